What follows belongs to an exercise in optimizing a design on an open flow for small area and a short achievable clock period; a production flow would make more cautious choices.
Where RTL was checked, it was by simulation tests only, not by an equivalence proof against the original.
Order is by start time. A run may have started before the one above it ended, and the first run may already hold edits.
The series may have gaps, and a smaller design here may also do less where the tests do not look.
Only the layout flow was run in runs 2 to 5 and 13; the RTL was not checked for function there.
Power figures rest on the tool's default switching activity, not on a simulated workload.

$ cat config.mk
export PLATFORM = sky130hd
export DESIGN_NAME = d_mem_sized
export DESIGN_NICKNAME = d_mem_sized
export VERILOG_FILES = /design/flow/design.v
export SDC_FILE = /design/flow/constraint.sdc
export NUM_CORES = 4
export LEC_CHECK = 0
export CAP_MARGIN = 20
export CORE_MARGIN = 2
export CORE_UTILIZATION = 40
export SLEW_MARGIN = 20
$ cat constraint.sdc
create_clock -name core_clock -period 5.5 [get_ports {clk}]
set_input_delay 1.1000 -clock core_clock [delete_from_list [all_inputs] [get_ports {clk}]]
set_output_delay 1.1000 -clock core_clock [all_outputs]
set_load 0.01 [all_outputs]
$ cat design.v
package d_mem_pkg;
  localparam int NUM_LANES = 4;
  localparam int VEC_W     = 8;
  localparam int DATA_W    = NUM_LANES * VEC_W;
  typedef enum logic [1:0] {
    SZ_BYTE = 2'b00,
    SZ_HALF = 2'b01,
    SZ_WORD = 2'b10,
    SZ_RSVD = 2'b11
  } size_e;
  typedef struct packed {
    size_e      size;
    logic       is_unsigned;
    logic [1:0] lane;
  } ld_ctx_t;
endpackage
import d_mem_pkg::*;
module d_mem_lane_align (
  input  d_mem_pkg::size_e                 size,
  input  logic [1:0]                       lane,
  input  logic [DATA_W-1:0]                wdata,
  output logic [NUM_LANES-1:0]             be,
  output logic [NUM_LANES-1:0][VEC_W-1:0]  wdata_rep,
  input  logic [DATA_W-1:0]                rword,
  input  d_mem_pkg::ld_ctx_t               ctx,
  output logic [DATA_W-1:0]                rdata
);
  logic [NUM_LANES-1:0][VEC_W-1:0] wd;
  function automatic logic [NUM_LANES-1:0] byte_en(logic [1:0] sz, logic [1:0] lane);
    case (sz)
      SZ_BYTE: byte_en = 4'b0001 << lane;
      SZ_HALF: byte_en = lane[1] ? 4'b1100 : 4'b0011;
      SZ_WORD: byte_en = 4'b1111;
      default: byte_en = 4'b0000;
    endcase
  endfunction
  function automatic logic [DATA_W-1:0] load_extend(logic [DATA_W-1:0] word, logic [1:0] ctx_size,
                                                     logic ctx_is_unsigned, logic [1:0] ctx_lane);
    logic [DATA_W-1:0] sh;
    logic              sb;
    sh = word >> {ctx_lane, 3'b000};
    sb = 1'b0;
    case (ctx_size)
      SZ_BYTE: begin
        sb = ~ctx_is_unsigned & sh[7];
        load_extend = {{(DATA_W-8){sb}}, sh[7:0]};
      end
      SZ_HALF: begin
        sb = ~ctx_is_unsigned & sh[15];
        load_extend = {{(DATA_W-16){sb}}, sh[15:0]};
      end
      default: load_extend = word;
    endcase
  endfunction
  assign wd = wdata;
  assign be = byte_en(size, lane);
  for (genvar i = 0; i < NUM_LANES; i++) begin : g_lane
    assign wdata_rep[i] = (size == SZ_BYTE) ? wd[0] :
                          (size == SZ_HALF) ? wd[i % 2] : wd[i];
  end
  assign rdata = load_extend(rword, ctx.size, ctx.is_unsigned, ctx.lane);
endmodule
import d_mem_pkg::*;
module d_mem_sized #(
  parameter int MEM_WORDS  = 64,
  parameter int ADDR_WIDTH = 32
) (
  input  logic                  clk,
  input  logic                  rst_n,
  input  logic                  req,
  input  logic                  we,
  input  logic [1:0]            size,
  input  logic                  is_unsigned,
  input  logic [ADDR_WIDTH-1:0] addr,
  input  logic [DATA_W-1:0]     wdata,
  output logic [DATA_W-1:0]     rdata,
  output logic                  rvalid,
  output logic                  err
);
  localparam int IDX_W  = $clog2(MEM_WORDS);
  localparam int STAGES = 1;
  function automatic logic is_aligned(logic [1:0] sz, logic [1:0] lane);
    case (sz)
      SZ_BYTE: is_aligned = 1'b1;
      SZ_HALF: is_aligned = ~lane[0];
      SZ_WORD: is_aligned = (lane == 2'b00);
      default: is_aligned = 1'b0;
    endcase
  endfunction
  logic [NUM_LANES-1:0][VEC_W-1:0] mem [MEM_WORDS];
  d_mem_pkg::size_e                sz;
  logic [1:0]                      lane;
  logic [IDX_W-1:0]                idx;
  logic [ADDR_WIDTH-1:0]           addr_hi;
  logic                            in_range;
  logic                            legal;
  logic                            acc_st, acc_ld, acc_bad;
  logic [NUM_LANES-1:0]            be;
  logic [NUM_LANES-1:0][VEC_W-1:0] wdata_rep;
  logic [DATA_W-1:0]               rword_q;
  d_mem_pkg::ld_ctx_t              ctx_q;
  logic [STAGES:1]                 vld_pipe, err_pipe;
  assign sz      = d_mem_pkg::size_e'(size);
  assign lane    = addr[1:0];
  assign idx     = addr[IDX_W+1:2];
  assign addr_hi = addr >> (IDX_W + 2);
  logic unused_addr_hi;
  assign unused_addr_hi = |addr_hi;
  assign in_range       = 1'b1;
  assign legal   = is_aligned(sz, lane) & in_range;
  assign acc_st  = req &  we & legal;
  assign acc_ld  = req & ~we & legal;
  assign acc_bad = req & ~legal;
  d_mem_lane_align u_align (
    .size      (sz),
    .lane      (lane),
    .wdata     (wdata),
    .be        (be),
    .wdata_rep (wdata_rep),
    .rword     (rword_q),
    .ctx       (ctx_q),
    .rdata     (rdata)
  );
  always_ff @(posedge clk) begin
    if (acc_st) begin
      for (int b = 0; b < NUM_LANES; b++) begin
        if (be[b]) mem[idx][b] <= wdata_rep[b];
      end
    end
  end
  always_ff @(posedge clk or negedge rst_n) begin
    if (!rst_n) begin
      rword_q <= '0;
      ctx_q   <= '0;
    end else if (acc_ld) begin
      rword_q <= mem[idx];
      ctx_q   <= {sz, is_unsigned, lane};
    end
  end
  always_ff @(posedge clk or negedge rst_n) begin
    if (!rst_n) begin
      vld_pipe <= '0;
      err_pipe <= '0;
    end else begin
      vld_pipe <= STAGES'({vld_pipe, acc_ld});
      err_pipe <= STAGES'({err_pipe, acc_bad});
    end
  end
  assign rvalid = vld_pipe[STAGES];
  assign err    = err_pipe[STAGES];
endmodule
$ cat run.sh
#!/bin/bash
# synth_recipe.tcl (not shown) runs the flow's synth.tcl, then flattens the netlist and writes it again
# the make line also repeats each setting of config.mk as NAME=value (left out here)
make -C /OpenROAD-flow-scripts/flow DESIGN_CONFIG=/design/flow/config.mk WORK_HOME=/design/flow/orfs CLKGATE_MAP_FILE= SYNTH_SCRIPT=/design/flow/synth_recipe.tcl finish
==> results_dict.tcl, run 1 <==
set metrics [dict create \
    htree_num_levels 4 \
    final_area_mm2 0.09471 \
    slew_violations 0 \
    core_mm2 0.2027 \
    finalHoldViolations 0 \
    grt_max_degree 109 \
    drc 0 \
    post-place-ws_ns 0.4581 \
    synth_edf_count 2048 \
    cts.sinks 2087 \
    worst_pin_slew_ns 1.183 \
    layout.nets 5044 \
    power.leakage_nw 30.37 \
    r2r_cells 5 \
    startpoint_type "register" \
    via_count 48960 \
    yosysWarnings 2 \
    wl_met1_um 100900 \
    drv_cap 0 \
    drtIter0Drc 7179 \
    area_growth_pct 15.82 \
    critPathCaptureType "primary output" \
    syn_area_mm2 0.08178 \
    placed_cell_area_mm2 0.08807 \
    combPwrFrac 0.078 \
    io_pins 105 \
    rsz0062_at_grt "no" \
    route.met2.wl_um 121900 \
    first_pass_iters 8 \
    gr-total-overflow 0 \
    synth_seq_area_share 0.7640 \
    swShare 0.2391 \
    max-slew-margin-rel 0.2112 \
    path_clk_slew_ns 0.06 \
    synthArstFlopShare 0.01869 \
    status "no timing/DRC/antenna violations" \
    p_seq_frac 0.523 \
    synthesis.nets 4645 \
    synthTopCellsByArea "edfxtp_1 (75%), mux4_2 (5.3%), mux2i_1 (3.4%)" \
    peakVddDrop_v 0.0003514 \
    viasPerCell 6.254 \
    synth_cell_types 76 \
    cellPowerDensity_mw_per_mm2 361.2 \
    tns_ns 0 \
    start_util 0.4034 \
    cp_data_required_time_ns 4.40 \
    clk_path_buf_depth 3 \
    fillers 17070 \
    min_period_ns 4.927 \
    dp_hpwl_um 175700 \
    postCtsSetupRepairBufs 0 \
    whs_ns 0.3387 \
    grt_pass1_vias 46290 \
    setup_slack_ns 0.5727 \
    hold_class "in2async" \
    synthCells 4574 \
    die_h_um 456.2 \
    cts.repair.resized 0 \
    pwr-share-clk 0.399 \
    routed.top_layer "met5" \
    wl_per_cell_um 35.15 \
    critPathKind "reg2out" \
    grt_usage 0.2589 \
    fin_cells 7829 \
    antenna_found_initial 19 \
    die_w_um 456.2 \
    row_count 165 \
    wirelength_um 275200 \
    port_buffers 80 \
    critPathMaxFanout 51 \
    numCtsBuffers 207 \
    finalClockSkew_ns 0.05195 \
    post-route-period-util 0.8959 \
    grt_pass1_wl_um 375500 \
    ctsRootBufferMaster "clkbuf_16" \
    fmax_mhz 203.0 \
    synth_top_area_share 0.7520 \
    ys_ff_latch 2087 \
    gp_congestion 0.9284 \
    cts_tree "done" \
    arrival_ns 3.83 \
    clock_latency_ns 0.88 \
    yosys.area.top_type "edfxtp_1" \
    ant_nets 0 \
    intPower_mw 26.03 \
    p_switching_mw 8.181 \
    synthFlopType "edfxtp_1" \
    dp.cells 7433 \
    drive_gt1_frac 0.2072 \
    wl_met3_um 34250 \
    avgSynthCellArea_um2 17.88 \
    total_power_mw 34.21 \
    die_area_mm2 0.2081 \
    setup_viol 0 \
    cts_hold_buf 0 \
    utilization 0.4672 \
]
[sequential cells by signal, summed over array words and instances (netlist names)]
register and flops:
mem 2048, rword_q 32, ctx_q 5, err_pipe 1
vld_pipe 1
[routing by layer]
layer	up-vias	track usage
met4	28	0.1425
met3	682	0.07482
li1	19500	-
met2	3341	0.3839
met5	-	0.009874
met1	25410	0.3427
[power by group through the flow]
stage / Clock [mW] / Sequential [mW] / Combinational [mW]
finish: 13.6 / 17.9 / 2.66
floorplan: 0 / 18.0 / 1.29
detailed placement: 0 / 18.2 / 2.59
global route: 14.4 / 17.9 / 2.73
CTS: 13.8 / 17.9 / 2.60
global placement: 0 / 18.2 / 2.55
[cells by family (layout without fill, tap and decap cells)]
logic type,Yosys count,after routing,share of synthesized area
flops,2087,2087,0.7640
compound gates,872,872,0.07872
simple gates,707,707,0.03588
mux,564,564,0.1001
buf+inv,343,915,0.02122
xor+xnor,1,1,0.0001071
other cells,0,11,0
[critical path, cell delays in order (launching register included)]
cell	delay, ns
dfrtp_2	1.02
nor2b_1	0.34
a221oi_1	0.87
clkdlybuf4s50_1	0.69
[placed cells by master (no fill, tap or decap), drive strengths merged, types with 7 or more instances in the layout]
| master | Yosys | layout |
|---|---|---|
| nor3 | 12 | 12 |
| diode | 0 | 11 |
| o2111ai | 7 | 7 |
| a211oi | 10 | 10 |
| nand2 | 176 | 176 |
| o21ai | 128 | 128 |
| o32a | 22 | 22 |
| and3 | 9 | 9 |
| a21o | 18 | 18 |
| buf | 201 | 454 |
| o211ai | 13 | 13 |
| nor2 | 417 | 417 |
| or3 | 7 | 7 |
| clkdlybuf4s50 | 0 | 67 |
| o2bb2ai | 9 | 9 |
| o22ai | 112 | 112 |
| dfrtp | 39 | 39 |
| nand2b | 7 | 7 |
| a31oi | 22 | 22 |
| clkinv | 2 | 87 |
| a221o | 7 | 7 |
| nand3 | 29 | 29 |
| nor2b | 9 | 9 |
| a21oi | 71 | 71 |
| nand4 | 15 | 15 |
| clkbuf | 130 | 276 |
| a22oi | 101 | 101 |
| edfxtp | 2048 | 2048 |
| mux4 | 194 | 194 |
| inv | 10 | 19 |
| a221oi | 273 | 273 |
| a22o | 28 | 28 |
| mux2 | 91 | 91 |
| bufinv | 0 | 8 |
| mux2i | 279 | 279 |
| o221ai | 9 | 9 |
[cell type report]
| type | count | area (um2) | share of cell area |
|---|---|---|---|
| Inverter | 12 | 53.80 | 0.0005681 |
| Timing Repair Buffer | 521 | 4502 | 0.04753 |
| Sequential cell | 2087 | 62480 | 0.6596 |
| Multi-Input combinational cell | 2144 | 17780 | 0.1878 |
| Antenna cell | 11 | 27.53 | 0.0002906 |
| Tap cell | 2672 | 3343 | 0.03530 |
| Clock inverter | 106 | 964.7 | 0.01019 |
| Clock buffer | 276 | 5560 | 0.05871 |
[Yosys cell counts (all sizes together) (28+ instances only)]
cell    instances
nand2         176
nor2          417
clkbuf        130
o21ai         128
a21oi          71
mux2i         279
buf           201
a22oi         101
mux4          194
edfxtp       2048
a221oi        273
a22o           28
dfrtp          39
nand3          29
mux2           91
o22ai         112
[final timing paths]
kind	startpoint	slack [ns]	end
worst max register to register	mem[46][21]	3.19	rword_q[21]
max in group asynchronous	rst_n	4.16	ctx_q[4]
min in group core_clock	rword_q[20]	0.55	rword_q[20]
worst max-delay path	ctx_q[4]	0.57	rdata[3]
worst min-delay path	rst_n	0.34	err_pipe
worst min register to register	rword_q[20]	0.55	rword_q[20]
==> run 2: changes to the inputs <==
==> design.v (replaced) <==
package d_mem_pkg;
  localparam int NUM_LANES = 4;
  localparam int VEC_W     = 8;
  localparam int DATA_W    = NUM_LANES * VEC_W;
  typedef enum logic [1:0] {
    SZ_BYTE = 2'b00,
    SZ_HALF = 2'b01,
    SZ_WORD = 2'b10,
    SZ_RSVD = 2'b11
  } size_e;
  typedef struct packed {
    size_e      size;
    logic       is_unsigned;
    logic [1:0] lane;
  } ld_ctx_t;
endpackage
import d_mem_pkg::*;
module d_mem_lane_align (
  input  logic [DATA_W-1:0] rword,
  input  logic [1:0]        ld_size,
  input  logic              ld_unsigned,
  input  logic [1:0]        ld_lane,
  output logic [DATA_W-1:0] rdata
);
  logic [7:0]  b0, b1;
  logic        sb;
  always_comb begin
    case (ld_lane)
      2'd0: b0 = rword[7:0];
      2'd1: b0 = rword[15:8];
      2'd2: b0 = rword[23:16];
      default: b0 = rword[31:24];
    endcase
    b1 = ld_lane[1] ? rword[31:24] : rword[15:8];
    sb = ~ld_unsigned & (ld_size[0] ? b1[7] : b0[7]);
    rdata[7:0]   = b0;
    rdata[15:8]  = (ld_size == 2'b00) ? {8{sb}} : b1;
    rdata[31:16] = ld_size[1] ? rword[31:16] : {16{sb}};
  end
endmodule
import d_mem_pkg::*;
module d_mem_sized #(
  parameter int MEM_WORDS  = 64,
  parameter int ADDR_WIDTH = 32
) (
  input  logic                  clk,
  input  logic                  rst_n,
  input  logic                  req,
  input  logic                  we,
  input  logic [1:0]            size,
  input  logic                  is_unsigned,
  input  logic [ADDR_WIDTH-1:0] addr,
  input  logic [DATA_W-1:0]     wdata,
  output logic [DATA_W-1:0]     rdata,
  output logic                  rvalid,
  output logic                  err
);
  localparam int IDX_W = $clog2(MEM_WORDS);
  logic [1:0]       lane;
  logic [IDX_W-1:0] idx;
  logic             legal;
  logic             acc_st, acc_ld, acc_bad;
  logic [3:0]       be;
  logic [7:0]       wd [4];
  logic [MEM_WORDS-1:0] row;
  assign lane = addr[1:0];
  assign idx  = addr[IDX_W+1:2];
  always_comb begin
    case (size)
      2'b00:   legal = 1'b1;
      2'b01:   legal = ~lane[0];
      2'b10:   legal = (lane == 2'b00);
      default: legal = 1'b0;
    endcase
  end
  assign acc_st  = req &  we & legal;
  assign acc_ld  = req & ~we & legal;
  assign acc_bad = req & ~legal;
  assign be[0] = ~lane[1] & ~lane[0] | size[1];
  assign be[1] = ~lane[1] & (lane[0] | size[0]) | size[1];
  assign be[2] =  lane[1] & ~lane[0] | size[1];
  assign be[3] =  lane[1] & (lane[0] | size[0]) | size[1];
  assign wd[0] = wdata[7:0];
  assign wd[1] = (size == 2'b00) ? wdata[7:0] : wdata[15:8];
  assign wd[2] = size[1] ? wdata[23:16] : wdata[7:0];
  assign wd[3] = (size == 2'b00) ? wdata[7:0] : (size[1] ? wdata[31:24] : wdata[15:8]);
  for (genvar w = 0; w < MEM_WORDS; w++) begin : g_row
    assign row[w] = (idx == w);
  end
  logic [31:0] mem [MEM_WORDS];
  for (genvar w = 0; w < MEM_WORDS; w++) begin : g_w
    for (genvar b = 0; b < 4; b++) begin : g_b
      always_ff @(posedge clk) begin
        if (acc_st & row[w] & be[b]) mem[w][8*b +: 8] <= wd[b];
      end
    end
  end
  logic [31:0] rword;
  always_comb begin
    rword = '0;
    for (int w = 0; w < MEM_WORDS; w++) rword |= mem[w] & {32{row[w]}};
  end
  logic [31:0] rword_q;
  logic [1:0]  ld_size_q;
  logic        ld_unsigned_q;
  logic [1:0]  ld_lane_q;
  always_ff @(posedge clk or negedge rst_n) begin
    if (!rst_n) begin
      rword_q       <= '0;
      ld_size_q     <= '0;
      ld_unsigned_q <= 1'b0;
      ld_lane_q     <= '0;
    end else if (acc_ld) begin
      rword_q       <= rword;
      ld_size_q     <= size;
      ld_unsigned_q <= is_unsigned;
      ld_lane_q     <= lane;
    end
  end
  d_mem_lane_align u_align (
    .rword       (rword_q),
    .ld_size     (ld_size_q),
    .ld_unsigned (ld_unsigned_q),
    .ld_lane     (ld_lane_q),
    .rdata       (rdata)
  );
  always_ff @(posedge clk or negedge rst_n) begin
    if (!rst_n) begin
      rvalid <= 1'b0;
      err    <= 1'b0;
    end else begin
      rvalid <= acc_ld;
      err    <= acc_bad;
    end
  end
endmodule
==> results_dict.tcl, run 2 <==
set metrics [dict create \
    critPathCaptureType "primary output" \
    crit_start "ld_lane_q[1]" \
    wirelength_um 355300 \
    cp_data_required_time_ns 4.40 \
    largest_reg_flops 2048 \
    grt_pass1_vias 49000 \
    peakVddDrop_v 0.0002716 \
    synth_compound_area_frac 0.1045 \
    synth_edf_count 2048 \
    hold_class "in2async" \
    yosys-mux-area-fraction 0.01288 \
    intPower_mw 26.44 \
    total_power_mw 34.15 \
    synthArstFlopShare 0.01869 \
    finalHoldViolations 0 \
    row_count 161 \
    clock_latency_ns 0.87 \
    viasPerCell 6.989 \
    syn_area_mm2 0.07774 \
    r2r-start "mem[22][8]" \
    max-slew-margin-rel 0.1346 \
    critPathMaxFanout 17 \
    yosys.area.top_type "edfxtp_1" \
    postCtsSetupRepairBufs 0 \
    path_buf_inv 2 \
    die_area_mm2 0.1979 \
    port_buffers 80 \
    synth_seq_area_share 0.8037 \
    cellPowerDensity_mw_per_mm2 369.2 \
    gr-total-overflow 0 \
    p_seq_frac 0.523 \
    grt_max_degree 65 \
    cts.sinks 2087 \
    cts_tree "done" \
    via_count 54440 \
    fmax_mhz 197.8 \
    swShare 0.2258 \
    numCtsBuffers 203 \
    area_growth_pct 18.99 \
    critical_path.max_stage_delay_ns 0.68 \
    top_register "mem" \
    wl_per_cell_um 45.61 \
    multi_input_area_mm2 0.01466 \
    io_pins 105 \
    drtIter0Drc 11680 \
    pwr-share-clk 0.423 \
    worst_pin_slew_ns 1.298 \
    grt_pass1_wl_um 458200 \
    critPathKind "reg2out" \
    synthAdderAreaFrac 0 \
    synthesis.nets 4578 \
    start_util 0.4032 \
    startpoint_type "register" \
    layout.nets 5128 \
    synth_cell_types 58 \
    drv_cap 0 \
    path_clk_slew_ns 0.07 \
    post-route-period-util 0.9191 \
    min_period_ns 5.055 \
    setup_viol 0 \
    register_area_mm2 0.06247 \
    drc 0 \
    synthSimpleGateAreaFrac 0.06303 \
    synthTopCellsByCount "edfxtp_1 (2048), a22oi_1 (721), nor2_1 (319), nand2_1 (184), nand4_1 (145)" \
    ctsRootBufferMaster "clkbuf_16" \
    status "no timing/DRC/antenna violations" \
    core_mm2 0.1928 \
    combPwrFrac 0.054 \
    slowest_stage "dfrtp_1" \
    die_w_um 444.8 \
    cts.repair.resized 0 \
    clk_path_buf_depth 3 \
    antenna_found_initial 40 \
    drive_gt1_frac 0.1926 \
    yosysWarnings 4 \
    gp_congestion 1.019 \
    ant_nets 0 \
    ys_ff_latch 2087 \
    rsz0062_at_grt "no" \
    arrival_ns 3.95 \
    die_h_um 444.8 \
    tns_ns 0 \
    finalClockSkew_ns 0.02741 \
    htree_num_levels 4 \
    synthFlopType "edfxtp_1" \
    cts_hold_buf 0 \
    synthCells 4507 \
    synth_xor_area_frac 0.0001127 \
    first_pass_iters 10 \
    layout.cells.most_common "edfxtp_1" \
    power.leakage_nw 29.62 \
    top_regs "mem: 2048 flops, rword_q: 32 flops" \
    slew_violations 0 \
    synthTopCellsByArea "edfxtp_1 (79%), a22oi_1 (7.0%), nor2_1 (1.5%)" \
    p_switching_mw 7.711 \
    synth_comb_area_leader "compound AO/OA/AOI/OAI gates" \
    path_cells "buf_4, mux2_2, mux2i_1, or3_1, or2_2, o21ai_0, clkdlybuf4s50_1" \
    synth_top_area_share 0.7911 \
    grt_usage 0.3527 \
    final_cell_mix "edfxtp_1 (2048), a22oi_1 (721), buf_4 (519), nor2_1 (298), clkbuf_16 (209)" \
    fillers 16080 \
    yosys.cell_count.top_type "edfxtp_1" \
    dp_hpwl_um 226800 \
    avgSynthCellArea_um2 17.25 \
    crit_family "buffers and inverters" \
]
## run 2: power groups by stage
stage	sequential, mW	combinational, mW	clock [mW]
after detailed placement	18.2	1.80	0
after global routing	17.8	1.88	15.0
after CTS	17.8	1.80	14.3
final	17.9	1.86	14.4
after floorplan	18.0	0.703	0
after global placement	18.2	1.77	0
## run 2: through the flow
stage | util | hold slack [ns] | std cells | cell area, um2 | setup slack (ns)
after floorplan | - | 0.4390 | 4507 | 77740 | 0.3414
after global placement | 0.4436 | 0.4657 | 7376 | 85520 | 0.6497
after detailed placement | 0.4438 | 0.4723 | 7378 | 85560 | 0.7129
after CTS | 0.4794 | 0.3431 | 7761 | 92430 | 0.4346
after global routing | 0.4795 | 0.3541 | 7762 | 92430 | 0.3292
final | 0.4798 | 0.3469 | 7790 | 92500 | 0.4451
## run 2: final cells by class
class                   count  area share
well taps                2526     0.03417
flip-flops and latches   2087      0.6754
clock buffers             271     0.06079
clock inverters           112     0.01342
multi-input cells        2132      0.1585
inverters                   2  0.00008116
diodes                     29   0.0007845
repair buffers            631     0.05687
## run 2: final timing paths
path | end | slack [ns] | cells past startpoint
max | rdata[8] | 0.45 | 7
min | rword_q[31] | 0.35 | 1
max reg2reg | rword_q[8] | 2.81 | 7
min reg2reg | ld_unsigned_q | 0.48 | 2
max in group asynchronous | ld_unsigned_q | 4.02 | 2
min in group core_clock | ld_unsigned_q | 0.48 | 2
## run 2: kinds of logic (layout without fill, tap and decap cells)
logic type	count (synthesis)	count (layout)
flip-flops	2087	2087
AO/OA/AOI/OAI	1064	1064
AND/OR/NAND/NOR	974	974
buffers and inverters	288	1016
multiplexers	93	93
XOR/XNOR	1	1
other	0	29
## run 2: layer usage
metal	GRT usage	routed length, um	share of wire	vias to the layer above
li1	-	-	-	19760
met1	0.4535	118600	0.33	27430
met2	0.5031	148500	0.42	5912
met3	0.1321	60240	0.17	1311
met4	0.2227	27800	0.078	26
met5	0	180	0.00051	-
==> run 3: changes to the inputs <==
--- a/design.v
+++ b/design.v
@@ -101,28 +101,16 @@
     for (int w = 0; w < MEM_WORDS; w++) rword |= mem[w] & {32{row[w]}};
   end
-  logic [31:0] rword_q;
-  logic [1:0]  ld_size_q;
-  logic        ld_unsigned_q;
-  logic [1:0]  ld_lane_q;
+  logic [31:0] rdata_d;
+  d_mem_lane_align u_align (
+    .rword       (rword),
+    .ld_size     (size),
+    .ld_unsigned (is_unsigned),
+    .ld_lane     (lane),
+    .rdata       (rdata_d)
+  );
   always_ff @(posedge clk or negedge rst_n) begin
-    if (!rst_n) begin
-      rword_q       <= '0;
-      ld_size_q     <= '0;
-      ld_unsigned_q <= 1'b0;
-      ld_lane_q     <= '0;
-    end else if (acc_ld) begin
-      rword_q       <= rword;
-      ld_size_q     <= size;
-      ld_unsigned_q <= is_unsigned;
-      ld_lane_q     <= lane;
-    end
+    if (!rst_n)      rdata <= '0;
+    else if (acc_ld) rdata <= rdata_d;
   end
-  d_mem_lane_align u_align (
-    .rword       (rword_q),
-    .ld_size     (ld_size_q),
-    .ld_unsigned (ld_unsigned_q),
-    .ld_lane     (ld_lane_q),
-    .rdata       (rdata)
-  );
   always_ff @(posedge clk or negedge rst_n) begin
     if (!rst_n) begin
--- a/config.mk
+++ b/config.mk
@@ -9,3 +9,4 @@
 export CORE_MARGIN = 2
 export CORE_UTILIZATION = 40
+export SETUP_SLACK_MARGIN = 2.5
 export SLEW_MARGIN = 20
==> results_dict.tcl, run 3 <==
set metrics [dict create \
    cellPowerDensity_mw_per_mm2 331.1 \
    htree_num_levels 4 \
    top_regs "mem: 2048 flops, rdata: 32 flops" \
    hold_class "in2async" \
    area_growth_pct 28.02 \
    numCtsBuffers 202 \
    die_w_um 450.0 \
    drc 0 \
    grt_pass1_vias 52610 \
    total_power_mw 33.72 \
    antenna_found_initial 21 \
    tns_ns 0 \
    crit_family "buffers and inverters" \
    synth_cell_types 70 \
    drive_gt1_frac 0.2745 \
    wl_per_cell_um 43.02 \
    synth_seq_area_share 0.7837 \
    synthCells 5049 \
    max-slew-margin-rel 0.2109 \
    min_period_ns 3.350 \
    io_pins 105 \
    drv_cap 0 \
    drtIter0Drc 11740 \
    port_buffers 80 \
    synthFlopType "edfxtp_1" \
    start_util 0.4030 \
    gr-total-overflow 0 \
    synth_top_area_share 0.7730 \
    rsz0062_at_grt "yes" \
    layout.nets 5714 \
    dp_hpwl_um 221000 \
    grt_usage 0.3475 \
    p_seq_frac 0.523 \
    wirelength_um 364100 \
    yosys.cell_count.top_type "edfxtp_1" \
    setup_viol 0 \
    ctsRootBufferMaster "clkbuf_16" \
    synthArstFlopShare 0.01633 \
    finalHoldViolations 0 \
    combPwrFrac 0.065 \
    fillers 15880 \
    row_count 163 \
    yosysWarnings 4 \
    finalClockSkew_ns 0.04734 \
    clk_path_buf_depth 3 \
    power.leakage_nw 33.19 \
    via_count 58000 \
    top_register "mem" \
    critPathKind "in2reg" \
    layout.cells.most_common "edfxtp_1" \
    die_area_mm2 0.2025 \
    arrival_ns 4.16 \
    critical_path.max_stage_delay_ns 0.52 \
    cts_tree "done" \
    viasPerCell 6.853 \
    status "no timing/DRC/antenna violations" \
    cp_data_required_time_ns 6.32 \
    first_pass_iters 7 \
    final_cell_mix "edfxtp_1 (2048), nand3_1 (733), a22oi_1 (394), buf_4 (388), nor2_4 (275)" \
    critPathMaxFanout 13 \
    synthTopCellsByArea "edfxtp_1 (77%), nand3_1 (4.7%), a22oi_1 (3.9%)" \
    avgSynthCellArea_um2 15.76 \
    synthTopCellsByCount "edfxtp_1 (2048), nand3_1 (748), a22oi_1 (417), nor2_1 (286), clkbuf_1 (251)" \
    cts.sinks 2082 \
    path_buf_inv 6 \
    synth_edf_count 2048 \
    register_area_mm2 0.06235 \
    path_clk_slew_ns 0.07 \
    largest_reg_flops 2048 \
    ant_nets 0 \
    post-route-period-util 0.6090 \
    intPower_mw 25.98 \
    ys_ff_latch 2082 \
    worst_pin_slew_ns 1.179 \
    p_switching_mw 7.737 \
    gp_congestion 1.029 \
    clock_latency_ns 0.91 \
    syn_area_mm2 0.07956 \
    fmax_mhz 298.5 \
    startpoint_type "input pin" \
    critPathCaptureType "register" \
    synthesis.nets 5120 \
    slew_violations 0 \
    grt_pass1_wl_um 473200 \
    grt_max_degree 68 \
    swShare 0.2294 \
    die_h_um 450.0 \
    path_cells "buf_16, buf_6, nand4b_1, buf_4, nor2_4, buf_4, a22oi_1, and3_1, nand4_1, buf_6, o311ai_2, a2111o_1, buf_8, nand3_1" \
    peakVddDrop_v 0.0003280 \
    core_mm2 0.1974 \
    pwr-share-clk 0.411 \
    yosys.area.top_type "edfxtp_1" \
    slowest_stage "a2111o_1" \
    multi_input_area_mm2 0.01999 \
]
==> run 3: power by group through the flow <==
| stage | registers [mW] | clock network [mW] | logic (mW) |
|---|---|---|---|
| floorplan | 18.0 | 0 | 0.753 |
| global placement | 18.0 | 0 | 1.74 |
| detailed placement | 18.0 | 0 | 1.76 |
| CTS | 17.7 | 13.8 | 2.01 |
| global route | 17.6 | 14.4 | 2.18 |
| finish | 17.7 | 13.9 | 2.20 |
==> run 3: metal layers <==
metal	up-vias	GRT usage	routed length, um
met5	-	0.008523	354
met4	14	0.2434	31160
met3	1352	0.1292	57930
met2	5764	0.4936	153300
met1	29200	0.4382	121400
li1	21670	-	-
==> run 3: kinds of logic (layout without fill, tap and decap cells) <==
kind of cell | Yosys count | in the layout | share of synthesized area
other | 0 | 17 | 0
flip-flops | 2082 | 2082 | 0.7837
XOR/XNOR | 1 | 1 | 0.0001101
AND/OR/NAND/NOR | 1831 | 1834 | 0.1198
AO/OA/AOI/OAI | 698 | 699 | 0.06961
multiplexers | 41 | 41 | 0.005489
buffers and inverters | 396 | 1150 | 0.02131
==> run 3: final cells by class <==
| type | instances | area share |
|---|---|---|
| flip-flops and latches | 2082 | 0.6122 |
| multi-input cells | 2575 | 0.1963 |
| repair buffers | 778 | 0.09472 |
| clock buffers | 245 | 0.05122 |
| well taps | 2640 | 0.03243 |
| clock inverters | 123 | 0.01257 |
| diodes | 17 | 0.0004177 |
| inverters | 4 | 0.0001843 |
==> run 3: path summary, 6_finish.rpt <==
path	start	slack, ns	endpoint	cells after the start
worst max register to register	mem[11][31]	2.67	rdata[14]	10
worst min register to register	rdata[22]	0.49	rdata[22]	2
worst min-delay path	rst_n	0.39	rdata[31]	1
max in group asynchronous	rst_n	4.47	rdata[24]	1
worst max-delay path	addr[7]	2.15	rdata[30]	14
min in group core_clock	rdata[22]	0.49	rdata[22]	2
==> run 3: through the flow <==
stage / hold slack [ns] / utilization / cell area, um2 / setup slack [ns] / instances
finish: 0.3933 / 0.5159 / 101800 / 2.150 / 8464
global route: 0.4403 / 0.5158 / 101800 / 2.135 / 8454
CTS: 0.3820 / 0.5074 / 100200 / 2.312 / 8380
detailed placement: 0.4816 / 0.4449 / 87840 / 0.07325 / 7706
global placement: 0.4797 / 0.4449 / 87840 / 0.08365 / 7706
floorplan: 0.5291 / - / 83270 / 2.071 / 5049
==> run 3: repair_timing <==
item | 4_1_cts | 5_1_grt
pin swaps | 212 | 116
endpoints found under the setup margin | 1936 | 1100
gates resized for setup | 342 | 119
hold endpoints to repair | 0 | 0
cloned | 21 | 4
hold buffers | 0 | 0
setup buffers | 285 | 62
==> run 4: changes to the inputs <==
--- a/config.mk
+++ b/config.mk
@@ -9,4 +9,4 @@
 export CORE_MARGIN = 2
 export CORE_UTILIZATION = 40
-export SETUP_SLACK_MARGIN = 2.5
+export SETUP_SLACK_MARGIN = 3.2
 export SLEW_MARGIN = 20
==> results_dict.tcl, run 4 <==
set metrics [dict create \
    synthArstFlopShare 0.01633 \
    critPathCaptureType "register" \
    setup_slack_ns 2.109 \
    antenna_found_initial 21 \
    grt_pass1_wl_um 487200 \
    fmax_mhz 294.9 \
    first_pass_iters 9 \
    yosysWarnings 4 \
    post-place-ws_ns -0.05663 \
    avgSynthCellArea_um2 15.76 \
    intPower_mw 25.67 \
    synthFlopType "edfxtp_1" \
    post-route-period-util 0.6165 \
    yosys.area.top_type "edfxtp_1" \
    top_regs "mem: 2048 flops, rdata: 32 flops" \
    layout.cells.most_common "edfxtp_1" \
    synth_seq_area_share 0.7837 \
    synthCells 5049 \
    fillers 15150 \
    ctsRootBufferMaster "clkbuf_16" \
    area_growth_pct 33.60 \
    dp_hpwl_um 216800 \
    critPathKind "in2reg" \
    drc 0 \
    via_count 60700 \
    grt_pass1_vias 54440 \
    clk_path_buf_depth 3 \
    start_util 0.4030 \
    startpoint_type "input pin" \
    worst_pin_slew_ns 1.072 \
    ys_ff_latch 2082 \
    critPathMaxFanout 10 \
    synth_top_area_share 0.7730 \
    synthTopCellsByArea "edfxtp_1 (77%), nand3_1 (4.7%), a22oi_1 (3.9%)" \
    layout.nets 5951 \
    cts_tree "done" \
    power.leakage_nw 34.69 \
    largest_reg_flops 2048 \
    die_h_um 450.0 \
    numCtsBuffers 204 \
    top_register "mem" \
    syn_area_mm2 0.07956 \
    synth_cell_types 70 \
    status "no timing/DRC/antenna violations" \
    p_seq_frac 0.527 \
    drive_gt1_frac 0.3157 \
    swShare 0.2336 \
    drtIter0Drc 13170 \
    row_count 163 \
    peakVddDrop_v 0.0002817 \
    cellPowerDensity_mw_per_mm2 315.1 \
    placed_cell_area_mm2 0.08847 \
    min_period_ns 3.391 \
    setup_viol 0 \
    utilization 0.5384 \
    wirelength_um 382800 \
    cp_data_required_time_ns 6.31 \
    wl_per_cell_um 43.98 \
    path_clk_slew_ns 0.06 \
    combPwrFrac 0.070 \
    cts_hold_buf 0 \
    clock_latency_ns 0.88 \
    io_pins 105 \
    whs_ns 0.4021 \
    grt_usage 0.3570 \
    final_cell_mix "edfxtp_1 (2048), nand3_1 (727), buf_4 (440), a22oi_1 (389), buf_12 (340)" \
    rsz0062_at_grt "yes" \
    pwr-share-clk 0.403 \
    core_mm2 0.1974 \
    hold_class "in2async" \
    cts.sinks 2082 \
    synthTopCellsByCount "edfxtp_1 (2048), nand3_1 (748), a22oi_1 (417), nor2_1 (286), clkbuf_1 (251)" \
    finalHoldViolations 0 \
    die_area_mm2 0.2025 \
    total_power_mw 33.49 \
    p_switching_mw 7.823 \
    finalClockSkew_ns 0.03940 \
    yosys.cell_count.top_type "edfxtp_1" \
    die_w_um 450.0 \
    gr-total-overflow 0 \
    viasPerCell 6.973 \
    ant_nets 0 \
    synth_edf_count 2048 \
    slew_violations 0 \
    port_buffers 80 \
    arrival_ns 4.20 \
    htree_num_levels 4 \
    drv_cap 0 \
    grt_max_degree 66 \
    gp_congestion 1.007 \
    synthesis.nets 5120 \
    max-slew-margin-rel 0.2823 \
    final_area_mm2 0.1063 \
]
[run 4: changes by cell type in the layout (fill, tap and decap cells not counted), moves of 14 or more]
cell / before / now
buf_16: 16 / 31
nand2_2: 30 / 4
clkdlybuf4s50_1: 61 / 25
nand2_8: 0 / 63
mux2_4: 2 / 16
nand2_4: 34 / 1
buf_4: 388 / 440
clkbuf_16: 205 / 223
buf_6: 60 / 87
mux2_2: 19 / 5
buf_12: 204 / 340
buf_2: 9 / 38
[run 4: timing repair]
item | in CTS | in global routing
setup endpoints to repair | 3138 | 1618
pin swaps | 319 | 169
gates resized for setup | 495 | 215
cloned | 31 | 19
setup buffers | 470 | 118
[run 4: power groups by stage]
stage | Combinational [mW] | Clock [mW] | Sequential [mW]
floorplan | 0.828 | 0 | 18.0
finish | 2.35 | 13.5 | 17.7
global placement | 1.76 | 0 | 18.0
global route | 2.32 | 14.0 | 17.7
detailed placement | 1.78 | 0 | 18.0
CTS | 2.04 | 13.4 | 17.7
[run 4: logic make-up after synthesis]
logic type	count (synthesis)	synth area share
flip-flops	2082	0.7837
AND/OR/NAND/NOR	1831	0.1198
AO/OA/AOI/OAI	698	0.06961
buffers and inverters	396	0.02131
multiplexers	41	0.005489
XOR/XNOR	1	0.0001101
[run 4: final timing paths]
kind	from	to	slack, ns	cells after the start
worst max-delay path	addr[6]	rdata[22]	2.11	14
worst min-delay path	rst_n	rdata[31]	0.40	1
worst max register to register	mem[10][31]	rdata[13]	2.55	10
worst min register to register	rdata[18]	rdata[18]	0.52	2
max in group asynchronous	rst_n	rdata[24]	4.46	1
min in group core_clock	rdata[18]	rdata[18]	0.52	2
[run 4: final cells by class]
| type | instances | area [um2] | share of cell area |
|---|---|---|---|
| inverter | 4 | 15.01 | 0.0001413 |
| clock inverter | 109 | 802.0 | 0.007545 |
| timing repair buffer | 1007 | 13420 | 0.1263 |
| clock buffer | 263 | 5460 | 0.05137 |
| tap | 2640 | 3303 | 0.03108 |
| sequential | 2082 | 62350 | 0.5866 |
| multi-input combinational | 2581 | 20890 | 0.1966 |
| antenna | 19 | 47.55 | 0.0004473 |
[run 4: per-stage QoR]
stage / cells / setup TNS, ns
floorplan: 5049 / 0
global placement: 7674 / -1.530
detailed placement: 7676 / -0.3636
CTS: 8549 / 0
global route: 8690 / 0
finish: 8705 / 0
[run 4: worst max-delay path: stages]
cell and delay [ns]:
buf_16 0.13, buf_16 0.14, or4b_4 0.64, nor2_4 0.25, buf_6 0.32, a22oi_2 0.13
nand4_1 0.26, nor4_2 0.09, buf_4 0.16, nand4_1 0.23, buf_6 0.18, buf_4 0.16
nand3_1 0.20, nand3_1 0.15
[run 4: metal layers]
| metal | GRT usage | vias up | share of wire |
|---|---|---|---|
| li1 | - | 22190 | - |
| met1 | 0.4472 | 30440 | 0.33 |
| met2 | 0.5026 | 6377 | 0.41 |
| met3 | 0.1407 | 1681 | 0.17 |
| met4 | 0.2542 | 16 | 0.092 |
| met5 | 0.005445 | - | 0.0012 |
==> run 5: changes to the inputs <==
==> design.v (replaced) <==
package d_mem_pkg;
  localparam int NUM_LANES = 4;
  localparam int VEC_W     = 8;
  localparam int DATA_W    = NUM_LANES * VEC_W;
  typedef enum logic [1:0] {
    SZ_BYTE = 2'b00,
    SZ_HALF = 2'b01,
    SZ_WORD = 2'b10,
    SZ_RSVD = 2'b11
  } size_e;
  typedef struct packed {
    size_e      size;
    logic       is_unsigned;
    logic [1:0] lane;
  } ld_ctx_t;
endpackage
import d_mem_pkg::*;
module d_mem_lane_align (
  input  logic [1:0]        size,
  input  logic [1:0]        lane,
  input  logic              is_unsigned,
  input  logic [DATA_W-1:0] wdata,
  output logic [3:0]        be,
  output logic [DATA_W-1:0] wdata_rep,
  input  logic [DATA_W-1:0] rword,
  output logic [7:0]        ld_lo,
  output logic [7:0]        ld_mid,
  output logic [15:0]       ld_hi,
  output logic              ld_sx8,
  output logic              ld_sx16
);
  logic       sz_byte, sz_half, sz_word;
  logic [7:0] b0, b1;
  logic       sb;
  assign sz_byte = (size == 2'b00);
  assign sz_half = size[0];
  assign sz_word = size[1];
  assign be[0] = ~lane[1] & ~lane[0] | sz_word;
  assign be[1] = ~lane[1] & (lane[0] | sz_half) | sz_word;
  assign be[2] =  lane[1] & ~lane[0] | sz_word;
  assign be[3] =  lane[1] & (lane[0] | sz_half) | sz_word;
  assign wdata_rep[7:0]   = wdata[7:0];
  assign wdata_rep[15:8]  = sz_byte ? wdata[7:0] : wdata[15:8];
  assign wdata_rep[23:16] = sz_word ? wdata[23:16] : wdata[7:0];
  assign wdata_rep[31:24] = sz_byte ? wdata[7:0] : (sz_word ? wdata[31:24] : wdata[15:8]);
  always_comb begin
    case (lane)
      2'd0:    b0 = rword[7:0];
      2'd1:    b0 = rword[15:8];
      2'd2:    b0 = rword[23:16];
      default: b0 = rword[31:24];
    endcase
  end
  assign b1 = lane[1] ? rword[31:24] : rword[15:8];
  assign sb = ~is_unsigned & (sz_half ? b1[7] : b0[7]);
  assign ld_lo   = b0;
  assign ld_mid  = sz_byte ? 8'h00 : b1;
  assign ld_hi   = sz_word ? rword[31:16] : 16'h0000;
  assign ld_sx8  = sz_byte & sb;
  assign ld_sx16 = ~sz_word & sb;
endmodule
import d_mem_pkg::*;
module d_mem_sized #(
  parameter int MEM_WORDS  = 64,
  parameter int ADDR_WIDTH = 32
) (
  input  logic                  clk,
  input  logic                  rst_n,
  input  logic                  req,
  input  logic                  we,
  input  logic [1:0]            size,
  input  logic                  is_unsigned,
  input  logic [ADDR_WIDTH-1:0] addr,
  input  logic [DATA_W-1:0]     wdata,
  output logic [DATA_W-1:0]     rdata,
  output logic                  rvalid,
  output logic                  err
);
  localparam int IDX_W = $clog2(MEM_WORDS);    
  localparam int GRPS  = MEM_WORDS / 8;
  logic [1:0]       lane;
  logic [IDX_W-1:0] idx;
  logic             legal;
  logic             acc_st, acc_ld, acc_bad;
  logic [3:0]       be;
  logic [31:0]      wdata_rep;
  logic [7:0]       sel_lo;                    
  logic [GRPS-1:0]  sel_hi;                    
  assign lane = addr[1:0];
  assign idx  = addr[IDX_W+1:2];
  always_comb begin
    case (size)
      2'b00:   legal = 1'b1;
      2'b01:   legal = ~lane[0];
      2'b10:   legal = (lane == 2'b00);
      default: legal = 1'b0;
    endcase
  end
  assign acc_st  = req &  we & legal;
  assign acc_ld  = req & ~we & legal;
  assign acc_bad = req & ~legal;
  for (genvar i = 0; i < 8; i++) begin : g_sel_lo
    assign sel_lo[i] = (idx[2:0] == i);
  end
  for (genvar i = 0; i < GRPS; i++) begin : g_sel_hi
    assign sel_hi[i] = (idx[IDX_W-1:3] == i);
  end
  logic [7:0]  ld_lo, ld_mid;
  logic [15:0] ld_hi;
  logic        ld_sx8, ld_sx16;
  logic [31:0] rword;
  d_mem_lane_align u_align (
    .size        (size),
    .lane        (lane),
    .is_unsigned (is_unsigned),
    .wdata       (wdata),
    .be          (be),
    .wdata_rep   (wdata_rep),
    .rword       (rword),
    .ld_lo       (ld_lo),
    .ld_mid      (ld_mid),
    .ld_hi       (ld_hi),
    .ld_sx8      (ld_sx8),
    .ld_sx16     (ld_sx16)
  );
  logic [31:0] mem [MEM_WORDS];
  for (genvar w = 0; w < MEM_WORDS; w++) begin : g_w
    for (genvar b = 0; b < 4; b++) begin : g_b
      always_ff @(posedge clk) begin
        if (acc_st & sel_hi[w/8] & sel_lo[w%8] & be[b]) mem[w][8*b +: 8] <= wdata_rep[8*b +: 8];
      end
    end
  end
  logic [31:0] grp [GRPS];
  always_comb begin
    for (int h = 0; h < GRPS; h++) begin
      grp[h] = '0;
      for (int g = 0; g < 8; g++) grp[h] |= mem[8*h+g] & {32{sel_lo[g]}};
    end
    rword = '0;
    for (int h = 0; h < GRPS; h++) rword |= grp[h] & {32{sel_hi[h]}};
  end
  always_ff @(posedge clk or negedge rst_n) begin
    if (!rst_n)      rdata <= '0;
    else if (acc_ld) rdata <= {ld_hi | {16{ld_sx16}}, ld_mid | {8{ld_sx8}}, ld_lo};
  end
  always_ff @(posedge clk or negedge rst_n) begin
    if (!rst_n) begin
      rvalid <= 1'b0;
      err    <= 1'b0;
    end else begin
      rvalid <= acc_ld;
      err    <= acc_bad;
    end
  end
endmodule
--- a/config.mk
+++ b/config.mk
@@ -6,7 +6,8 @@
 export NUM_CORES = 4
 export LEC_CHECK = 0
+export ABC_CLOCK_PERIOD_IN_PS = 2500
 export CAP_MARGIN = 20
 export CORE_MARGIN = 2
 export CORE_UTILIZATION = 40
-export SETUP_SLACK_MARGIN = 3.2
+export SETUP_SLACK_MARGIN = 2.8
 export SLEW_MARGIN = 20
==> results_dict.tcl, run 5 <==
set metrics [dict create \
    status "no timing/DRC/antenna violations" \
    largest_reg_flops 2048 \
    peakVddDrop_v 0.0002989 \
    gr-total-overflow 0 \
    area_growth_pct 27.46 \
    drc 0 \
    setup_viol 0 \
    fillers 15670 \
    first_pass_iters 7 \
    cellPowerDensity_mw_per_mm2 335.4 \
    setup_slack_ns 2.260 \
    grt_max_degree 65 \
    start_util 0.4017 \
    wl_per_cell_um 36.29 \
    ys_ff_latch 2082 \
    yosys.cell_count.top_type "edfxtp_1" \
    synthArstFlopShare 0.01633 \
    register_area_mm2 0.06237 \
    synthCells 4610 \
    rsz0062_at_grt "yes" \
    synthTopCellsByArea "edfxtp_1 (77%), a22oi_1 (3.4%), a221oi_1 (2.0%)" \
    post-route-period-util 0.5890 \
    critPathMaxFanout 7 \
    drv_cap 0 \
    critPathKind "in2reg" \
    yosys.area.top_type "edfxtp_1" \
    startpoint_type "input pin" \
    utilization 0.5120 \
    layout.cells.most_common "edfxtp_1" \
    finalHoldViolations 0 \
    max-slew-margin-rel 0.3122 \
    clk_path_buf_depth 3 \
    via_count 51740 \
    antenna_found_initial 19 \
    drive_gt1_frac 0.3133 \
    avgSynthCellArea_um2 17.36 \
    post-place-ws_ns 0.2548 \
    die_area_mm2 0.2037 \
    critPathCaptureType "register" \
    syn_area_mm2 0.08004 \
    grt_pass1_vias 48970 \
    synth_cell_types 86 \
    path_clk_slew_ns 0.06 \
    multi_input_area_mm2 0.01987 \
    port_buffers 80 \
    tns_ns 0 \
    synth_seq_area_share 0.7790 \
    ctsRootBufferMaster "clkbuf_16" \
    io_pins 105 \
    cts.sinks 2082 \
    whs_ns 0.3688 \
    synth_edf_count 2048 \
    core_mm2 0.1992 \
    drtIter0Drc 8529 \
    min_period_ns 3.240 \
    die_h_um 451.3 \
    layout.nets 5354 \
    numCtsBuffers 205 \
    htree_num_levels 4 \
    row_count 164 \
    fmax_mhz 308.7 \
    cts_tree "done" \
    viasPerCell 6.376 \
    yosysWarnings 4 \
    cp_data_required_time_ns 6.25 \
    arrival_ns 3.99 \
    grt_usage 0.2837 \
    wirelength_um 294500 \
    power.leakage_nw 32.32 \
    final_cell_mix "edfxtp_1 (2048), buf_4 (386), a22oi_1 (354), nor2_4 (263), buf_12 (237)" \
    synthFlopType "edfxtp_1" \
    die_w_um 451.3 \
    worst_pin_slew_ns 1.032 \
    finalClockSkew_ns 0.04435 \
    top_register "mem" \
    dp_hpwl_um 170500 \
    total_power_mw 34.22 \
    regToRegSetupSlack_ns 2.64 \
    synth_top_area_share 0.7684 \
    hold_class "in2async" \
    synthesis.nets 4681 \
    top_regs "mem: 2048 flops, rdata: 32 flops" \
    synthTopCellsByCount "edfxtp_1 (2048), a22oi_1 (359), nor2_1 (339), a221oi_1 (187), mux2i_1 (160)" \
    clock_latency_ns 0.87 \
    ant_nets 0 \
    slew_violations 0 \
    grt_pass1_wl_um 402500 \
    gp_congestion 0.8974 \
]
-- run 5: cell count changes in the layout (fill, tap and decap cells not counted), sizes merged, moves of 57 or more --
| cell | delta |
|---|---|
| a2111oi | -58 |
| a21oi | +90 |
| a221oi | +182 |
| a22oi | -57 |
| a31oi | +59 |
| a32oi | -84 |
| and3 | -188 |
| buf | -221 |
| mux2 | +100 |
| mux2i | +141 |
| nand3 | -707 |
| nand4 | -217 |
| nor4 | -57 |
| o21ai | +94 |
-- run 5: where the power goes --
part           switching [mW]  internal [mW]
registers               0.156           17.6
clock network            6.11           7.52
logic                    1.91          0.915
total                    8.17           26.0
-- run 5: cells by family after synthesis --
family / after synthesis / synth area share
multiplexers: 326 / 0.04959
AO/OA/AOI/OAI: 1186 / 0.1118
AND/OR/NAND/NOR: 681 / 0.03850
buffers and inverters: 335 / 0.02109
flip-flops: 2082 / 0.7790
-- run 5: cell type report --
cell class,count,area share
diodes,5,0.0001226
clock buffers,255,0.05233
clock inverters,123,0.01081
inverters,7,0.0004538
multi-input cells,2202,0.1948
flip-flops and latches,2082,0.6114
well taps,2656,0.03258
repair buffers,785,0.09747
-- run 5: metal layers --
metal | part of all wire | routed length, um | GRT usage | vias up
li1 | - | - | - | 20470
met1 | 0.36 | 107000 | 0.3734 | 26540
met2 | 0.44 | 129800 | 0.4189 | 3898
met3 | 0.12 | 36660 | 0.07683 | 824
met4 | 0.071 | 20890 | 0.1749 | 8
met5 | 0.00031 | 92 | 0 | -
-- run 5: worst max-delay path, stage by stage --
cell,delay (ns)
buf_16,0.12
buf_12,0.17
buf_4,0.15
nand2b_2,0.32
buf_4,0.26
o221ai_1,0.15
o21ai_0,0.50
o221ai_1,0.23
or4_4,0.58
nand3_1,0.28
nand3_2,0.10
-- run 5: what timing repair did --
item                                    in CTS  in global routing
hold buffers                                 0                  0
endpoints found under the hold margin        0                  0
pin swaps                                  256                 50
setup buffers                              383                 45
cloned                                      33                  1
resized for setup                          423                 68
endpoints found under the setup margin    2632               2002
-- run 5: worst paths after layout --
path                             from   endpoint  cells past startpoint
hold / removal                  rst_n  rdata[16]                      1
setup / recovery              addr[3]  rdata[25]                     11
min in group core_clock     rdata[21]  rdata[21]                      2
max in group asynchronous       rst_n  rdata[11]                      1
setup reg to reg           mem[5][12]   rdata[4]                      7
hold reg to reg             rdata[21]  rdata[21]                      2
-- run 5: metrics by stage --
step                      instances  cell area, um2
after global routing           8110          102000
after CTS                      8063          101000
after floorplan                4610           83490
after detailed placement       7269           87470
final                          8115          102000
after global placement         7268           87430
==> run 6: changes to the inputs <==
--- a/design.v
+++ b/design.v
@@ -141,8 +141,23 @@
     for (int h = 0; h < GRPS; h++) rword |= grp[h] & {32{sel_hi[h]}};
   end
+  logic [7:0]  lo_q, mid_q;
+  logic [15:0] hi_q;
+  logic        sx8_q, sx16_q;
   always_ff @(posedge clk or negedge rst_n) begin
-    if (!rst_n)      rdata <= '0;
-    else if (acc_ld) rdata <= {ld_hi | {16{ld_sx16}}, ld_mid | {8{ld_sx8}}, ld_lo};
+    if (!rst_n) begin
+      lo_q   <= '0;
+      mid_q  <= '0;
+      hi_q   <= '0;
+      sx8_q  <= 1'b0;
+      sx16_q <= 1'b0;
+    end else if (acc_ld) begin
+      lo_q   <= ld_lo;
+      mid_q  <= ld_mid;
+      hi_q   <= ld_hi;
+      sx8_q  <= ld_sx8;
+      sx16_q <= ld_sx16;
+    end
   end
+  assign rdata = {hi_q | {16{sx16_q}}, mid_q | {8{sx8_q}}, lo_q};
   always_ff @(posedge clk or negedge rst_n) begin
     if (!rst_n) begin
--- a/config.mk
+++ b/config.mk
@@ -9,5 +9,6 @@
 export CAP_MARGIN = 20
 export CORE_MARGIN = 2
-export CORE_UTILIZATION = 40
+export CORE_UTILIZATION = 55
 export SETUP_SLACK_MARGIN = 2.8
 export SLEW_MARGIN = 20
+export TNS_END_PERCENT = 10
==> results_dict.tcl, run 6 <==
set metrics [dict create \
    clk_path_buf_depth 3 \
    arrival_ns 3.90 \
    final_cell_mix "edfxtp_1 (2048), a22oi_1 (451), buf_4 (410), clkbuf_16 (227), nor2_1 (179)" \
    slew_violations 0 \
    synthTopCellsByArea "edfxtp_1 (78%), a22oi_1 (4.5%), a221oi_1 (2.1%)" \
    drtIter0Drc 7890 \
    yosysWarnings 4 \
    grt_util_met1 0.5119 \
    cts.sinks 2084 \
    total_power_mw 33.74 \
    status "no timing/DRC/antenna violations" \
    core_mm2 0.1431 \
    io_pins 105 \
    grt_usage 0.3588 \
    ys_ff_latch 2084 \
    dp.cells 6559 \
    path_cells "clkbuf_16, buf_16, buf_16, inv_4, buf_12, buf_12, a221oi_1, nor2_1, a221oi_2, o22ai_2, a211o_4, nor3_1, o41ai_2" \
    critPathKind "in2reg" \
    setup_viol 0 \
    yosys.area.top_type "edfxtp_1" \
    grt_pass1_vias 45960 \
    swShare 0.2291 \
    die_h_um 383.0 \
    synth_compound_area_frac 0.1176 \
    worst_pin_slew_ns 1.108 \
    grt_max_degree 73 \
    synthSimpleGateAreaFrac 0.04237 \
    grt_busiest_layer "met2" \
    fin_cells 7148 \
    crit_family "compound AO/OA/AOI/OAI gates" \
    path_buf_inv 6 \
    p_switching_mw 7.728 \
    synthArstFlopShare 0.01727 \
    synth_seq_area_share 0.7899 \
    drive_gt1_frac 0.2783 \
    layout.cells.most_common "edfxtp_1" \
    synth_top_area_share 0.7785 \
    viasPerCell 6.980 \
    cellPowerDensity_mw_per_mm2 350.4 \
    intPower_mw 26.01 \
    first_pass_iters 6 \
    ctsRootBufferMaster "clkbuf_16" \
    post-route-period-util 0.5820 \
    fmax_mhz 312.4 \
    top_regs "mem: 2048 flops, hi_q: 16 flops" \
    met2_usage 0.5276 \
    hold_class "in2async" \
    clock_latency_ns 0.84 \
    drc 0 \
    critPathMaxFanout 14 \
    yosys.cell_count.top_type "edfxtp_1" \
    largest_reg_flops 2048 \
    gp_congestion 0.9430 \
    finalClockSkew_ns 0.02562 \
    syn_area_mm2 0.07900 \
    max-slew-margin-rel 0.2584 \
    finalHoldViolations 0 \
    die_w_um 383.0 \
    antenna_found_initial 14 \
    drv_cap 0 \
    fillers 9502 \
    critical_path.max_stage_delay_ns 0.44 \
    power.leakage_nw 30.68 \
    synth_cell_types 72 \
    port_buffers 80 \
    path_clk_slew_ns 0.06 \
    critPathCaptureType "register" \
    grt_pass1_wl_um 364200 \
    synthTopCellsByCount "edfxtp_1 (2048), a22oi_1 (471), nor2_1 (319), a221oi_1 (186), buf_2 (171)" \
    die_area_mm2 0.1467 \
    tns_ns 0 \
    via_count 49890 \
    synthCells 4520 \
    rsz0062_at_grt "yes" \
    htree_num_levels 4 \
    yosys-mux-area-fraction 0.02936 \
    synthAdderAreaFrac 0 \
    startpoint_type "input pin" \
    start_util 0.5519 \
    top_register "mem" \
    numCtsBuffers 203 \
    synth_comb_area_leader "compound AO/OA/AOI/OAI gates" \
    cp_data_required_time_ns 6.20 \
    ant_nets 0 \
    cts_tree "done" \
    area_growth_pct 21.88 \
    utilization 0.6727 \
    p_seq_frac 0.524 \
    synth_edf_count 2048 \
    avgSynthCellArea_um2 17.48 \
    slowest_stage "a211o_4" \
    register_area_mm2 0.06241 \
    wirelength_um 273000 \
    dp_hpwl_um 154000 \
    combPwrFrac 0.080 \
    min_period_ns 3.201 \
    pwr-share-clk 0.395 \
    met3_usage 0.09275 \
    peakVddDrop_v 0.0003196 \
    whs_ns 0.4079 \
    gr-total-overflow 0 \
    wl_per_cell_um 38.19 \
    row_count 139 \
    synthFlopType "edfxtp_1" \
    synth_xor_area_frac 0 \
    synthesis.nets 4591 \
    multi_input_area_mm2 0.01770 \
    layout.nets 5142 \
]
run 6: cells by family (layout without fill, tap and decap cells):
| logic type | after synthesis | in the layout |
|---|---|---|
| buf+inv | 337 | 1051 |
| flops | 2084 | 2084 |
| simple gates | 683 | 688 |
| other cells | 0 | 6 |
| compound gates | 1221 | 1221 |
| mux | 195 | 195 |
run 6: power groups by stage:
stage / Combinational [mW] / Clock, mW / Sequential, mW
final: 2.71 / 13.3 / 17.7
after global routing: 2.75 / 13.9 / 17.7
after CTS: 2.41 / 13.4 / 17.7
after detailed placement: 2.15 / 0 / 18.0
after global placement: 2.12 / 0 / 18.0
after floorplan: 0.982 / 0 / 18.0
run 6: path summary, 6_finish.rpt:
kind | from | end | slack [ns] | cells past startpoint
setup / recovery | addr[3] | lo_q[6] | 2.30 | 13
hold / removal | rst_n | hi_q[6] | 0.41 | 1
setup reg to reg | mem[50][28] | lo_q[4] | 2.64 | 8
hold reg to reg | mid_q[0] | mid_q[0] | 0.49 | 2
max in group asynchronous | rst_n | err | 4.38 | 1
min in group core_clock | mid_q[0] | mid_q[0] | 0.49 | 2
run 6: final cells by class:
| cell class | count | area share |
|---|---|---|
| Multi-Input combinational cell | 2104 | 0.1838 |
| Tap cell | 1903 | 0.02473 |
| Inverter | 11 | 0.0005068 |
| Clock inverter | 112 | 0.008811 |
| Antenna cell | 6 | 0.0001559 |
| Sequential cell | 2084 | 0.6482 |
| Timing Repair Buffer | 667 | 0.07757 |
| Clock buffer | 261 | 0.05623 |
run 6: per-stage QoR:
| stage | area [um2] | setup WS (ns) |
|---|---|---|
| after global placement | 84480 | 0.6332 |
| after detailed placement | 84510 | 0.6005 |
| after global routing | 96280 | 2.391 |
| after CTS | 93880 | 2.401 |
| after floorplan | 79430 | 2.169 |
| final | 96280 | 2.299 |
run 6: worst register-to-register path: stages (launching register included):
cell and delay (ns):
edfxtp_1 0.36, mux2_4 0.27, a222oi_1 0.51, a21oi_2 0.21
a2111o_1 0.53, nor4_4 0.34, nand2_1 0.13, a21o_1 0.18
a32o_1 0.21
run 6: layer usage:
layer,vias to the layer above,wire length [um]
li1,19940,-
met1,25590,102200
met4,2,12620
met2,3729,121600
met5,-,13
met3,623,36610
run 6: timing repair:
item                                    4_1_cts  5_1_grt
endpoints found under the setup margin     2707     1202
hold buffers                                  0        0
resized for setup                           387      300
pin swaps                                    60      106
setup buffers                                96       66
cloned                                       28       20
==> run 7: changes to the inputs <==
--- a/config.mk
+++ b/config.mk
@@ -9,6 +9,5 @@
 export CAP_MARGIN = 20
 export CORE_MARGIN = 2
-export CORE_UTILIZATION = 55
+export CORE_UTILIZATION = 40
 export SETUP_SLACK_MARGIN = 2.8
 export SLEW_MARGIN = 20
-export TNS_END_PERCENT = 10
==> results_dict.tcl, run 7 <==
set metrics [dict create \
    synth_compound_area_frac 0.1176 \
    fin_cells 7940 \
    synthTopCellsByCount "edfxtp_1 (2048), a22oi_1 (471), nor2_1 (319), a221oi_1 (186), buf_2 (171)" \
    swShare 0.2363 \
    grt_pass1_wl_um 389100 \
    synth_comb_area_leader "compound AO/OA/AOI/OAI gates" \
    status "no timing/DRC/antenna violations" \
    ys_ff_latch 2084 \
    synth_top_area_share 0.7785 \
    largest_reg_flops 2048 \
    p_switching_mw 8.163 \
    synthFlopType "edfxtp_1" \
    hold_class "in2async" \
    yosys.area.top_type "edfxtp_1" \
    ctsRootBufferMaster "clkbuf_16" \
    drtIter0Drc 7874 \
    path_buf_inv 2 \
    arrival_ns 1.99 \
    register_area_mm2 0.06242 \
    start_util 0.4014 \
    top_register "mem" \
    gr-total-overflow 0 \
    synth_seq_area_share 0.7899 \
    power.leakage_nw 31.83 \
    finalHoldViolations 0 \
    via_count 50490 \
    wirelength_um 290500 \
    die_area_mm2 0.2011 \
    synth_cell_types 72 \
    first_pass_iters 10 \
    startpoint_type "register" \
    cts_tree "done" \
    syn_area_mm2 0.07900 \
    grt_max_degree 65 \
    combPwrFrac 0.088 \
    path_clk_slew_ns 0.06 \
    wl_per_cell_um 36.59 \
    gp_congestion 0.8877 \
    synthSimpleGateAreaFrac 0.04237 \
    synthArstFlopShare 0.01727 \
    synthTopCellsByArea "edfxtp_1 (78%), a22oi_1 (4.5%), a221oi_1 (2.1%)" \
    fmax_mhz 323.8 \
    viasPerCell 6.359 \
    critical_path.max_stage_delay_ns 0.58 \
    area_growth_pct 28.74 \
    synthCells 4520 \
    critPathKind "reg2out" \
    dp_hpwl_um 159500 \
    peakVddDrop_v 0.0003215 \
    clock_latency_ns 0.88 \
    synthesis.nets 4591 \
    cellPowerDensity_mw_per_mm2 339.7 \
    rsz0062_at_grt "yes" \
    tns_ns 0 \
    dp.cells 7160 \
    top_regs "mem: 2048 flops, hi_q: 16 flops" \
    intPower_mw 26.38 \
    setup_viol 0 \
    yosys.cell_count.top_type "edfxtp_1" \
    p_seq_frac 0.513 \
    final_cell_mix "edfxtp_1 (2048), a22oi_1 (425), buf_4 (359), nor2_4 (235), clkbuf_16 (225)" \
    synth_edf_count 2048 \
    io_pins 105 \
    synthAdderAreaFrac 0 \
    max-slew-margin-rel 0.2925 \
    htree_num_levels 4 \
    grt_usage 0.2797 \
    critPathCaptureType "primary output" \
    cp_data_required_time_ns 4.40 \
    worst_pin_slew_ns 1.041 \
    multi_input_area_mm2 0.02022 \
    row_count 163 \
    ant_nets 0 \
    avgSynthCellArea_um2 17.48 \
    antenna_found_initial 8 \
    numCtsBuffers 208 \
    die_w_um 448.4 \
    cts.sinks 2084 \
    die_h_um 448.4 \
    post-route-period-util 0.5614 \
    finalClockSkew_ns 0.05074 \
    grt_pass1_vias 47640 \
    fillers 15420 \
    yosysWarnings 4 \
    layout.cells.most_common "edfxtp_1" \
    min_period_ns 3.088 \
    critPathMaxFanout 8 \
    clk_path_buf_depth 3 \
    drc 0 \
    layout.nets 5202 \
    port_buffers 80 \
    slowest_stage "dfrtp_4" \
    drive_gt1_frac 0.3352 \
    crit_family "flip-flops" \
    core_mm2 0.1968 \
    slew_violations 0 \
    synth_xor_area_frac 0 \
    pwr-share-clk 0.399 \
    path_cells "buf_12, or2_4, buf_6" \
    drv_cap 0 \
    yosys-mux-area-fraction 0.02936 \
]
## run 7: cell count changes in the layout (fill, tap and decap cells not counted), sizes merged, moves of 5 or more
cell	previous run	this run
buf	585	636
diode	6	1
inv	13	18
dlymetal6s2s	9	0
clkbuf	290	273
bufbuf	12	26
## run 7: layout make-up
class                   instances  area share
clock buffers                 255     0.05312
multi-input cells            2110      0.1988
flip-flops and latches       2084      0.6137
diodes                          1  0.00002460
inverters                      11   0.0005290
repair buffers                716     0.09040
clock inverters               123     0.01095
well taps                    2640     0.03248
## run 7: kinds of logic (layout without fill, tap and decap cells)
family	count (synthesis)	in the layout
flops	2084	2084
buf+inv	337	1105
mux	195	195
compound gates	1221	1222
simple gates	683	693
other cells	0	1
## run 7: repair_timing
action	CTS	global route
setup buffers	272	58
setup endpoints to repair	2718	358
cloned	59	12
pin swaps	213	130
gates resized for setup	637	208
hold buffers	0	0
## run 7: power by group through the flow
| stage | registers, mW | clock network (mW) | logic (mW) |
|---|---|---|---|
| after floorplan | 18.0 | 0 | 1.13 |
| after global placement | 18.1 | 0 | 2.18 |
| after detailed placement | 18.1 | 0 | 2.21 |
| after CTS | 17.7 | 13.8 | 2.79 |
| after global routing | 17.7 | 14.4 | 3.08 |
| final | 17.7 | 13.8 | 3.04 |
## run 7: path summary, 6_finish.rpt
kind,start,to,slack (ns),cells after the start
max in group asynchronous,rst_n,sx16_q,4.39,1
max,sx16_q,rdata[18],2.41,3
min reg2reg,mid_q[2],mid_q[2],0.49,1
max reg2reg,mem[4][31],sx16_q,2.85,9
min in group core_clock,mid_q[2],mid_q[2],0.49,1
min,rst_n,err,0.36,1
## run 7: routing by layer
layer	GRT usage	routed length (um)	vias to the layer above
met4	0.1655	20020	8
met3	0.06022	31580	714
met2	0.4301	132800	3546
met1	0.3662	106100	26110
li1	-	-	20120
met5	0	45	-
## run 7: stage by stage
step	hold slack, ns	util	worst slack (ns)	area, um2	power [mW]
2_1_floorplan	0.4414	-	2.300	82500	19.11
3_3_place_gp	0.4588	0.4386	0.5080	86320	20.24
3_5_place_dp	0.4616	0.4389	0.5238	86380	20.28
4_1_cts	0.3548	0.5070	2.380	99780	34.34
5_1_grt	0.3994	0.5168	2.390	101700	35.20
6_report	0.3566	0.5168	2.412	101700	34.55
==> run 8: changes to the inputs <==
--- a/config.mk
+++ b/config.mk
@@ -6,5 +6,5 @@
 export NUM_CORES = 4
 export LEC_CHECK = 0
-export ABC_CLOCK_PERIOD_IN_PS = 2500
+export ABC_AREA = 1
 export CAP_MARGIN = 20
 export CORE_MARGIN = 2
==> results_dict.tcl, run 8 <==
set metrics [dict create \
    die_area_mm2 0.2070 \
    p_seq_frac 0.527 \
    path_clk_slew_ns 0.06 \
    synthTopCellsByArea "edfxtp_1 (76%), nand2_1 (12%), nor2_1 (2.3%)" \
    syn_area_mm2 0.08133 \
    slowest_stage "dfrtp_2" \
    slew_violations 0 \
    grt_pass1_wl_um 373000 \
    rsz0062_at_grt "yes" \
    worst_pin_slew_ns 1.008 \
    combPwrFrac 0.072 \
    start_util 0.4024 \
    largest_reg_flops 2048 \
    cp_data_required_time_ns 4.40 \
    fmax_mhz 348.4 \
    final_cell_mix "nand2_1 (2406), edfxtp_1 (2048), buf_4 (353), nor2_1 (347), nand4_1 (225)" \
    gr-total-overflow 0 \
    die_h_um 454.9 \
    peakVddDrop_v 0.0002956 \
    swShare 0.2297 \
    avgSynthCellArea_um2 12.50 \
    first_pass_iters 7 \
    p_switching_mw 7.701 \
    finalClockSkew_ns 0.02902 \
    ant_nets 0 \
    drc 0 \
    yosysWarnings 4 \
    intPower_mw 25.83 \
    synth_seq_area_share 0.7672 \
    viasPerCell 5.548 \
    r2r-start "mem[5][14]" \
    synthArstFlopShare 0.01727 \
    synthTopCellsByCount "nand2_1 (2537), edfxtp_1 (2048), nor2_1 (508), nand4_1 (225), nand3_1 (176)" \
    synth_top_area_share 0.7561 \
    antenna_found_initial 17 \
    cts_tree "done" \
    dp.cells 9324 \
    die_w_um 454.9 \
    drive_gt1_frac 0.1645 \
    synth_edf_count 2048 \
    row_count 165 \
    critPathCaptureType "primary output" \
    drv_cap 0 \
    grt_pass1_vias 50710 \
    arrival_ns 1.77 \
    r2r_cells 12 \
    endpoint "rdata[14]" \
    crit_start "sx8_q" \
    path_cells "buf_6, or2_4, buf_6" \
    path_buf_inv 2 \
    synth_cell_types 38 \
    whs_ns 0.4888 \
    layout.nets 7047 \
    path_common_cell "buf_6" \
    crit_family "flip-flops" \
    startpoint_type "register" \
    grt_max_degree 66 \
    timing.rr.end "lo_q[6]" \
    clk_path_buf_depth 3 \
    drtIter0Drc 7284 \
    critPathKind "reg2out" \
    area_growth_pct 20.08 \
    layout.cells.most_common "nand2_1" \
    hold_class "reg2reg" \
    synthesis.nets 6577 \
    tns_ns 0 \
    htree_num_levels 4 \
    grt_usage 0.2537 \
    numCtsBuffers 204 \
    wl_per_cell_um 27.78 \
    cts.sinks 2084 \
    max-slew-margin-rel 0.3282 \
    cp_num_cells 3 \
    critPathMaxFanout 6 \
    regToRegSetupSlack_ns 3.50 \
    clock_latency_ns 0.86 \
    via_count 54420 \
    fin_cells 9810 \
    synthFlopType "edfxtp_1" \
    pwr-share-clk 0.401 \
    yosys.cell_count.top_type "nand2_1" \
    dp_hpwl_um 161600 \
    status "no timing/DRC/antenna violations" \
    post-route-period-util 0.5219 \
    cts_hold_buf 0 \
    min_period_ns 2.870 \
    gp_congestion 0.9224 \
    ctsRootBufferMaster "clkbuf_16" \
    synthCells 6506 \
    port_buffers 80 \
    top_regs "mem: 2048 flops, hi_q: 16 flops" \
    core_mm2 0.2021 \
    wirelength_um 272500 \
    yosys.area.top_type "edfxtp_1" \
    setup_viol 0 \
    finalHoldViolations 0 \
    top_register "mem" \
    cellPowerDensity_mw_per_mm2 343.3 \
    critical_path.max_stage_delay_ns 0.44 \
    power.leakage_nw 35.10 \
    ys_ff_latch 2084 \
    io_pins 105 \
]
run 8: cell count changes after synthesis, moves of 93 or more:
cell / before / now
nand4_1: 38 / 225
a221oi_1: 186 / 0
nand3_1: 23 / 176
nor2_1: 319 / 508
mux2_2: 93 / 0
a31oi_1: 126 / 0
a22o_1: 131 / 0
a22oi_1: 471 / 103
inv_1: 11 / 140
nand2_1: 114 / 2537
run 8: power by group through the flow:
stage | Combinational [mW] | Clock [mW] | Sequential (mW)
3_5_place_dp | 2.04 | 0 | 18.0
6_report | 2.42 | 13.4 | 17.7
5_1_grt | 2.54 | 14.2 | 17.7
2_1_floorplan | 0.986 | 0 | 18.0
3_3_place_gp | 2.01 | 0 | 18.0
4_1_cts | 2.23 | 13.5 | 17.7
run 8: worst min-delay path, stage by stage, from the launching register on:
cell	delay (ns)
dfrtp_1	0.35
nand2_1	0.06
nand2_1	0.05
run 8: per-stage QoR:
| step | setup slack (ns) | util | cell area [um2] | total power [mW] |
|---|---|---|---|---|
| 6_report | 2.630 | 0.4832 | 97660 | 33.53 |
| 5_1_grt | 2.574 | 0.4831 | 97650 | 34.37 |
| 4_1_cts | 2.591 | 0.4761 | 96230 | 33.43 |
| 3_5_place_dp | 0.6310 | 0.4339 | 87710 | 20.05 |
| 3_3_place_gp | 0.7582 | 0.4338 | 87680 | 20.02 |
| 2_1_floorplan | 2.469 | - | 81720 | 18.98 |
run 8: layout make-up:
class,instances,area [um2]
antenna,6,15.01
clock buffer,262,5365
clock inverter,100,929.6
fill,17420,104500
inverter,153,729.5
multi-input combinational,3968,19080
sequential,2084,62400
tap,2672,3343
timing repair buffer,553,5689
timing repair inverter,12,112.6
run 8: what timing repair did:
action / in CTS / in global routing
setup buffers: 52 / 34
gates cloned: 15 / 17
pin swaps: 45 / 45
gates resized for setup: 516 / 187
endpoints found under the setup margin: 2479 / 1114
run 8: cells by family (layout without fill, tap and decap cells):
logic type	count (synthesis)	count (layout)	synth area share
AND/OR/NAND/NOR	3549	3553	0.1782
other	0	6	0
AO/OA/AOI/OAI	413	415	0.02988
buffers and inverters	460	1080	0.02468
flip-flops	2084	2084	0.7672
run 8: how the worst min path moves through the flow:
stage / startpoint / depth (start not counted) / slack, ns / endpoint
after global placement: sx16_q / 2 / 0.47 / sx16_q
final: lo_q[3] / 2 / 0.49 / lo_q[3]
after detailed placement: lo_q[3] / 2 / 0.48 / lo_q[3]
after global routing: lo_q[5] / 2 / 0.52 / lo_q[5]
after floorplan: mid_q[1] / 2 / 0.44 / mid_q[1]
after CTS: lo_q[3] / 2 / 0.49 / lo_q[3]
run 8: layer usage:
| layer | share of wire | routed length (um) | global-route usage | up-vias |
|---|---|---|---|---|
| met1 | 0.39 | 105200 | 0.3374 | 27000 |
| li1 | - | - | - | 23670 |
| met3 | 0.11 | 29560 | 0.06325 | 595 |
| met4 | 0.058 | 15700 | 0.1367 | 28 |
| met2 | 0.45 | 121600 | 0.3829 | 3130 |
| met5 | 0.0016 | 444 | 0.006204 | - |
==> run 9: changes to the inputs <==
--- a/config.mk
+++ b/config.mk
@@ -10,4 +10,6 @@
 export CORE_MARGIN = 2
 export CORE_UTILIZATION = 40
+export CTS_CLUSTER_DIAMETER = 100
+export CTS_CLUSTER_SIZE = 30
 export SETUP_SLACK_MARGIN = 2.8
 export SLEW_MARGIN = 20
==> results_dict.tcl, run 9 <==
set metrics [dict create \
    drtIter0Drc 7599 \
    worst_pin_slew_ns 1.034 \
    grt_pass1_wl_um 368200 \
    largest_reg_flops 2048 \
    antenna_found_initial 12 \
    fillers 17660 \
    area_growth_pct 16.07 \
    drc 0 \
    met3_usage 0.05744 \
    ys_ff_latch 2084 \
    timing.rr.end "lo_q[6]" \
    arrival_ns 3.56 \
    cts_tree "done" \
    setup_viol 0 \
    hold_path_depth 2 \
    dp_hpwl_um 161600 \
    min_period_ns 2.832 \
    start_util 0.4024 \
    synthArstFlopShare 0.01727 \
    status "no timing/DRC/antenna violations" \
    synth_cell_types 38 \
    register_area_mm2 0.06240 \
    total_power_mw 27.65 \
    cts.sinks 2084 \
    grt_max_degree 66 \
    synthesis.nets 6577 \
    first_pass_iters 13 \
    row_count 165 \
    r2r-start "mem[5][14]" \
    grt_busiest_layer "met2" \
    final_cell_mix "nand2_1 (2382), edfxtp_1 (2048), buf_4 (363), nor2_1 (341), nand4_1 (225)" \
    rsz0062_at_grt "yes" \
    numCtsBuffers 79 \
    ctsRootBufferMaster "clkbuf_16" \
    viasPerCell 5.611 \
    tns_ns 0 \
    regToRegSetupSlack_ns 3.54 \
    cellPowerDensity_mw_per_mm2 292.9 \
    met2_usage 0.3808 \
    grt_util_met1 0.3368 \
    via_count 53830 \
    cts_hold_buf 0 \
    top_regs "mem: 2048 flops, hi_q: 16 flops" \
    finalHoldViolations 0 \
    critPathMaxFanout 24 \
    hold_end "lo_q[3]" \
    clk_path_buf_depth 3 \
    gp_congestion 0.9224 \
    yosys.cell_count.top_type "nand2_1" \
    syn_area_mm2 0.08133 \
    fmax_mhz 353.1 \
    power.leakage_nw 33.46 \
    hold_class "reg2reg" \
    hold_path.startpoint "lo_q[3]" \
    die_w_um 454.9 \
    path_clk_slew_ns 0.11 \
    r2r_cells 12 \
    core_mm2 0.2021 \
    synthCells 6506 \
    ant_nets 0 \
    io_pins 105 \
    synth_seq_area_share 0.7672 \
    htree_num_levels 3 \
    grt_pass1_vias 49330 \
    top_register "mem" \
    critPathCaptureType "register" \
    port_buffers 80 \
    startpoint_type "input pin" \
    yosysWarnings 4 \
    synthFlopType "edfxtp_1" \
    utilization 0.4671 \
    gr-total-overflow 0 \
    synthTopCellsByCount "nand2_1 (2537), edfxtp_1 (2048), nor2_1 (508), nand4_1 (225), nand3_1 (176)" \
    synth_top_area_share 0.7561 \
    synthTopCellsByArea "edfxtp_1 (76%), nand2_1 (12%), nor2_1 (2.3%)" \
    layout.cells.most_common "nand2_1" \
    wl_per_cell_um 28.48 \
    multi_input_area_mm2 0.01942 \
    cp_data_required_time_ns 6.23 \
    yosys.area.top_type "edfxtp_1" \
    slew_violations 0 \
    post-route-period-util 0.5149 \
    critPathKind "in2reg" \
    post-place-ws_ns 0.6310 \
    synth_edf_count 2048 \
    grt_usage 0.2502 \
    die_h_um 454.9 \
    layout.nets 6960 \
    wirelength_um 273200 \
    drv_cap 0 \
    max-slew-margin-rel 0.3104 \
    finalClockSkew_ns 0.03598 \
    avgSynthCellArea_um2 12.50 \
    drive_gt1_frac 0.1562 \
    whs_ns 0.4854 \
    clock_latency_ns 0.80 \
    setup_slack_ns 2.668 \
    die_area_mm2 0.2070 \
    peakVddDrop_v 0.0002562 \
]
-- run 9: layer usage --
metal	vias to the layer above	share of wire
met2	3091	0.45
met1	26820	0.39
li1	23340	-
met5	-	0.00071
met3	566	0.11
met4	19	0.058
-- run 9: timing repair --
item,CTS,global route
gates resized for setup,575,245
setup buffers,65,53
pin swaps,54,69
endpoints found under the setup margin,2728,2131
gates cloned,16,22
-- run 9: worst max-delay path: stages --
cell and delay (ns):
clkdlybuf4s15_1 0.40, buf_4 0.33, nor3_4 0.40, buf_12 0.27
nand2_1 0.17, nand2_1 0.10, nor2_1 0.07, nand2_4 0.16
nand2_1 0.08, nand3_1 0.08, nand2_1 0.08, nand2_1 0.09
nand3_1 0.08, nand2_1 0.07
-- run 9: worst max-delay path by stage --
| stage | from | end | slack [ns] | depth (start not counted) |
|---|---|---|---|---|
| detailed placement | addr[6] | mem[53][13] | 0.63 | 5 |
| global route | addr[5] | sx16_q | 2.60 | 12 |
| finish | addr[5] | sx16_q | 2.67 | 14 |
| floorplan | size[1] | mem[26][10] | 2.47 | 8 |
| global placement | addr[6] | mem[53][11] | 0.76 | 5 |
| CTS | sx8_q | rdata[11] | 2.66 | 3 |
-- run 9: through the flow --
stage / instances / cell area (um2)
floorplan: 6506 / 81720
global placement: 9323 / 87680
detailed placement: 9324 / 87710
CTS: 9510 / 92550
global route: 9586 / 94380
finish: 9594 / 94400
-- run 9: cells by family after synthesis --
family | share of synthesized area
compound gates | 0.02988
buf+inv | 0.02468
flops | 0.7672
simple gates | 0.1782
-- run 9: power by group --
part	total, mW	leakage [nW]	switching, mW	internal (mW)
registers	17.6	18.4	0.0328	17.6
logic	2.50	14.0	1.78	0.721
clock network	7.51	1.07	4.70	2.81
total	27.6	33.5	6.51	21.1
-- run 9: layout make-up --
cell class / instances / area share
flip-flops and latches: 2084 / 0.6610
clock buffers: 99 / 0.02241
diodes: 9 / 0.0002386
well taps: 2672 / 0.03542
multi-input cells: 3973 / 0.2057
inverters: 153 / 0.007807
clock inverters: 6 / 0.0008350
repair inverters: 12 / 0.001299
repair buffers: 586 / 0.06524
==> run 10: changes to the inputs <==
--- a/config.mk
+++ b/config.mk
@@ -12,4 +12,4 @@
 export CTS_CLUSTER_DIAMETER = 100
 export CTS_CLUSTER_SIZE = 30
-export SETUP_SLACK_MARGIN = 2.8
+export SETUP_SLACK_MARGIN = 2.6
 export SLEW_MARGIN = 20
==> results_dict.tcl, run 10 <==
set metrics [dict create \
    layout.nets 7012 \
    met3_usage 0.06372 \
    synthTopCellsByArea "edfxtp_1 (76%), nand2_1 (12%), nor2_1 (2.3%)" \
    gp_congestion 0.9245 \
    synthesis.nets 6577 \
    cp_data_required_time_ns 5.95 \
    utilization 0.4645 \
    critPathCaptureType "register" \
    area_growth_pct 15.42 \
    setup_slack_ns 2.462 \
    setup_viol 0 \
    wl_per_cell_um 28.44 \
    syn_area_mm2 0.08133 \
    numCtsBuffers 81 \
    tns_ns 0 \
    cellPowerDensity_mw_per_mm2 294.0 \
    path_clk_slew_ns 0.11 \
    fillers 17700 \
    min_period_ns 3.038 \
    final_cell_mix "nand2_1 (2431), edfxtp_1 (2048), buf_4 (431), nor2_1 (421), nand4_1 (225)" \
    synthFlopType "edfxtp_1" \
    io_pins 105 \
    via_count 53870 \
    core_mm2 0.2021 \
    hold_class "in2async" \
    drv_cap 0 \
    critPathKind "in2reg" \
    post-place-ws_ns 0.5733 \
    yosysWarnings 4 \
    slew_violations 0 \
    grt_pass1_wl_um 372900 \
    synthTopCellsByCount "nand2_1 (2537), edfxtp_1 (2048), nor2_1 (508), nand4_1 (225), nand3_1 (176)" \
    total_power_mw 27.60 \
    status "no timing/DRC/antenna violations" \
    ys_ff_latch 2084 \
    viasPerCell 5.583 \
    finalClockSkew_ns 0.04167 \
    die_w_um 454.9 \
    dp_hpwl_um 158500 \
    gr-total-overflow 0 \
    die_h_um 454.9 \
    dp.cells 9381 \
    cts_tree "done" \
    fin_cells 9650 \
    drtIter0Drc 8342 \
    synthArstFlopShare 0.01727 \
    top_register "mem" \
    grt_busiest_layer "met2" \
    grt_pass1_vias 49190 \
    synth_top_area_share 0.7561 \
    yosys.cell_count.top_type "nand2_1" \
    ctsRootBufferMaster "clkbuf_16" \
    cts.sinks 2084 \
    synthCells 6506 \
    power.leakage_nw 33.43 \
    port_buffers 80 \
    die_area_mm2 0.2070 \
    max-slew-margin-rel 0.3137 \
    drive_gt1_frac 0.1445 \
    grt_util_met1 0.3446 \
    startpoint_type "input pin" \
    fmax_mhz 329.1 \
    synth_seq_area_share 0.7672 \
    critPathMaxFanout 8 \
    ant_nets 0 \
    start_util 0.4024 \
    wirelength_um 274500 \
    grt_usage 0.2560 \
    antenna_found_initial 22 \
    peakVddDrop_v 0.0002172 \
    layout.cells.most_common "nand2_1" \
    met2_usage 0.3854 \
    grt_max_degree 65 \
    clk_path_buf_depth 3 \
    top_regs "mem: 2048 flops, hi_q: 16 flops" \
    finalHoldViolations 0 \
    clock_latency_ns 0.77 \
    yosys.area.top_type "edfxtp_1" \
    row_count 165 \
    worst_pin_slew_ns 1.029 \
    rsz0062_at_grt "yes" \
    post-route-period-util 0.5524 \
    first_pass_iters 6 \
    synth_edf_count 2048 \
    htree_num_levels 3 \
    drc 0 \
    arrival_ns 3.48 \
    avgSynthCellArea_um2 12.50 \
    synth_cell_types 38 \
    largest_reg_flops 2048 \
]
## run 10: per-stage QoR
step	instance area (um2)	hold slack, ns
2_1_floorplan	81510	0.4410
3_3_place_gp	87930	0.4611
6_report	93880	0.4333
5_1_grt	93860	0.4594
4_1_cts	92200	0.4144
3_5_place_dp	87930	0.4637
## run 10: cell type report
type	count	area, um2	area share
Timing Repair inverter	14	122.6	0.001306
Multi-Input combinational cell	3963	18230	0.1942
Clock buffer	99	2180	0.02322
Timing Repair Buffer	644	6703	0.07140
Inverter	153	745.7	0.007944
Clock inverter	7	113.9	0.001213
Tap cell	2672	3343	0.03561
Antenna cell	14	35.03	0.0003732
Sequential cell	2084	62400	0.6647
## run 10: repair_timing
item	in CTS	in global routing
pin swaps	23	47
hold buffers	0	0
setup endpoints to repair	3097	1192
resized for setup	300	212
setup buffers	43	62
cloned	29	15
## run 10: cells by family (layout without fill, tap and decap cells)
family | after synthesis | after routing | synth area share
simple gates | 3549 | 3549 | 0.1782
flops | 2084 | 2084 | 0.7672
buf+inv | 460 | 917 | 0.02468
compound gates | 413 | 414 | 0.02988
other cells | 0 | 14 | 0
## run 10: metal layers
layer / share of wire / vias up
li1: - / 23400
met1: 0.38 / 26640
met2: 0.44 / 3219
met3: 0.12 / 588
met4: 0.060 / 26
met5: 0.0011 / -
## run 10: power breakdown
group	leakage [nW]	internal (mW)	switching, mW
Clock	1.11	2.87	4.71
Sequential	18.4	17.6	0.0296
Combinational	13.9	0.670	1.71
Total	33.4	21.1	6.45
## run 10: final timing paths
check / end / cells after the start / startpoint / slack [ns]
max: mem[16][26] / 11 / addr[0] / 2.46
min: lo_q[2] / 1 / rst_n / 0.43
max reg2reg: sx16_q / 14 / mem[19][15] / 3.38
min reg2reg: lo_q[4] / 2 / lo_q[4] / 0.49
max in group asynchronous: sx16_q / 1 / rst_n / 4.53
min in group core_clock: lo_q[4] / 2 / lo_q[4] / 0.49
## run 10: critical path, stage by stage
cell and delay, ns:
clkdlybuf4s15_2 0.31, inv_4 0.15, o21ai_0 0.09, nand2_1 0.16, nand3_4 0.21, buf_4 0.23, nor4_4 0.23, buf_4 0.24
nand2_2 0.32, nor2_1 0.19, buf_4 0.24
==> run 11: changes to the inputs <==
--- a/config.mk
+++ b/config.mk
@@ -11,5 +11,5 @@
 export CORE_UTILIZATION = 40
 export CTS_CLUSTER_DIAMETER = 100
-export CTS_CLUSTER_SIZE = 30
-export SETUP_SLACK_MARGIN = 2.6
+export CTS_CLUSTER_SIZE = 25
+export SETUP_SLACK_MARGIN = 2.8
 export SLEW_MARGIN = 20
==> results_dict.tcl, run 11 <==
set metrics [dict create \
    drc 0 \
    synthCells 6506 \
    swShare 0.2369 \
    slowest_stage "nand3_4" \
    setup_viol 0 \
    port_buffers 80 \
    intPower_mw 21.71 \
    dp_hpwl_um 161600 \
    p_seq_frac 0.620 \
    ant_nets 0 \
    combPwrFrac 0.094 \
    worst_pin_slew_ns 1.054 \
    drv_cap 0 \
    grt_pass1_wl_um 370700 \
    htree_num_levels 3 \
    p_switching_mw 6.742 \
    critPathCaptureType "register" \
    synth_comb_area_leader "simple AND/OR/NAND/NOR gates" \
    fmax_mhz 349.2 \
    synth_seq_area_share 0.7672 \
    die_h_um 454.9 \
    utilization 0.4811 \
    first_pass_iters 14 \
    synthesis.nets 6577 \
    clock_latency_ns 0.78 \
    cellPowerDensity_mw_per_mm2 292.6 \
    finalHoldViolations 0 \
    antenna_found_initial 9 \
    gp_congestion 0.9224 \
    grt_pass1_vias 49700 \
    startpoint_type "input pin" \
    syn_area_mm2 0.08133 \
    synthTopCellsByArea "edfxtp_1 (76%), nand2_1 (12%), nor2_1 (2.3%)" \
    grt_max_degree 66 \
    synthFlopType "edfxtp_1" \
    finalClockSkew_ns 0.04035 \
    die_area_mm2 0.2070 \
    cts.sinks 2084 \
    rsz0062_at_grt "yes" \
    synth_xor_area_frac 0 \
    largest_reg_flops 2048 \
    gr-total-overflow 0 \
    clk_path_buf_depth 3 \
    grt_usage 0.2519 \
    wl_per_cell_um 28.99 \
    path_cells "buf_2, buf_6, nor2_1, buf_4, nand2_1, nand3_4" \
    avgSynthCellArea_um2 12.50 \
    critical_path.max_stage_delay_ns 0.55 \
    yosys-mux-area-fraction 0 \
    tns_ns 0 \
    post-route-period-util 0.5207 \
    drtIter0Drc 8216 \
    row_count 165 \
    arrival_ns 3.19 \
    yosys.area.top_type "edfxtp_1" \
    synth_compound_area_frac 0.02988 \
    final_cell_mix "nand2_1 (2326), edfxtp_1 (2048), buf_4 (370), nor2_1 (308), nand4_1 (225)" \
    synth_top_area_share 0.7561 \
    ctsRootBufferMaster "clkbuf_16" \
    pwr-share-clk 0.287 \
    peakVddDrop_v 0.0002889 \
    drive_gt1_frac 0.1855 \
    top_register "mem" \
    yosys.cell_count.top_type "nand2_1" \
    core_mm2 0.2021 \
    top_regs "mem: 2048 flops, hi_q: 16 flops" \
    synthSimpleGateAreaFrac 0.1782 \
    via_count 54640 \
    yosysWarnings 4 \
    path_clk_slew_ns 0.10 \
    die_w_um 454.9 \
    cts_tree "done" \
    critPathMaxFanout 32 \
    power.leakage_nw 34.63 \
    synth_edf_count 2048 \
    synthTopCellsByCount "nand2_1 (2537), edfxtp_1 (2048), nor2_1 (508), nand4_1 (225), nand3_1 (176)" \
    max-slew-margin-rel 0.2971 \
    synth_cell_types 38 \
    io_pins 105 \
    layout.cells.most_common "nand2_1" \
    ys_ff_latch 2084 \
    status "no timing/DRC/antenna violations" \
    synthAdderAreaFrac 0 \
    hold_class "reg2reg" \
    start_util 0.4024 \
    numCtsBuffers 94 \
    critPathKind "in2reg" \
    wirelength_um 281500 \
    layout.nets 7076 \
    viasPerCell 5.628 \
    area_growth_pct 19.55 \
    synthArstFlopShare 0.01727 \
    min_period_ns 2.864 \
    slew_violations 0 \
    cp_data_required_time_ns 5.83 \
]
[run 11: layer usage]
metal  global-route usage  share of wire
met3              0.05191           0.12
met5             0.003447         0.0010
met2               0.3847           0.45
met4               0.1322          0.063
met1               0.3401           0.37
[run 11: repair_timing]
| item | 4_1_cts | 5_1_grt |
|---|---|---|
| setup buffers | 68 | 129 |
| resized for setup | 594 | 479 |
| setup endpoints to repair | 2724 | 2281 |
| pin swaps | 52 | 165 |
| cloned | 18 | 42 |
| hold buffers | 0 | 0 |
[run 11: logic make-up after synthesis]
kind of cell / Yosys count
buffers and inverters: 460
AO/OA/AOI/OAI: 413
AND/OR/NAND/NOR: 3549
flip-flops: 2084
[run 11: area by class of cell]
class                      instances  area (um2)
antenna                            3       7.507
clock buffer                     119        2552
clock inverter                     6       86.33
fill                           17270      104900
inverter                         153       775.7
multi-input combinational       3972       19980
sequential                      2084       62400
tap                             2672        3343
timing repair buffer             684        7913
timing repair inverter            16       172.7
[run 11: worst max-delay path: cells and delay by family]
family                 cells  cell delay (ns)
buffers and inverters      3             0.83
AND/OR/NAND/NOR            3             1.18
[run 11: per-stage QoR]
stage	hold slack [ns]	total power, mW	setup slack, ns	instances	instance area [um2]
floorplan	0.4410	18.98	2.469	6506	81720
detailed placement	0.4754	20.05	0.6310	9324	87710
CTS	0.4959	28.09	2.663	9535	93230
global placement	0.4693	20.02	0.7582	9323	87680
global route	0.5214	29.09	2.630	9706	97230
finish	0.4893	28.45	2.636	9709	97230
[run 11: path summary, 6_finish.rpt]
| check | from | to | slack [ns] | depth (start not counted) |
|---|---|---|---|---|
| max in group asynchronous | rst_n | sx8_q | 4.43 | 2 |
| min reg2reg | lo_q[3] | lo_q[3] | 0.49 | 2 |
| max | size[1] | mem[27][30] | 2.64 | 6 |
| min in group asynchronous | rst_n | hi_q[15] | 0.74 | 2 |
| max reg2reg | mem[6][15] | sx16_q | 3.50 | 14 |
| min | lo_q[3] | lo_q[3] | 0.49 | 2 |
[run 11: power by group through the flow]
stage	Clock (mW)	Sequential (mW)	Combinational, mW
detailed placement	0	18.0	2.04
floorplan	0	18.0	0.986
global route	8.67	17.6	2.78
global placement	0	18.0	2.01
finish	8.15	17.6	2.67
CTS	8.19	17.6	2.26
==> run 12: changes to the inputs <==
--- a/config.mk
+++ b/config.mk
@@ -10,6 +10,6 @@
 export CORE_MARGIN = 2
 export CORE_UTILIZATION = 40
-export CTS_CLUSTER_DIAMETER = 100
-export CTS_CLUSTER_SIZE = 25
+export CTS_CLUSTER_DIAMETER = 60
+export CTS_CLUSTER_SIZE = 30
 export SETUP_SLACK_MARGIN = 2.8
 export SLEW_MARGIN = 20
==> results_dict.tcl, run 12 <==
set metrics [dict create \
    status "no timing/DRC/antenna violations" \
    finalClockSkew_ns 0.03100 \
    first_pass_iters 7 \
    start_util 0.4024 \
    synthTopCellsByCount "nand2_1 (2537), edfxtp_1 (2048), nor2_1 (508), nand4_1 (225), nand3_1 (176)" \
    fillers 17430 \
    drc 0 \
    synth_seq_area_share 0.7672 \
    synthTopCellsByArea "edfxtp_1 (76%), nand2_1 (12%), nor2_1 (2.3%)" \
    layout.nets 7032 \
    arrival_ns 3.43 \
    grt_pass1_vias 49950 \
    synth_cell_types 38 \
    slowest_stage "nand2_2" \
    synthCells 6506 \
    yosys.area.top_type "edfxtp_1" \
    die_h_um 454.9 \
    cts.sinks 2084 \
    crit_family "simple AND/OR/NAND/NOR gates" \
    path_buf_inv 3 \
    die_area_mm2 0.2070 \
    yosysWarnings 4 \
    io_pins 105 \
    tns_ns 0 \
    wl_per_cell_um 28.01 \
    r2r-start "mem[44][15]" \
    cts_tree "done" \
    core_mm2 0.2021 \
    grt_pass1_wl_um 370300 \
    post-route-period-util 0.5196 \
    dp_hpwl_um 161600 \
    drv_cap 0 \
    viasPerCell 5.567 \
    row_count 165 \
    gr-total-overflow 0 \
    clock_latency_ns 0.86 \
    yosys.cell_count.top_type "nand2_1" \
    min_period_ns 2.858 \
    rsz0062_at_grt "yes" \
    layout.cells.most_common "nand2_1" \
    final_cell_mix "nand2_1 (2383), edfxtp_1 (2048), buf_4 (376), nor2_1 (332), nand4_1 (225)" \
    drtIter0Drc 7599 \
    wirelength_um 273400 \
    grt_usage 0.2518 \
    hold_end "lo_q[3]" \
    synthArstFlopShare 0.01727 \
    area_growth_pct 19.36 \
    ant_nets 0 \
    finalHoldViolations 0 \
    via_count 54340 \
    synth_top_area_share 0.7561 \
    avgSynthCellArea_um2 12.50 \
    setup_viol 0 \
    critPathKind "in2reg" \
    drive_gt1_frac 0.1766 \
    hold_path.startpoint "lo_q[3]" \
    utilization 0.4803 \
    syn_area_mm2 0.08133 \
    startpoint_type "input pin" \
    ys_ff_latch 2084 \
    cts_hold_buf 0 \
    power.leakage_nw 34.79 \
    clk_path_buf_depth 3 \
    timing.rr.end "sx16_q" \
    critical_path.max_stage_delay_ns 0.74 \
    hold_path_depth 2 \
    cp_data_required_time_ns 6.08 \
    synthesis.nets 6577 \
    htree_num_levels 4 \
    peakVddDrop_v 0.0003551 \
    die_w_um 454.9 \
    gp_congestion 0.9224 \
    top_regs "mem: 2048 flops, hi_q: 16 flops" \
    regToRegSetupSlack_ns 3.49 \
    cellPowerDensity_mw_per_mm2 324.4 \
    antenna_found_initial 13 \
    port_buffers 80 \
    ctsRootBufferMaster "clkbuf_16" \
    critPathMaxFanout 36 \
    top_register "mem" \
    critPathCaptureType "register" \
    hold_class "reg2reg" \
    r2r_cells 14 \
    numCtsBuffers 138 \
    path_clk_slew_ns 0.08 \
    slew_violations 0 \
    max-slew-margin-rel 0.3131 \
    synthFlopType "edfxtp_1" \
    grt_max_degree 66 \
    synth_edf_count 2048 \
    largest_reg_flops 2048 \
    path_cells "buf_2, buf_6, nand2_1, nand2_2, buf_4" \
    fmax_mhz 349.9 \
    worst_pin_slew_ns 1.030 \
]
[run 12: cell counts after synthesis]
Identical to the previous run, type by type.
[run 12: final cells by class]
class,count,area [um2],share of cell area
Inverter,153,725.7,0.007475
Sequential cell,2084,62400,0.6428
Clock buffer,144,3497,0.03602
Timing Repair Buffer,601,6295,0.06484
Multi-Input combinational cell,3971,19290,0.1988
Antenna cell,10,25.02,0.0002578
Tap cell,2672,3343,0.03444
Clock inverter,113,1384,0.01425
Timing Repair inverter,12,112.6,0.001160
[run 12: worst max path at each step]
stage                       start           to  slack [ns]  depth (start not counted)
after floorplan           size[1]  mem[26][10]        2.47                          8
after global placement    addr[6]  mem[53][11]        0.76                          5
after detailed placement  addr[6]  mem[53][13]        0.63                          5
after CTS                   sx8_q    rdata[14]        2.61                          3
after global routing        sx8_q    rdata[14]        2.60                          3
final                     size[1]   mem[0][19]        2.64                          5
[run 12: repair_timing]
item	4_1_cts	5_1_grt
setup buffers	64	70
setup endpoints to repair	2516	1664
resized for setup	551	241
gates cloned	14	21
pin swaps	50	78
[run 12: per-stage QoR]
stage / worst slack (ns) / total power, mW / cells / cell area [um2] / hold WS (ns)
after detailed placement: 0.6310 / 20.05 / 9324 / 87710 / 0.4754
after CTS: 2.613 / 31.31 / 9659 / 95080 / 0.4912
final: 2.642 / 31.49 / 9760 / 97080 / 0.4894
after global placement: 0.7582 / 20.02 / 9323 / 87680 / 0.4693
after global routing: 2.602 / 32.23 / 9752 / 97060 / 0.5195
after floorplan: 2.469 / 18.98 / 6506 / 81720 / 0.4410
[run 12: kinds of logic (layout without fill, tap and decap cells)]
family	count (synthesis)	in the layout	synth area share
simple gates	3549	3556	0.1782
flops	2084	2084	0.7672
buf+inv	460	1023	0.02468
compound gates	413	415	0.02988
other cells	0	10	0
[run 12: worst min-delay path: cells and delay by family (launching register included)]
family | cells | cell delay (ns)
and+or+nand+nor | 2 | 0.11
DFF | 1 | 0.35
[run 12: power breakdown]
group | total (mW) | internal (mW) | leakage, nW | switching, mW
Sequential | 17.6 | 17.6 | 18.4 | 0.0319
Combinational | 2.49 | 0.715 | 14.0 | 1.77
Clock | 11.4 | 5.27 | 2.36 | 6.10
[run 12: routing by layer]
| metal | global-route usage | up-vias | wire length, um |
|---|---|---|---|
| met5 | 0.003676 | - | 367 |
| met4 | 0.1342 | 22 | 16430 |
| met3 | 0.05713 | 620 | 29410 |
| met2 | 0.3822 | 3037 | 121600 |
| met1 | 0.3377 | 27030 | 105600 |
| li1 | - | 23630 | - |
==> run 13: changes to the inputs <==
--- a/design.v
+++ b/design.v
@@ -24,5 +24,6 @@
   output logic [DATA_W-1:0] wdata_rep,
   input  logic [DATA_W-1:0] rword,
-  output logic [7:0]        ld_lo,
+  output logic [7:0]        ld_lo_even,
+  output logic [7:0]        ld_lo_odd,
   output logic [7:0]        ld_mid,
   output logic [15:0]       ld_hi,
@@ -31,6 +32,6 @@
 );
   logic       sz_byte, sz_half, sz_word;
-  logic [7:0] b0, b1;
-  logic       sb;
+  logic [1:0] sgn_lane;
+  logic [3:0] sel_sx8, sel_sx16, msb;
   assign sz_byte = (size == 2'b00);
   assign sz_half = size[0];
@@ -44,19 +45,16 @@
   assign wdata_rep[23:16] = sz_word ? wdata[23:16] : wdata[7:0];
   assign wdata_rep[31:24] = sz_byte ? wdata[7:0] : (sz_word ? wdata[31:24] : wdata[15:8]);
-  always_comb begin
-    case (lane)
-      2'd0:    b0 = rword[7:0];
-      2'd1:    b0 = rword[15:8];
-      2'd2:    b0 = rword[23:16];
-      default: b0 = rword[31:24];
-    endcase
+  assign ld_lo_even = lane[1] ? rword[23:16] : rword[7:0];
+  assign ld_lo_odd  = lane[1] ? rword[31:24] : rword[15:8];
+  assign sgn_lane = sz_byte ? lane : {lane[1], 1'b1};
+  for (genvar l = 0; l < 4; l++) begin : g_sgn
+    assign sel_sx8[l]  = ~is_unsigned & sz_byte & (lane == l);
+    assign sel_sx16[l] = ~is_unsigned & ~sz_word & (sgn_lane == l);
   end
-  assign b1 = lane[1] ? rword[31:24] : rword[15:8];
-  assign sb = ~is_unsigned & (sz_half ? b1[7] : b0[7]);
-  assign ld_lo   = b0;
-  assign ld_mid  = sz_byte ? 8'h00 : b1;
+  assign msb = {rword[31], rword[23], rword[15], rword[7]};
+  assign ld_mid  = sz_byte ? 8'h00 : ld_lo_odd;
   assign ld_hi   = sz_word ? rword[31:16] : 16'h0000;
-  assign ld_sx8  = sz_byte & sb;
-  assign ld_sx16 = ~sz_word & sb;
+  assign ld_sx8  = |(sel_sx8 & msb);
+  assign ld_sx16 = |(sel_sx16 & msb);
 endmodule
 import d_mem_pkg::*;
@@ -106,5 +104,5 @@
     assign sel_hi[i] = (idx[IDX_W-1:3] == i);
   end
-  logic [7:0]  ld_lo, ld_mid;
+  logic [7:0]  ld_lo_even, ld_lo_odd, ld_mid;
   logic [15:0] ld_hi;
   logic        ld_sx8, ld_sx16;
@@ -118,5 +116,6 @@
     .wdata_rep   (wdata_rep),
     .rword       (rword),
-    .ld_lo       (ld_lo),
+    .ld_lo_even  (ld_lo_even),
+    .ld_lo_odd   (ld_lo_odd),
     .ld_mid      (ld_mid),
     .ld_hi       (ld_hi),
@@ -141,23 +140,27 @@
     for (int h = 0; h < GRPS; h++) rword |= grp[h] & {32{sel_hi[h]}};
   end
-  logic [7:0]  lo_q, mid_q;
+  logic [7:0]  lo_even_q, lo_odd_q, mid_q;
   logic [15:0] hi_q;
-  logic        sx8_q, sx16_q;
+  logic        lane0_q, sx8_q, sx16_q;
   always_ff @(posedge clk or negedge rst_n) begin
     if (!rst_n) begin
-      lo_q   <= '0;
-      mid_q  <= '0;
-      hi_q   <= '0;
-      sx8_q  <= 1'b0;
-      sx16_q <= 1'b0;
+      lo_even_q <= '0;
+      lo_odd_q  <= '0;
+      lane0_q   <= 1'b0;
+      mid_q     <= '0;
+      hi_q      <= '0;
+      sx8_q     <= 1'b0;
+      sx16_q    <= 1'b0;
     end else if (acc_ld) begin
-      lo_q   <= ld_lo;
-      mid_q  <= ld_mid;
-      hi_q   <= ld_hi;
-      sx8_q  <= ld_sx8;
-      sx16_q <= ld_sx16;
+      lo_even_q <= ld_lo_even;
+      lo_odd_q  <= ld_lo_odd;
+      lane0_q   <= lane[0];
+      mid_q     <= ld_mid;
+      hi_q      <= ld_hi;
+      sx8_q     <= ld_sx8;
+      sx16_q    <= ld_sx16;
     end
   end
-  assign rdata = {hi_q | {16{sx16_q}}, mid_q | {8{sx8_q}}, lo_q};
+  assign rdata = {hi_q | {16{sx16_q}}, mid_q | {8{sx8_q}}, lane0_q ? lo_odd_q : lo_even_q};
   always_ff @(posedge clk or negedge rst_n) begin
     if (!rst_n) begin
--- a/config.mk
+++ b/config.mk
@@ -10,5 +10,5 @@
 export CORE_MARGIN = 2
 export CORE_UTILIZATION = 40
-export CTS_CLUSTER_DIAMETER = 60
+export CTS_CLUSTER_DIAMETER = 100
 export CTS_CLUSTER_SIZE = 30
 export SETUP_SLACK_MARGIN = 2.8
==> results_dict.tcl, run 13 <==
set metrics [dict create \
    area_growth_pct 15.91 \
    startpoint_type "input pin" \
    power.leakage_nw 34.95 \
    critPathMaxFanout 33 \
    tns_ns 0 \
    synth_seq_area_share 0.7565 \
    critPathKind "in2reg" \
    largest_reg_flops 2048 \
    max-slew-margin-rel 0.2072 \
    synthesis.nets 7021 \
    path_clk_slew_ns 0.12 \
    finalClockSkew_ns 0.04966 \
    setup_slack_ns 2.434 \
    peakVddDrop_v 0.0002232 \
    total_power_mw 28.23 \
    r2r_cells 12 \
    rsz0062_at_grt "yes" \
    wirelength_um 278700 \
    gr-total-overflow 0 \
    grt_pass1_vias 50150 \
    htree_num_levels 3 \
    synthArstFlopShare 0.02150 \
    post-place-ws_ns 0.5712 \
    antenna_found_initial 12 \
    core_mm2 0.2052 \
    drc 0 \
    syn_area_mm2 0.08278 \
    grt_usage 0.2453 \
    worst_pin_slew_ns 1.189 \
    slowest_stage "nand2_1" \
    first_pass_iters 7 \
    synth_cell_types 38 \
    critical_path.max_stage_delay_ns 0.84 \
    arrival_ns 3.63 \
    row_count 166 \
    fillers 18080 \
    dp_hpwl_um 158100 \
    final_cell_mix "nand2_1 (2927), edfxtp_1 (2048), nor2_1 (486), buf_4 (278), nand4_1 (254)" \
    start_util 0.4034 \
    io_pins 105 \
    cellPowerDensity_mw_per_mm2 294.2 \
    synth_edf_count 2048 \
    slew_violations 0 \
    synthFlopType "edfxtp_1" \
    port_buffers 80 \
    clock_latency_ns 0.78 \
    synth_top_area_share 0.7429 \
    drv_cap 0 \
    cts.sinks 2093 \
    critPathCaptureType "register" \
    timing.rr.end "sx16_q" \
    crit_family "simple AND/OR/NAND/NOR gates" \
    avgSynthCellArea_um2 11.91 \
    cp_num_cells 4 \
    top_regs "mem: 2048 flops, hi_q: 16 flops" \
    via_count 55140 \
    synthCells 6950 \
    ant_nets 0 \
    min_period_ns 3.066 \
    yosys.area.top_type "edfxtp_1" \
    clk_path_buf_depth 3 \
    die_h_um 458.9 \
    regToRegSetupSlack_ns 3.69 \
    setup_viol 0 \
    status "no timing/DRC/antenna violations" \
    synthTopCellsByCount "nand2_1 (3037), edfxtp_1 (2048), nor2_1 (683), nand4_1 (254), buf_2 (200)" \
    ctsRootBufferMaster "clkbuf_16" \
    cp_data_required_time_ns 6.07 \
    synthTopCellsByArea "edfxtp_1 (74%), nand2_1 (14%), nor2_1 (3.1%)" \
    yosys.cell_count.top_type "nand2_1" \
    cts_tree "done" \
    ys_ff_latch 2093 \
    crit_start "wdata[1]" \
    drtIter0Drc 7169 \
    die_w_um 458.9 \
    drive_gt1_frac 0.1432 \
    r2r-start "mem[9][7]" \
    endpoint "mem[61][9]" \
    fmax_mhz 326.2 \
    viasPerCell 5.520 \
    gp_congestion 0.8933 \
    path_buf_inv 2 \
    yosysWarnings 3 \
    post-route-period-util 0.5575 \
    hold_class "in2async" \
    grt_pass1_wl_um 368900 \
    layout.cells.most_common "nand2_1" \
    top_register "mem" \
    die_area_mm2 0.2106 \
    finalHoldViolations 0 \
    wl_per_cell_um 27.90 \
    cts_hold_buf 0 \
    grt_max_degree 67 \
    utilization 0.4676 \
    numCtsBuffers 81 \
    path_cells "buf_2, nand2_1, nand2_4, buf_6" \
    layout.nets 7326 \
]
[run 13: final cells by class]
cell class / instances / area (um2) / area share
Clock buffer: 119 / 2297 / 0.02394
Inverter: 103 / 556.8 / 0.005803
Tap cell: 2688 / 3363 / 0.03505
Antenna cell: 5 / 12.51 / 0.0001304
Clock inverter: 5 / 86.33 / 0.0008997
Timing Repair Buffer: 533 / 6206 / 0.06468
Multi-Input combinational cell: 4432 / 20690 / 0.2157
Sequential cell: 2093 / 62630 / 0.6527
Timing Repair inverter: 11 / 103.9 / 0.001082
[run 13: cell families (layout without fill, tap and decap cells)]
group           count (synthesis)  count (layout)  share of synthesized area
simple gates                 4202            4212                     0.2045
flops                        2093            2093                     0.7565
buf+inv                       435             771                    0.02391
compound gates                213             213                    0.01407
mux                             7               7                  0.0009523
other cells                     0               5                          0
[run 13: report_power, final]
| group | switching, mW | total (mW) | internal (mW) |
|---|---|---|---|
| Combinational | 1.89 | 2.68 | 0.792 |
| Clock | 4.80 | 7.78 | 2.98 |
| Sequential | 0.0787 | 17.8 | 17.7 |
| Total | 6.77 | 28.2 | 21.5 |
[run 13: worst min-delay path by stage]
stage                     cells past startpoint  slack [ns]        to  startpoint
after floorplan                               2        0.44   hi_q[1]     hi_q[1]
after global placement                        2        0.46   hi_q[6]     hi_q[6]
after detailed placement                      2        0.46  mid_q[1]    mid_q[1]
after CTS                                     2        0.46  hi_q[11]       rst_n
after global routing                          2        0.50  mid_q[5]       rst_n
final                                         2        0.45  mid_q[5]       rst_n
[run 13: timing repair]
| item | 4_1_cts | 5_1_grt |
|---|---|---|
| pin swaps | 79 | 31 |
| gates cloned | 15 | 25 |
| setup buffers | 123 | 36 |
| resized for setup | 580 | 192 |
| setup endpoints to repair | 3000 | 1245 |
[run 13: through the flow]
| step | area [um2] | instances | hold WS [ns] |
|---|---|---|---|
| 3_3_place_gp | 88610 | 9661 | 0.4580 |
| 5_1_grt | 95940 | 9986 | 0.5004 |
| 2_1_floorplan | 83540 | 6950 | 0.4408 |
| 6_report | 95950 | 9989 | 0.4498 |
| 3_5_place_dp | 88610 | 9661 | 0.4596 |
| 4_1_cts | 94450 | 9923 | 0.4591 |
[run 13: per-layer routing]
metal	global-route usage	up-vias	wire length [um]
li1	-	24280	-
met4	0.1264	14	18870
met2	0.3828	2942	125600
met1	0.3263	27300	105300
met5	0.008726	-	333
met3	0.04785	606	28590

==> port drivers added, routing unchanged <==
No port has a modelled driver above. Below, the same layouts with a new extraction and two added sets of constraints.
Step 1 (the two cells are an assumption about what drives the block):
set clk [get_ports {clk}]
set_driving_cell -lib_cell sky130_fd_sc_hd__clkbuf_16 $clk
set_driving_cell -lib_cell sky130_fd_sc_hd__buf_2 [delete_from_list [all_inputs] $clk]
Step 2 moves the port delays by t, midway between the first and last clock arrival at a register: inputs arrive t later, outputs are due t later. That takes back most of the time a late clock gives input paths.
Three values: ideal ports, drivers, drivers and shift; two values: the first two.
run | shift t [ns] | setup WS [ns] | worst setup path after step 2
run 1 | 0.940 | 0.573 / 0.486 / 0.514 | input to register
run 2 | 0.937 | 0.445 / 0.355 / 0.414 | input to register
run 3 | 0.971 | 2.150 / 2.005 / 1.034 | input to register
run 4 | 0.953 | 2.109 / 1.998 / 1.045 | input to register
run 5 | 0.931 | 2.260 / 1.897 / 0.966 | input to register
run 6 | 0.917 | 2.299 / 2.102 / 1.185 | input to register
run 7 | 0.944 | 2.412 / 2.138 / 1.194 | input to register
run 8 | 0.945 | 2.630 / 2.539 / 1.643 | input to register
run 9 | 0.870 | 2.668 / 2.539 / 1.669 | input to register
run 10 | 0.831 | 2.462 / 2.450 / 1.620 | input to register
run 11 | 0.861 | 2.636 / 2.575 / 1.714 | input to register
run 12 | 0.918 | 2.642 / 2.574 / 1.661 | input to register
run 13 | 0.843 | 2.434 / 2.376 / 1.651 | input to register
After both steps setup and hold are still met in every run listed. The setup slack of run 5, which loses most, moves by -0.363 ns with the drivers and by -1.294 ns with both steps.
